This design comes from an exercise in tuning for small area on the open sky130 flow, not from production work.
Function was checked by simulation only, so behaviour that the tests miss may differ from the original.
Runs are listed by start time; runs that overlapped did not see each other's results, and the first one shown may already differ from the original design.
The series may have gaps, and a smaller design here may also do less where the tests do not look.
Power and IR drop assume default switching activity.

==> run.sh <==
#!/bin/bash
# synth_recipe.tcl (not shown) runs the flow's synth.tcl, then flattens the netlist and writes it again
# the make line also repeats each setting of config.mk as NAME=value (left out here)
make -C /OpenROAD-flow-scripts/flow DESIGN_CONFIG=/design/flow/config.mk WORK_HOME=/design/flow/orfs CLKGATE_MAP_FILE= SYNTH_SCRIPT=/design/flow/synth_recipe.tcl finish
==> config.mk <==
export PLATFORM = sky130hd
export DESIGN_NAME = register_file
export DESIGN_NICKNAME = register_file
export VERILOG_FILES = /design/flow/design.v
export SDC_FILE = /design/flow/constraint.sdc
export NUM_CORES = 4
export LEC_CHECK = 0
export CAP_MARGIN = 20
export CORE_MARGIN = 2
export CORE_UTILIZATION = 40
export SLEW_MARGIN = 20
==> constraint.sdc <==
create_clock -name core_clock -period 6.0 [get_ports {clock}]
set_input_delay 1.2000 -clock core_clock [delete_from_list [all_inputs] [get_ports {clock}]]
set_output_delay 1.2000 -clock core_clock [all_outputs]
set_load 0.01 [all_outputs]
==> design.v <==
package register_file_pkg;
  localparam int unsigned REG_DATA_WIDTH = 32;
  localparam int unsigned REG_ADDR_WIDTH = 5;
  typedef logic [REG_ADDR_WIDTH-1:0] reg_addr_t;
  typedef logic [REG_DATA_WIDTH-1:0] reg_data_t;
  localparam reg_addr_t REG_ZERO = 5'd0;
endpackage
module register_file_read_port
#(
  parameter int unsigned DATA_WIDTH = register_file_pkg::REG_DATA_WIDTH,
  parameter int unsigned ADDR_WIDTH = register_file_pkg::REG_ADDR_WIDTH
) (
  input  logic [(2**ADDR_WIDTH)-1:0][DATA_WIDTH-1:0] regs,
  input  logic [ADDR_WIDTH-1:0]                      addr,
  input  logic [ADDR_WIDTH-1:0]                      addr_d,
  input  logic [DATA_WIDTH-1:0]                      data_d,
  input  logic                                       write_enable,
  input  logic                                       reset_n,
  output logic [DATA_WIDTH-1:0]                      data
);
  localparam logic [ADDR_WIDTH-1:0] ZERO = ADDR_WIDTH'(register_file_pkg::REG_ZERO);
  logic unused_bypass;
  assign unused_bypass = ^{reset_n, write_enable, addr_d, data_d};
  always_comb begin
    data = regs[addr];
    if (addr == ZERO) data = '0;
  end
endmodule
module register_file
#(
  parameter int unsigned DATA_WIDTH = register_file_pkg::REG_DATA_WIDTH,
  parameter int unsigned ADDR_WIDTH = register_file_pkg::REG_ADDR_WIDTH
) (
  input  logic                  clock,
  input  logic                  reset_n,
  input  logic [ADDR_WIDTH-1:0] address_s1,
  input  logic [ADDR_WIDTH-1:0] address_s2,
  input  logic [ADDR_WIDTH-1:0] address_d,
  input  logic [DATA_WIDTH-1:0] data_dval,
  input  logic                  write_enable,
  output logic [DATA_WIDTH-1:0] data_s1val,
  output logic [DATA_WIDTH-1:0] data_s2val
);
  localparam int unsigned DEPTH = 2**ADDR_WIDTH;
  logic [DEPTH-1:0][DATA_WIDTH-1:0] regs_view;
  assign regs_view[0] = '0;
  for (genvar g = 1; g < DEPTH; g++) begin : g_reg
    logic [DATA_WIDTH-1:0] q;
    always_ff @(posedge clock) begin
      if (!reset_n)
        q <= '0;
      else if (write_enable && (address_d == ADDR_WIDTH'(g)))
        q <= data_dval;
    end
    assign regs_view[g] = q;
  end
  register_file_read_port #(
    .DATA_WIDTH (DATA_WIDTH),
    .ADDR_WIDTH (ADDR_WIDTH)
  ) u_port_s1 (
    .regs         (regs_view),
    .addr         (address_s1),
    .addr_d       (address_d),
    .data_d       (data_dval),
    .write_enable (write_enable),
    .reset_n      (reset_n),
    .data         (data_s1val)
  );
  register_file_read_port #(
    .DATA_WIDTH (DATA_WIDTH),
    .ADDR_WIDTH (ADDR_WIDTH)
  ) u_port_s2 (
    .regs         (regs_view),
    .addr         (address_s2),
    .addr_d       (address_d),
    .data_d       (data_dval),
    .write_enable (write_enable),
    .reset_n      (reset_n),
    .data         (data_s2val)
  );
endmodule
==> run summary, run 1 <==
GRT:
- The number of global-route vias before repair is about 46000.
- The overflow left after global routing is 0.
- The maximum number of pins on one net before global-route repair is around 190.
- The global-route total usage across every layer is 0.317.
- The first global-routing pass estimated 323 mm of wire.
- The number of antenna violations at the first check in global routing is 13.

Pwr:
- The post-route total power is 15.4 mW.
- Of the total power, the clock network draws 0.458.
- The leakage dissipation is slightly above 20 nW.
- The internal portion of the total power is 11.3 mW.
- The worst vdd rail ir drop is between 0.2 and 0.3 mV.
- The analysis attributes to net switching a power of between 4 and 5 mW.
- Dividing total power by cell area gives a power density of 257 nW/um^2.
- The switching power share of the total is 0.266.
- The share of total power dissipated in combinational logic is 0.109.
- The share of total power dissipated in sequential elements is 0.433.

Layout:
- The area added between synthesis and finish is 11.1%.
- In the final layout, the registers with the most flip-flops are g.q (992).
- The number of filler cells placed in the layout is between 10000 and 15000.
- Of the cells placed in the final design, the portion with a size suffix greater than 1 is 0.149.
- The most frequent standard cell in the layout excluding fill and tap cells is sky130_fd_sc_hd__nand2_1.
- For this run, the post-layout net count is a little under 6000.
- The final cell count without fillers is 7762.
- The utilization after layout is 0.448.
- The library cells used most frequently in the layout, excluding fill and tap cells, are sky130_fd_sc_hd__nand2_1 (2014), sky130_fd_sc_hd__dfxtp_1 (992), sky130_fd_sc_hd__a21boi_0 (697), sky130_fd_sc_hd__mux2i_1 (401), sky130_fd_sc_hd__a21boi_1 (315).
- The register with the most flip-flops in the layout has between 900 and 1000 of them.
- The register with the most flip-flops is g.q.

Clock tree:
- The total CTS buffers is 107.
- The buffer type at the clock tree root is sky130_fd_sc_hd__clkbuf_16.
- The clock passes through at most 3 buffers.
- The hold buffer count at CTS is 0.
- TritonCTS built the clock tree.
- The clock net sink count is 992.
- After clock tree synthesis, the clock-pin slew on the worst setup and hold paths is 0.06 ns.
- The number of setup buffers added after CTS is 0.
- The clock tree synthesis step divided the H-tree into 3 levels.
- The number of gates resized after CTS is 0.
- The clock insertion delay at the later pin of the skew report is 0.73 ns.

Routing:
- Detailed routing placed a total of around 100 mm of wire on met2.
- The count of routing violations after the opening detailed-route iteration is 6046.
- Wires add up to 224 mm.
- Once detail routing completed, the nets flagged for antenna violations numbered 0.
- Dividing the detail-routed via count by the number of cells gives 6.22.
- Summed over all nets, wire length on met3 after detailed routing comes to about 23 mm.
- In the routed design, unresolved DRC markers number 0.
- After detailed routing, the average wire length per cell comes to 28.8 um.
- The highest routing layer actually used is met5.
- For this block, the via count after detailed routing is 48300.
- The first detailed-routing pass ran for 6 iterations.
- The routed metal-1 wire length is 85.6 mm.

Hold path:
- The path type of the worst min-delay path is reg2reg.

Critical path:
- The arrival time of the worst setup path is 4.51 ns.
- The cell at the slowest stage of the critical path is sky130_fd_sc_hd__a2111oi_0.
- Traced cell by cell, the critical path runs through buf_8 > or3b_2 > buf_4 > o22ai_1 > a2111oi_0 > buf_4 > a221o_1 > clkdlybuf4s50_1.
- The maximum fanout encountered on the critical timing path is 44.
- The peak per-stage delay on the critical path is 0.70 ns.
- STA classifies the critical path endpoint as an output port.
- In this design, the critical path's most frequently occurring cell is sky130_fd_sc_hd__buf_4.
- The critical setup path kind is in2out.
- STA classifies the critical path startpoint as a primary input.
- The data required time of the worst path is 4.80 ns.

STA:
- The final number of max-transition violations is 0.
- The tightest hold path in the finished design has a slack of 0.465 ns.
- The final number of hold-violating endpoints came to 0.
- The number of failing setup endpoints in the final timing report is 0.
- The clock skew is 0 ns.
- The maximum operating frequency is 175 MHz.
- Summed over all failing endpoints, the final setup total negative slack is 0 ns.
- The final worst-path cycle share is 0.951.
- The worst-margin pin slew is 1.16 ns.
- Setup repair after global routing left no endpoint under its margin.
- The worst path in the final design needs a cycle of 5.71 ns, including I/O delays and setup.
- The worst pin sits at a relative slew slack of 0.222.

Synthesis:
- The Yosys step of the flow raised 2 warnings.
- Dividing the synthesized area by the synthesized cell count gives 8.82 um^2.
- The total of flip-flops plus latches after synthesis is 992.
- The sequential fraction of the synthesis area is 0.369.
- The share of async-settable or async-resettable flops after synthesis is 0.
- In the synthesized netlist the dominant register cell turns out to be sky130_fd_sc_hd__dfxtp_1.
- The area of the mapped netlist is 53900 um^2.
- The number of cells produced by synthesis is 6106.
- The count of flip-flops with a built-in enable after synthesis is 0.
- Synthesis produced a netlist with a net count of 6156.
- The number of distinct library cells after synthesis is between 50 and 60.

Floorplan:
- The number of cell rows is 134.
- The floorplan step defined a core boundary enclosing 134000 um^2.
- For this configuration, the core starts out at a cell density of 0.403.
- The die is around 370 um wide.
- The die covers 138000 um^2.
- From bottom edge to top edge, the die measures 371 um.
- For this design the top-level I/O count stands at 114.

Outcome:
- The flow ran to the end and the layout has no timing, DRC or antenna violations.

Placed design:
- The routability congestion estimate from global placement is around 0.9.
- Including well taps, the total number of placed cells is 7556.
- The placed wire-length estimate after detailed placement is 138 mm.
- Buffers placed on the I/O ports in this run total 113.

Flow run:
- Across the run, the number of max-cap violations was 0.
-- per-stage QoR --
stage               area, um^2  setup WS [ns]
global placement         56200          0.394
global route             59800          0.304
finish                   59800          0.293
CTS                      59800          0.419
floorplan                53900           2.30
detailed placement       56100          0.438
-- worst max-delay path: cells and delay by family --
kind                   cells  cell delay, ns
buffers and inverters      4            1.68
AO/OA/AOI/OAI              3            1.14
AND/OR/NAND/NOR            1            0.39
-- area by class of cell --
| cell class | instances | area (um^2) | share of cell area |
|---|---|---|---|
| Multi-Input combinational cell | 4471 | 30900 | 0.517 |
| Timing Repair Buffer | 325 | 3110 | 0.0520 |
| Clock buffer | 150 | 3160 | 0.0528 |
| Antenna cell | 5 | 12.5 | 0.000209 |
| Sequential cell | 992 | 19900 | 0.332 |
| Clock inverter | 51 | 532 | 0.00889 |
| Tap cell | 1768 | 2210 | 0.0370 |
-- power by group through the flow --
stage          Sequential [mW]  Combinational (mW)  Clock (mW)
3_5_place_dp              6.82                1.62           0
5_1_grt                   6.67                1.71        7.34
3_3_place_gp              6.82                1.62           0
2_1_floorplan             6.80               0.992           0
6_report                  6.67                1.68        7.05
4_1_cts                   6.67                1.63        7.07
-- synth_stat cells, drive strengths merged (36+ instances only) --
cell type,number,share of area
o211ai,36,0.0050
a22oi,139,0.019
clkbuf,252,0.018
dfxtp,992,0.37
a21boi,1012,0.14
mux2,159,0.033
buf,391,0.045
mux4,206,0.086
nand3,55,0.0051
o22ai,96,0.011
mux2i,401,0.074
a221oi,52,0.0085
a221o,42,0.0078
nand2,2045,0.14
-- cells by family (layout without fill, tap and decap cells) --
group | after synthesis | count (layout) | share of synthesized area
AOI/OAI and AO/OA | 1493 | 1493 | 0.213
DFF | 992 | 992 | 0.369
muxes | 766 | 766 | 0.194
buffers and inverters | 643 | 526 | 0.0621
and+or+nand+nor | 2212 | 2212 | 0.162
other | 0 | 5 | 0
-- worst paths after layout --
check	from	end	slack, ns	cells past startpoint
setup reg to reg	g_reg[23].q[3]	g_reg[23].q[3]	5.26	2
hold reg to reg	g_reg[19].q[13]	g_reg[19].q[13]	0.47	2
setup / recovery	address_s1[0]	data_s1val[9]	0.29	8
hold / removal	g_reg[19].q[13]	g_reg[19].q[13]	0.47	2
-- metal layers --
metal	vias to the layer above	track usage
met3	845	0.0696
met2	2978	0.492
met1	23600	0.400
li1	20900	-
met4	8	0.199
met5	-	0
==> run 2: changes to the inputs <==
--- a/design.v
+++ b/design.v
@@ -7,2 +7,36 @@
 endpackage
+module register_file_wmux (
+  input  logic en,
+  input  logic en_n,
+  input  logic d,
+  input  logic q,
+  output logic y
+);
+  assign y = (en & d) | (en_n & q);
+endmodule
+module register_file_aoi222 (
+  input  logic s0, d0,
+  input  logic s1, d1,
+  input  logic s2, d2,
+  output logic y_n
+);
+  assign y_n = !((s0 & d0) | (s1 & d1) | (s2 & d2));
+endmodule
+module register_file_read_bit (
+  input  logic [31:1] sel,
+  input  logic [31:1] d,
+  output logic        y
+);
+  logic [10:0] t_n;
+  for (genvar k = 0; k < 10; k++) begin : g_aoi
+    register_file_aoi222 u_aoi (
+      .s0 (sel[3*k+1]), .d0 (d[3*k+1]),
+      .s1 (sel[3*k+2]), .d1 (d[3*k+2]),
+      .s2 (sel[3*k+3]), .d2 (d[3*k+3]),
+      .y_n (t_n[k])
+    );
+  end
+  assign t_n[10] = !(sel[31] & d[31]);
+  assign y = !(&t_n);
+endmodule
 module register_file_read_port
@@ -14,14 +48,19 @@
   input  logic [ADDR_WIDTH-1:0]                      addr,
-  input  logic [ADDR_WIDTH-1:0]                      addr_d,
-  input  logic [DATA_WIDTH-1:0]                      data_d,
-  input  logic                                       write_enable,
-  input  logic                                       reset_n,
   output logic [DATA_WIDTH-1:0]                      data
 );
-  localparam logic [ADDR_WIDTH-1:0] ZERO = ADDR_WIDTH'(register_file_pkg::REG_ZERO);
-  logic unused_bypass;
-  assign unused_bypass = ^{reset_n, write_enable, addr_d, data_d};
-  always_comb begin
-    data = regs[addr];
-    if (addr == ZERO) data = '0;
+  localparam int unsigned DEPTH = 2**ADDR_WIDTH;
+  logic [DEPTH-1:1] sel;
+  for (genvar i = 1; i < DEPTH; i++) begin : g_sel
+    assign sel[i] = (addr == ADDR_WIDTH'(i));
+  end
+  for (genvar b = 0; b < DATA_WIDTH; b++) begin : g_bit
+    logic [DEPTH-1:1] col;
+    for (genvar i = 1; i < DEPTH; i++) begin : g_col
+      assign col[i] = regs[i][b];
+    end
+    register_file_read_bit u_bit (
+      .sel (sel),
+      .d   (col),
+      .y   (data[b])
+    );
   end
@@ -45,10 +84,23 @@
   logic [DEPTH-1:0][DATA_WIDTH-1:0] regs_view;
+  logic [DATA_WIDTH-1:0]            wdata;
   assign regs_view[0] = '0;
+  assign wdata        = data_dval & {DATA_WIDTH{reset_n}};
   for (genvar g = 1; g < DEPTH; g++) begin : g_reg
     logic [DATA_WIDTH-1:0] q;
+    logic [DATA_WIDTH-1:0] d;
+    logic                  en;
+    logic                  en_n;
+    assign en   = !reset_n || (write_enable && (address_d == ADDR_WIDTH'(g)));
+    assign en_n = !en;
+    for (genvar b = 0; b < DATA_WIDTH; b++) begin : g_bit
+      register_file_wmux u_wmux (
+        .en   (en),
+        .en_n (en_n),
+        .d    (wdata[b]),
+        .q    (q[b]),
+        .y    (d[b])
+      );
+    end
     always_ff @(posedge clock) begin
-      if (!reset_n)
-        q <= '0;
-      else if (write_enable && (address_d == ADDR_WIDTH'(g)))
-        q <= data_dval;
+      q <= d;
     end
@@ -60,9 +112,5 @@
   ) u_port_s1 (
-    .regs         (regs_view),
-    .addr         (address_s1),
-    .addr_d       (address_d),
-    .data_d       (data_dval),
-    .write_enable (write_enable),
-    .reset_n      (reset_n),
-    .data         (data_s1val)
+    .regs (regs_view),
+    .addr (address_s1),
+    .data (data_s1val)
   );
@@ -72,9 +120,5 @@
   ) u_port_s2 (
-    .regs         (regs_view),
-    .addr         (address_s2),
-    .addr_d       (address_d),
-    .data_d       (data_dval),
-    .write_enable (write_enable),
-    .reset_n      (reset_n),
-    .data         (data_s2val)
+    .regs (regs_view),
+    .addr (address_s2),
+    .data (data_s2val)
   );
--- a/config.mk
+++ b/config.mk
@@ -11 +11,2 @@
 export SLEW_MARGIN = 20
+export SYNTH_HIERARCHICAL = 1
==> run 2 against run 1 <==
Effect of this change:
- sequential power rose by 14%
- synthesized cell count down 49%
- global-route usage grew 6.8 points
- critical path depth decreased by 1
- total power grew 7.8%
- flip-flop and latch count is the same
- the layout now fails its checks (setup timing)
- clock skew is the same
- critical path type unchanged
- sequential share of layout area rose by 9.0 points
- clock-buffer cell count increased by 1
- core utilization rose by 5.6 points
- first-iteration DRC count increased by 66%
- hold slack gained 0.033 ns
==> run summary, run 2 <==
Outcome:
- Result of the run: failed layout checks (was finished clean).
- The checks that failed were setup timing.

Clock tree:
- The total CTS buffers came to 105 (was 107).
- The buffer type at the clock tree root is sky130_fd_sc_hd__clkbuf_16 (unchanged).
- The hold buffer count at CTS is 0 (unchanged).
- The number of gates resized after CTS is 0 (unchanged).
- The count of H-tree levels built during CTS is 3 (unchanged).
- The number of buffers inserted by post-CTS setup repair was 0 (unchanged).
- The clock insertion delay at the later pin of the skew report is 0.70 ns (was 0.73 ns).
- The clock transition at the registers of the reported paths is 0.06 ns (about the same).
- The clock net sink count came to 992 (unchanged).
- The clock tree from TritonCTS is built (unchanged).
- The buffer levels on the longest clock path is 3 (unchanged).

Routing:
- The post-route antenna net violation count is 0 (unchanged).
- The sum of routed wire length over all layers is 199 mm (was 224 mm).
- The via count of the routed design is 40000 (was 48300).
- The detailed-route wire length per cell is 41.1 um (was 28.8 um).
- The number of design rule violations left after detail routing is 0 (unchanged).
- The detail-routed via count per cell is 8.27 (was 6.22).
- The iteration count of the initial detailed-routing pass was 13 (was 6).
- The count of routing violations after the opening detailed-route iteration is 10000 (was 6046).

Pwr:
- The leakage dissipation came to 18.0 nW (was 20.4 nW).
- The worst vdd rail ir drop is 0.224 mV (was 0.259 mV).
- The power density over cell area is 352 nW/um^2 (was 257 nW/um^2).
- The post-route total power is 16.6 mW (was 15.4 mW).

Floorplan:
- The boundary pin count is 114 (unchanged).
- The horizontal die dimension is 312 um (was 371 um).
- The number of cell rows is 112 (was 134).
- The die span in y is 312 um (was 371 um).
- The initial core utilization was 0.405 (was 0.403).
- The floorplan die area came to 97300 um^2 (was 138000 um^2).
- The area of the core is 93600 um^2 (was 134000 um^2).

STA:
- Unrepaired setup endpoints after global routing: no (unchanged).
- The worst-margin pin slew is 1.39 ns (was 1.16 ns).
- The headroom to the max-slew limit came to 0.0715 (was 0.222).
- The final number of max-transition violations is 0 (unchanged).
- The setup TNS after final layout was -0.240 ns (was 0 ns).
- The maximum operating frequency is 165 MHz (was 175 MHz).
- The number of failing setup endpoints in the final timing report is 7 (was 0).
- The clock skew is 0 ns (unchanged).
- The smallest setup slack after layout was -0.0703 ns (was 0.293 ns).
- The final number of hold-violating endpoints is 0 (unchanged).
- The final worst-path cycle share is 1.01 (was 0.951).
- The time the worst path needs with I/O delays and setup is 6.07 ns (was 5.71 ns).

Critical path:
- The peak per-stage delay on the critical path is 0.95 ns (was 0.70 ns).
- The critical path's top delay family is simple AND/OR/NAND/NOR gates (was buffers and inverters).
- The number of cells traversed by the worst register-to-register path was 1 (was 2).
- The type of element launching the critical path is a primary input (unchanged).
- The maximum fanout encountered on the critical timing path is 32 (was 44).
- The critical path buffer and inverter count is 2 (was 4).
- The arrival time of the worst setup path came to 4.87 ns (was 4.51 ns).
- The cell at the slowest stage of the critical path is sky130_fd_sc_hd__nor2_4 (was sky130_fd_sc_hd__a2111oi_0).
- The worst reg2reg path endpoint is g_reg[10].q[31] (was g_reg[23].q[3]).
- The slack of the worst reg-to-reg path came to 5.33 ns (was 5.26 ns).
- The start of the worst register-to-register path is g_reg[10].q[31] (was g_reg[23].q[3]).
- Critical path, cell by cell: clkdlybuf4s50_1 > or3b_4 > nor2_4 > a222oi_1 > nand4_1 > a2111o_1 > clkdlybuf4s50_1 (was buf_8 > or3b_2 > buf_4 > o22ai_1 > a2111oi_0 > buf_4 > a221o_1 > clkdlybuf4s50_1).
- The endpoint type of the worst setup path was an output port (unchanged).
- The dominant cell type by count on the critical path is sky130_fd_sc_hd__clkdlybuf4s50_1 (was sky130_fd_sc_hd__buf_4).
- The critical setup path kind was in2out (unchanged).
- The data required time of the worst path is 4.80 ns (about the same).

Synthesis:
- The count of synthesis-stage warnings from yosys is 7 (was 2).
- The number of cells produced by synthesis came to 3096 (was 6106).
- The area of the mapped netlist is 37900 um^2 (was 53900 um^2).
- The mean area per synthesized cell was 12.2 um^2 (was 8.82 um^2).
- The post-synth net total is 3146 (was 6156).

GRT:
- The overflow left after global routing is 0 (unchanged).
- The number of antenna violations at the first check in global routing is 6 (was 13).
- The global-route total usage across every layer was 0.385 (was 0.317).
- The number of global-route vias before repair is 38600 (was 45700).
- The global-route wire length before repair was 277 mm (was 323 mm).
- The maximum number of pins on one net before global-route repair came to 53 (was 185).

Hold path:
- The start point of the worst min-delay path is g_reg[20].q[5] (was g_reg[19].q[13]).
- The path type of the worst min-delay path is reg2reg (unchanged).
- The capture endpoint of the worst hold path is g_reg[20].q[5] (was g_reg[19].q[13]).
- The count of cells along the worst hold path is 1 (was 2).

Layout:
- Leading registers by flop count: g.q (992) (unchanged).
- The flip-flop count of the largest register, all copies and words added is 992 (unchanged).
- The share of layout cells above drive strength 1 is 0.135 (was 0.149).
- The register with the most flip-flops is g.q (unchanged).
- The final net count is 3537 (was 5947).
- Commonest cells after routing, fill and taps aside: sky130_fd_sc_hd__a22o_1 (992), sky130_fd_sc_hd__dfxtp_1 (992), sky130_fd_sc_hd__a222oi_1 (640), sky130_fd_sc_hd__buf_4 (146), sky130_fd_sc_hd__nand4_1 (129) (was sky130_fd_sc_hd__nand2_1 (2014), sky130_fd_sc_hd__dfxtp_1 (992), sky130_fd_sc_hd__a21boi_0 (697), sky130_fd_sc_hd__mux2i_1 (401), sky130_fd_sc_hd__a21boi_1 (315)).
- The area added between synthesis and finish is 24.3% (was 11.1%).
- The number of filler cells placed in the layout is 8239 (was 12800).

Placed design:
- The number of input and output port buffers inserted is 113 (unchanged).
- The placed wire-length estimate after detailed placement was 113 mm (was 138 mm).
- The routability congestion estimate from global placement is 0.943 (was 0.917).

Flow run:
- The number of max-capacitance violations reported came to 0 (unchanged).
run 2: per-stage QoR:
| stage | cells | hold WS, ns | instance area (um^2) | utilization | setup WS, ns |
|---|---|---|---|---|---|
| global placement | 4620 | 0.472 | 43000 | 0.460 | 0.0826 |
| detailed placement | 4626 | 0.477 | 43200 | 0.461 | 0.0865 |
| floorplan | 3096 | 0.460 | 37900 | - | 1.63 |
| global route | 4836 | 0.509 | 47100 | 0.503 | 0.0353 |
| CTS | 4824 | 0.497 | 46900 | 0.501 | 0.111 |
| finish | 4836 | 0.499 | 47100 | 0.503 | -0.0703 |
run 2: how the worst max path moves through the flow:
stage	cells past startpoint	slack (ns)	start	endpoint
6_report	7	-0.07	address_s1[2]	data_s1val[9]
5_1_grt	7	0.04	address_s1[2]	data_s1val[16]
4_1_cts	7	0.11	address_s1[0]	data_s1val[16]
3_5_place_dp	8	0.09	address_s2[2]	data_s2val[18]
3_3_place_gp	7	0.08	address_s1[0]	data_s1val[29]
2_1_floorplan	6	1.63	address_s1[4]	data_s1val[0]
run 2: power by group:
group / internal, mW / total [mW] / switching [mW]
sequential: 7.16 / 7.63 / 0.471
combinational: 0.766 / 1.96 / 1.19
clock: 4.14 / 7.03 / 2.88
total: 12.1 / 16.6 / 4.54
run 2: routing by layer:
metal | routed length [um] | vias up | global-route usage
li1 | - | 15400 | -
met1 | 69200 | 19500 | 0.469
met2 | 81200 | 4096 | 0.554
met3 | 30900 | 1069 | 0.138
met4 | 17400 | 4 | 0.290
met5 | 32 | - | 0
run 2: area by class of cell:
cell class,count,area [um^2],area share
antenna,4,10.0,0.000212
clock buffer,151,3120,0.0662
clock inverter,47,634,0.0135
multi-input combinational,2085,18800,0.398
sequential,992,19900,0.421
tap,1254,1570,0.0333
timing repair buffer,303,3170,0.0672
==> run 3: changes to the inputs <==
--- a/design.v
+++ b/design.v
@@ -41,2 +41,10 @@
 endmodule
+module register_file_decode (
+  input  logic [4:0]  addr,
+  output logic [31:1] sel
+);
+  for (genvar i = 1; i < 32; i++) begin : g_sel
+    assign sel[i] = (addr == 5'(i));
+  end
+endmodule
 module register_file_read_port
@@ -51,6 +59,5 @@
   localparam int unsigned DEPTH = 2**ADDR_WIDTH;
-  logic [DEPTH-1:1] sel;
-  for (genvar i = 1; i < DEPTH; i++) begin : g_sel
-    assign sel[i] = (addr == ADDR_WIDTH'(i));
-  end
+  logic [DEPTH-1:1] sel_lo, sel_hi;
+  register_file_decode u_dec_lo (.addr (addr), .sel (sel_lo));
+  register_file_decode u_dec_hi (.addr (addr), .sel (sel_hi));
   for (genvar b = 0; b < DATA_WIDTH; b++) begin : g_bit
@@ -61,3 +68,3 @@
     register_file_read_bit u_bit (
-      .sel (sel),
+      .sel (b < DATA_WIDTH/2 ? sel_lo : sel_hi),
       .d   (col),
--- a/config.mk
+++ b/config.mk
@@ -9,3 +9,5 @@
 export CORE_MARGIN = 2
-export CORE_UTILIZATION = 40
+export CORE_UTILIZATION = 65
+export CTS_CLUSTER_DIAMETER = 80
+export CTS_CLUSTER_SIZE = 30
 export SLEW_MARGIN = 20
==> run 3 against run 2 <==
Effect of this change:
- still fails the layout checks on setup timing
- non-clock buffer count rose by 45
- highest routed layer unchanged
- global-route usage rose by 14 points
- largest cell class unchanged
- synthesized area rose by 1.1%
- clock skew did not move
- hold slack improved by 0.0092 ns
==> run summary, run 3 <==
Routing:
- The post-route antenna net violation count is 0 (unchanged).
- The detail-routed via count per cell is 9.30 (was 8.27).
- The detailed-route wire length per cell is 38.9 um (was 41.1 um).
- The sum of routed wire length over all layers is 169 mm (was 199 mm).
- The via count of the routed design is 40400 (was 40000).
- The iteration count of the initial detailed-routing pass came to 23 (was 13).
- The count of routing violations after the opening detailed-route iteration is 12200 (was 10000).
- The number of design rule violations left after detail routing is 0 (unchanged).

Clock tree:
- The clock net sink count is 992 (unchanged).
- The buffer levels on the longest clock path is 3 (unchanged).
- The hold buffer count at CTS is 0 (unchanged).
- The clock transition at the registers of the reported paths is 0.11 ns (was 0.06 ns).
- The count of H-tree levels built during CTS was 2 (was 3).
- The buffer type at the clock tree root is sky130_fd_sc_hd__clkbuf_16 (unchanged).
- The clock insertion delay at the later pin of the skew report came to 0.64 ns (was 0.70 ns).
- The clock tree from TritonCTS is built (unchanged).
- The total CTS buffers was 43 (was 105).
- The number of buffers inserted by post-CTS setup repair came to 0 (unchanged).

STA:
- The smallest setup slack after layout is -0.0568 ns (was -0.0703 ns).
- The headroom to the max-slew limit is 0.134 (was 0.0715).
- The maximum operating frequency is 165 MHz (about the same).
- The number of failing setup endpoints in the final timing report is 4 (was 7).
- The clock skew came to 0 ns (unchanged).
- The worst-margin pin slew is 1.29 ns (was 1.39 ns).
- The final number of hold-violating endpoints is 0 (unchanged).
- The final number of max-transition violations is 0 (unchanged).
- The time the worst path needs with I/O delays and setup is 6.06 ns (was 6.07 ns).
- The final worst-path cycle share is 1.01 (about the same).
- Unrepaired setup endpoints after global routing: no (unchanged).

Hold path:
- The path type of the worst min-delay path is reg2reg (unchanged).
- The capture endpoint of the worst hold path is g_reg[20].q[9] (was g_reg[20].q[5]).
- The count of cells along the worst hold path is 1 (unchanged).
- The start point of the worst min-delay path is g_reg[20].q[9] (was g_reg[20].q[5]).

Placed design:
- The total placed cells including tap cells is 4281 (was 4626).
- The cell area after placement is 42400 um^2 (was 43200 um^2).
- The placed wire-length estimate after detailed placement is 102 mm (was 113 mm).
- The pre-CTS worst setup slack is 0.194 ns (was 0.0865 ns).
- The routability congestion estimate from global placement is 1.05 (was 0.943).
- The number of input and output port buffers inserted was 113 (unchanged).

Layout:
- The final cell count without fillers came to 4348 (was 4836).
- The register with the most flip-flops is g.q (unchanged).
- The share of layout cells above drive strength 1 is 0.101 (was 0.135).
- The summed area of non-filler cells in the final layout is 43800 um^2 (was 47100 um^2).
- The area added between synthesis and finish is 14.3% (was 24.3%).
- Commonest cells after routing, fill and taps aside: sky130_fd_sc_hd__a22o_1 (992), sky130_fd_sc_hd__dfxtp_1 (992), sky130_fd_sc_hd__a222oi_1 (640), sky130_fd_sc_hd__buf_4 (227), sky130_fd_sc_hd__nand4_1 (129) (was sky130_fd_sc_hd__a22o_1 (992), sky130_fd_sc_hd__dfxtp_1 (992), sky130_fd_sc_hd__a222oi_1 (640), sky130_fd_sc_hd__buf_4 (146), sky130_fd_sc_hd__nand4_1 (129)).
- The final net count came to 3605 (was 3537).
- The area occupied by multi-input gates is 18600 um^2 (was 18800 um^2).
- The number of filler cells placed in the layout is 3934 (was 8239).
- Leading registers by flop count: g.q (992) (unchanged).
- The total area of sequential cells is 19900 um^2 (unchanged).
- The flip-flop count of the largest register, all copies and words added is 992 (unchanged).

Critical path:
- The endpoint type of the worst setup path is an output port (unchanged).
- The slack of the worst reg-to-reg path is 5.32 ns (was 5.33 ns).
- The arrival time of the worst setup path is 4.86 ns (was 4.87 ns).
- The cell at the slowest stage of the critical path is sky130_fd_sc_hd__nor2_1 (was sky130_fd_sc_hd__nor2_4).
- The data required time of the worst path was 4.80 ns (about the same).
- The worst reg2reg path endpoint was g_reg[10].q[11] (was g_reg[10].q[31]).
- The maximum fanout encountered on the critical timing path came to 10 (was 32).
- The type of element launching the critical path is a primary input (unchanged).
- The number of cells traversed by the worst register-to-register path is 1 (unchanged).
- Critical path, cell by cell: clkdlybuf4s50_1 > nand2_1 > nor2_1 > buf_4 > a222oi_1 > nand4_1 > a2111o_1 > clkdlybuf4s50_1 (was clkdlybuf4s50_1 > or3b_4 > nor2_4 > a222oi_1 > nand4_1 > a2111o_1 > clkdlybuf4s50_1).
- The critical setup path kind is in2out (unchanged).
- The critical path's top delay family is simple AND/OR/NAND/NOR gates (unchanged).
- The start of the worst register-to-register path is g_reg[10].q[11] (was g_reg[10].q[31]).
- The peak per-stage delay on the critical path came to 1.08 ns (was 0.95 ns).
- The critical path buffer and inverter count was 3 (was 2).
- The dominant cell type by count on the critical path is sky130_fd_sc_hd__clkdlybuf4s50_1 (unchanged).

Synthesis:
- The post-synth net total came to 3238 (was 3146).
- The count of synthesis-stage warnings from yosys came to 7 (unchanged).
- The area of the mapped netlist is 38400 um^2 (was 37900 um^2).
- The number of cells produced by synthesis is 3188 (was 3096).
- The mean area per synthesized cell is 12.0 um^2 (was 12.2 um^2).

Floorplan:
- The boundary pin count is 114 (unchanged).
- The initial core utilization is 0.654 (was 0.405).
- The floorplan die area was 61000 um^2 (was 97300 um^2).
- The horizontal die dimension came to 247 um (was 312 um).
- The number of cell rows is 89 (was 112).
- The die span in y is 247 um (was 312 um).
- The area of the core is 58700 um^2 (was 93600 um^2).

GRT:
- The number of global-route vias before repair was 37300 (was 38600).
- The global-route total usage across every layer is 0.524 (was 0.385).
- The overflow left after global routing is 0 (unchanged).
- The maximum number of pins on one net before global-route repair came to 61 (was 53).
- The global-route wire length before repair is 242 mm (was 277 mm).
- The number of antenna violations at the first check in global routing is 19 (was 6).

Flow run:
- The number of max-capacitance violations reported was 0 (unchanged).

Pwr:
- The power density over cell area was 302 nW/um^2 (was 352 nW/um^2).
- The worst vdd rail ir drop was 0.409 mV (was 0.224 mV).
- The leakage dissipation came to 17.1 nW (was 18.0 nW).

Outcome:
- Layout violations: setup timing (unchanged).
- Result of the run: failed layout checks (unchanged).
[run 3: worst max path at each step]
| stage | endpoint | start | slack, ns | depth (start not counted) |
|---|---|---|---|---|
| finish | data_s1val[29] | address_s1[3] | -0.06 | 8 |
| global route | data_s1val[16] | address_s1[3] | 0.07 | 7 |
| CTS | data_s1val[31] | address_s1[2] | 0.20 | 8 |
| detailed placement | data_s1val[31] | address_s1[0] | 0.19 | 8 |
| global placement | data_s2val[27] | address_s2[1] | 0.27 | 7 |
| floorplan | data_s1val[0] | address_s1[4] | 2.18 | 6 |
[run 3: final cells by class]
cell class,count,area share
antenna,6,0.000342
clock buffer,47,0.0263
clock inverter,12,0.00471
multi-input combinational,2170,0.424
sequential,992,0.453
tap,773,0.0221
timing repair buffer,348,0.0695
[run 3: power breakdown]
part / internal, mW / total, mW / switching (mW)
combinational: 0.761 / 1.87 / 1.10
clock: 1.49 / 3.72 / 2.23
sequential: 7.15 / 7.63 / 0.485
[run 3: metal layers]
metal / share of wire / global-route usage / vias to the layer above / wire length, um
met4: 0.076 / 0.268 / 26 / 12900
met3: 0.20 / 0.255 / 1256 / 34300
li1: - / - / 15500 / -
met2: 0.39 / 0.719 / 4673 / 65600
met5: 0.0018 / 0.0302 / - / 298
met1: 0.33 / 0.676 / 19000 / 56100
[run 3: stage by stage]
stage	util	hold WS [ns]	TNS, ns	power, mW
global route	0.747	0.520	0	13.5
finish	0.747	0.508	-0.134	13.2
global placement	0.720	0.473	0	9.36
CTS	0.745	0.507	0	13.0
detailed placement	0.722	0.475	0	9.47
floorplan	-	0.460	0	8.58
[run 3: what timing repair did]
item,4_1_cts,5_1_grt
endpoints found under the setup margin,0,2
resized for setup,0,5
hold endpoints to repair,0,0
==> run 4: changes to the inputs <==
--- a/config.mk
+++ b/config.mk
@@ -9,5 +9,6 @@
 export CORE_MARGIN = 2
-export CORE_UTILIZATION = 65
+export CORE_UTILIZATION = 50
 export CTS_CLUSTER_DIAMETER = 80
 export CTS_CLUSTER_SIZE = 30
+export SETUP_SLACK_MARGIN = 0.25
 export SLEW_MARGIN = 20
==> run 4 against run 3 <==
Effect of this change:
- largest cell class unchanged
- clock skew unchanged
- cell area up 2.1%
- now clean on timing, DRC and antenna
- synthesized cell count unchanged
- maximum frequency up 3.4%
==> run summary, run 4 <==
Clock tree:
- The total CTS buffers is 47 (was 43).
- The clock tree from TritonCTS is built (unchanged).
- The clock insertion delay at the later pin of the skew report is 0.64 ns (about the same).
- The count of H-tree levels built during CTS came to 2 (unchanged).
- The hold buffer count at CTS is 0 (unchanged).
- The clock net sink count is 992 (unchanged).
- The buffer levels on the longest clock path was 3 (unchanged).
- The clock transition at the registers of the reported paths is 0.09 ns (was 0.11 ns).
- The buffer type at the clock tree root was sky130_fd_sc_hd__clkbuf_16 (unchanged).

Layout:
- The flip-flop count of the largest register, all copies and words added is 992 (unchanged).
- The register with the most flip-flops is g.q (unchanged).
- The summed area of non-filler cells in the final layout is 44800 um^2 (was 43800 um^2).
- The final net count is 3639 (was 3605).
- Leading registers by flop count: g.q (992) (unchanged).
- The share of layout cells above drive strength 1 is 0.113 (was 0.101).
- The area added between synthesis and finish is 16.7% (was 14.3%).
- Commonest cells after routing, fill and taps aside: sky130_fd_sc_hd__a22o_1 (992), sky130_fd_sc_hd__dfxtp_1 (992), sky130_fd_sc_hd__a222oi_1 (640), sky130_fd_sc_hd__buf_4 (251), sky130_fd_sc_hd__nand4_1 (129) (was sky130_fd_sc_hd__a22o_1 (992), sky130_fd_sc_hd__dfxtp_1 (992), sky130_fd_sc_hd__a222oi_1 (640), sky130_fd_sc_hd__buf_4 (227), sky130_fd_sc_hd__nand4_1 (129)).
- The utilization after layout is 0.589 (was 0.747).

Placed design:
- The placed wire-length estimate after detailed placement is 110 mm (was 102 mm).
- The routability congestion estimate from global placement is 0.999 (was 1.05).
- The number of input and output port buffers inserted is 113 (unchanged).
- The cell area after placement is 43100 um^2 (was 42400 um^2).

Critical path:
- The arrival time of the worst setup path is 4.66 ns (was 4.86 ns).
- The cell at the slowest stage of the critical path was sky130_fd_sc_hd__clkdlybuf4s50_1 (was sky130_fd_sc_hd__nor2_1).
- The data required time of the worst path is 4.80 ns (about the same).
- The endpoint type of the worst setup path is an output port (unchanged).
- The maximum fanout encountered on the critical timing path came to 10 (unchanged).
- The dominant cell type by count on the critical path is sky130_fd_sc_hd__clkdlybuf4s50_1 (unchanged).
- The critical path's top delay family is buffers and inverters (was simple AND/OR/NAND/NOR gates).
- The critical path buffer and inverter count was 3 (unchanged).
- The peak per-stage delay on the critical path is 0.57 ns (was 1.08 ns).
- The critical setup path kind is in2out (unchanged).
- The startpoint of the most critical setup path is address_s2[3] (was address_s1[3]).
- Critical path, cell by cell: clkdlybuf4s50_1 > nand2_1 > nor2_1 > buf_4 > a222oi_1 > nand4_1 > a2111o_1 > clkdlybuf4s50_1 (unchanged).
- The start of the worst register-to-register path is g_reg[11].q[28] (was g_reg[10].q[11]).
- The type of element launching the critical path is a primary input (unchanged).

Outcome:
- Result of the run: finished clean (was failed layout checks).

Synthesis:
- The count of synthesis-stage warnings from yosys is 7 (unchanged).
- The post-synth net total is 3238 (unchanged).
- The area of the mapped netlist is 38400 um^2 (unchanged).
- The mean area per synthesized cell is 12.0 um^2 (unchanged).
- The number of cells produced by synthesis is 3188 (unchanged).

Hold path:
- The path type of the worst min-delay path is reg2reg (unchanged).
- The start point of the worst min-delay path was g_reg[29].q[24] (was g_reg[20].q[9]).

Flow run:
- The number of max-capacitance violations reported was 0 (unchanged).

Floorplan:
- The number of cell rows came to 101 (was 89).
- The boundary pin count is 114 (unchanged).
- The horizontal die dimension came to 281 um (was 247 um).
- The floorplan die area is 78900 um^2 (was 61000 um^2).
- The die span in y is 281 um (was 247 um).
- The area of the core came to 75900 um^2 (was 58700 um^2).
- The initial core utilization came to 0.505 (was 0.654).

STA:
- The headroom to the max-slew limit was 0.220 (was 0.134).
- The number of failing setup endpoints in the final timing report is 0 (was 4).
- The final worst-path cycle share is 0.976 (was 1.01).
- The worst-margin pin slew is 1.17 ns (was 1.29 ns).
- The tightest hold margin came to 0.506 ns (was 0.508 ns).
- The time the worst path needs with I/O delays and setup is 5.86 ns (was 6.06 ns).
- The final number of max-transition violations is 0 (unchanged).
- The clock skew came to 0 ns (unchanged).
- The setup TNS after final layout is 0 ns (was -0.134 ns).
- The maximum operating frequency came to 171 MHz (was 165 MHz).
- The final number of hold-violating endpoints is 0 (unchanged).
- Unrepaired setup endpoints after global routing: yes (was no).

Pwr:
- The power spent charging and discharging nets was 4.02 mW (was 3.82 mW).
- The switching power share of the total is 0.297 (was 0.289).
- The cell-internal power came to 9.54 mW (was 9.40 mW).
- The leakage dissipation was 17.4 nW (was 17.1 nW).
- The power density over cell area is 303 nW/um^2 (was 302 nW/um^2).
- The worst vdd rail ir drop came to 0.264 mV (was 0.409 mV).
- The clock share of power was 0.298 (was 0.281).
- The fraction of power consumed by combinational cells is 0.139 (was 0.141).
- The proportion of power drawn by flip-flops and latches was 0.563 (was 0.577).

GRT:
- The global-route total usage across every layer was 0.436 (was 0.524).
- The number of global-route vias before repair is 36900 (was 37300).
- The number of antenna violations at the first check in global routing was 14 (was 19).
- The overflow left after global routing is 0 (unchanged).
- The maximum number of pins on one net before global-route repair is 65 (was 61).
- The global-route wire length before repair is 256 mm (was 242 mm).

Routing:
- The detail-routed via count per cell is 8.51 (was 9.30).
- The iteration count of the initial detailed-routing pass is 11 (was 23).
- The via count of the routed design is 39700 (was 40400).
- The post-route antenna net violation count is 0 (unchanged).
- The detailed-route wire length per cell is 38.9 um (about the same).
- The number of design rule violations left after detail routing is 0 (unchanged).
- The count of routing violations after the opening detailed-route iteration is 9416 (was 12200).
- The sum of routed wire length over all layers is 181 mm (was 169 mm).
run 4: metal layers:
| metal | global-route usage | up-vias | wire, um |
|---|---|---|---|
| met5 | 0 | - | 123 |
| met4 | 0.177 | 18 | 9890 |
| met3 | 0.156 | 794 | 30400 |
| met2 | 0.627 | 3948 | 74000 |
| met1 | 0.592 | 19300 | 66800 |
| li1 | - | 15600 | - |
run 4: stage by stage:
stage          setup slack, ns  cells  power [mW]
2_1_floorplan             2.18   3188        8.58
3_3_place_gp            -0.133   4556        9.44
3_5_place_dp             0.218   4569        9.54
4_1_cts                  0.244   4651        13.4
5_1_grt                  0.210   4655        13.9
6_report                 0.143   4659        13.6
run 4: cell type report:
type                    count  area (um^2)
clock buffers              55         1260
diodes                      7         17.5
multi-input cells        2170        18700
flip-flops and latches    992        19900
repair buffers            378         3340
fillers                  6268        31200
well taps                1030         1290
clock inverters            27          328
run 4: power by group through the flow:
stage               clock network [mW]  logic [mW]  registers, mW
floorplan                            0       0.978           7.60
global placement                     0        1.73           7.71
detailed placement                   0        1.80           7.74
CTS                               4.02        1.80           7.60
global route                      4.26        1.93           7.68
finish                            4.04        1.89           7.63
run 4: worst paths after layout:
path / to / slack, ns / cells after the start
worst max-delay path: data_s2val[9] / 0.14 / 8
worst min-delay path: g_reg[29].q[24] / 0.51 / 1
worst max register to register: g_reg[11].q[28] / 5.28 / 1
worst min register to register: g_reg[29].q[24] / 0.51 / 1
run 4: timing repair:
item,CTS,global route
gates cloned,0,0
pin swaps,2,8
gates resized for setup,4,8
endpoints found under the setup margin,7,46
setup buffers,0,1
==> run 5: changes to the inputs <==
==> flow/run.sh (new file) <==
#!/bin/bash
# The standard ORFS layout (standard.sh), with two changes:
#  - ports are buffered with plain sky130_fd_sc_hd__buf_1 cells instead of the
#    delay cell buffer_ports picks by default;
#  - CTS does not add dummy loads to balance the tree.
set -euo pipefail
export BUFFER_PORTS_ARGS="-buffer_cell sky130_fd_sc_hd__buf_1"
export CTS_ARGS="-sink_clustering_enable -repair_clock_nets -dont_use_dummy_load -sink_clustering_size 30 -sink_clustering_max_diameter 80"
bash standard.sh > standard.log 2>&1
==> standard.sh (new file) <==
#!/bin/bash
# synth_recipe.tcl (not shown) runs the flow's synth.tcl, then flattens the netlist and writes it again
# the make line also repeats each setting of config.mk as NAME=value (left out here)
make -C /OpenROAD-flow-scripts/flow DESIGN_CONFIG=/design/flow/config.mk WORK_HOME=/design/flow/orfs CLKGATE_MAP_FILE= SYNTH_SCRIPT=/design/flow/synth_recipe.tcl "${@:-finish}"
--- a/config.mk
+++ b/config.mk
@@ -12,3 +12,3 @@
 export CTS_CLUSTER_SIZE = 30
-export SETUP_SLACK_MARGIN = 0.25
+export SETUP_SLACK_MARGIN = 0.1
 export SLEW_MARGIN = 20
removed: run.sh
==> run 5 against run 4 <==
Effect of this change:
- critical path depth grew 1
- sequential power is essentially flat
- die area is the same
- first-iteration DRC count grew 2.4%
- combinational power shrank 7%
- setup slack gained 0.40 ns
- highest routed layer unchanged
==> run summary, run 5 <==
Clock tree:
- The hold buffer count at CTS is 0 (unchanged).
- The clock net sink count is 992 (unchanged).
- The clock tree from TritonCTS is built (unchanged).
- The clock insertion delay at the later pin of the skew report was 0.64 ns (about the same).
- The count of H-tree levels built during CTS is 2 (unchanged).
- The clock transition at the registers of the reported paths is 0.08 ns (was 0.09 ns).
- The total CTS buffers is 44 (was 47).
- The number of buffers inserted by post-CTS setup repair was 0 (unchanged).
- The buffer type at the clock tree root is sky130_fd_sc_hd__clkbuf_16 (unchanged).
- The buffer levels on the longest clock path is 3 (unchanged).
- The number of gates resized after CTS is 0 (was 4).

STA:
- The tightest hold margin came to 0.504 ns (was 0.506 ns).
- The maximum operating frequency is 183 MHz (was 171 MHz).
- The clock skew is 0 ns (unchanged).
- The headroom to the max-slew limit came to 0.190 (was 0.220).
- The number of failing setup endpoints in the final timing report is 0 (unchanged).
- Unrepaired setup endpoints after global routing: no (was yes).
- The smallest setup slack after layout came to 0.546 ns (was 0.143 ns).
- The time the worst path needs with I/O delays and setup is 5.45 ns (was 5.86 ns).
- The final worst-path cycle share was 0.909 (was 0.976).
- The worst-margin pin slew was 1.21 ns (was 1.17 ns).
- The final number of max-transition violations is 0 (unchanged).
- The setup TNS after final layout is 0 ns (unchanged).
- The final number of hold-violating endpoints was 0 (unchanged).

GRT:
- The number of antenna violations at the first check in global routing was 15 (was 14).
- The global-route wire length before repair is 256 mm (about the same).
- The overflow left after global routing is 0 (unchanged).
- The global-route total usage across every layer came to 0.435 (was 0.436).
- The number of global-route vias before repair was 36300 (was 36900).
- The maximum number of pins on one net before global-route repair is 61 (was 65).

Routing:
- The iteration count of the initial detailed-routing pass is 14 (was 11).
- The detailed-route wire length per cell is 39.2 um (was 38.9 um).
- The via count of the routed design is 39000 (was 39700).
- The count of routing violations after the opening detailed-route iteration is 9641 (was 9416).
- The sum of routed wire length over all layers was 179 mm (was 181 mm).
- The post-route antenna net violation count is 0 (unchanged).
- The detail-routed via count per cell is 8.51 (about the same).
- The number of design rule violations left after detail routing is 0 (unchanged).

Layout:
- The share of layout cells above drive strength 1 is 0.0915 (was 0.113).
- The final net count is 3594 (was 3639).
- The number of filler cells placed in the layout is 6433 (was 6268).
- Commonest cells after routing, fill and taps aside: sky130_fd_sc_hd__a22o_1 (992), sky130_fd_sc_hd__dfxtp_1 (992), sky130_fd_sc_hd__a222oi_1 (640), sky130_fd_sc_hd__buf_4 (215), sky130_fd_sc_hd__nand4_1 (129) (was sky130_fd_sc_hd__a22o_1 (992), sky130_fd_sc_hd__dfxtp_1 (992), sky130_fd_sc_hd__a222oi_1 (640), sky130_fd_sc_hd__buf_4 (251), sky130_fd_sc_hd__nand4_1 (129)).
- The area added between synthesis and finish is 12.6% (was 16.7%).
- The register with the most flip-flops was g.q (unchanged).
- Leading registers by flop count: g.q (992) (unchanged).
- The flip-flop count of the largest register, all copies and words added is 992 (unchanged).
- The summed area of non-filler cells in the final layout is 43200 um^2 (was 44800 um^2).

Outcome:
- Result of the run: finished clean (unchanged).

Floorplan:
- The initial core utilization is 0.505 (unchanged).
- The die span in y is 281 um (unchanged).
- The number of cell rows is 101 (unchanged).
- The horizontal die dimension is 281 um (unchanged).
- The floorplan die area came to 78900 um^2 (unchanged).
- The boundary pin count is 114 (unchanged).
- The area of the core is 75900 um^2 (unchanged).

Critical path:
- The arrival time of the worst setup path is 4.25 ns (was 4.66 ns).
- Critical path, cell by cell: buf_1 > or3b_4 > nor2_1 > buf_4 > buf_4 > a222oi_1 > nand4_1 > a2111o_1 > buf_1 (was clkdlybuf4s50_1 > nand2_1 > nor2_1 > buf_4 > a222oi_1 > nand4_1 > a2111o_1 > clkdlybuf4s50_1).
- The data required time of the worst path was 4.80 ns (about the same).
- The critical setup path kind is in2out (unchanged).
- The endpoint type of the worst setup path is an output port (unchanged).
- The cell at the slowest stage of the critical path is sky130_fd_sc_hd__buf_1 (was sky130_fd_sc_hd__clkdlybuf4s50_1).
- The peak per-stage delay on the critical path is 0.62 ns (was 0.57 ns).
- The maximum fanout encountered on the critical timing path came to 16 (was 10).
- The type of element launching the critical path is a primary input (unchanged).

Synthesis:
- The area of the mapped netlist is 38400 um^2 (unchanged).
- The number of cells produced by synthesis came to 3188 (unchanged).
- The mean area per synthesized cell was 12.0 um^2 (unchanged).
- The post-synth net total was 3238 (unchanged).
- The count of synthesis-stage warnings from yosys was 7 (unchanged).

Pwr:
- The post-route total power is 12.8 mW (was 13.6 mW).
- The leakage dissipation is 16.6 nW (was 17.4 nW).
- The worst vdd rail ir drop is 0.215 mV (was 0.264 mV).
- The power density over cell area is 297 nW/um^2 (was 303 nW/um^2).

Placed design:
- The placed wire-length estimate after detailed placement came to 110 mm (about the same).
- The number of input and output port buffers inserted is 113 (unchanged).
- The cell area after placement is 42000 um^2 (was 43100 um^2).
- The pre-CTS worst setup slack is 0.779 ns (was 0.218 ns).
- The routability congestion estimate from global placement was 1.00 (was 0.999).

Hold path:
- The path type of the worst min-delay path is reg2reg (unchanged).

Flow run:
- The number of max-capacitance violations reported is 0 (unchanged).
run 5: cell count changes in the layout (fill, tap and decap cells not counted), sizes merged:
cell and change:
clkbuf -10, dlygate4sd2 -1, clkinv -8, dlymetal6s2s -4, buf +69, inv -14, clkinvlp -5, clkdlybuf4s50 -107
run 5: worst paths after layout:
path / depth (start not counted) / end / startpoint / slack, ns
worst min-delay path: 1 / g_reg[20].q[12] / g_reg[20].q[12] / 0.50
worst max-delay path: 9 / data_s1val[10] / address_s1[2] / 0.55
worst min register to register: 1 / g_reg[20].q[12] / g_reg[20].q[12] / 0.50
worst max register to register: 1 / g_reg[11].q[22] / g_reg[11].q[22] / 5.28
run 5: final cells by class:
class	count	area [um^2]	area share
Sequential cell	992	19900	0.460
Multi-Input combinational cell	2170	18700	0.433
Clock buffer	44	1100	0.0255
Timing Repair Buffer	336	2240	0.0518
Antenna cell	7	17.5	0.000405
Tap cell	1030	1290	0.0298
run 5: where the power goes:
part	switching, mW	leakage, nW	total, mW	internal [mW]
clock	2.11	0.542	3.43	1.32
sequential	0.481	8.25	7.63	7.15
combinational	1.11	7.83	1.76	0.655
run 5: per-stage QoR:
step / std cells / util
floorplan: 3188 / -
global placement: 4520 / 0.551
finish: 4579 / 0.569
CTS: 4571 / 0.568
global route: 4573 / 0.569
detailed placement: 4527 / 0.554
run 5: routing by layer:
metal	vias up	share of wire	track usage
met1	19200	0.38	0.584
met2	3666	0.41	0.622
met5	-	0.00061	0
met3	650	0.16	0.166
li1	15500	-	-
met4	18	0.052	0.179
run 5: worst max-delay path: cells and delay by family:
family                 cells  cell delay [ns]
buffers and inverters      4             1.20
AOI/OAI and AO/OA          2             1.01
and+or+nand+nor            3             0.81
==> run 6: changes to the inputs <==
==> flow/run.sh (replaced) <==
#!/bin/bash
# The standard ORFS layout (standard.sh), with these changes:
#  - ports are buffered with plain sky130_fd_sc_hd__buf_1 cells instead of the
#    delay cell buffer_ports picks by default;
#  - CTS does not add dummy loads to balance the tree;
#  - after global-route timing repair, non-critical cells are downsized
#    (ORFS's RECOVER_POWER step).
set -euo pipefail
export BUFFER_PORTS_ARGS="-buffer_cell sky130_fd_sc_hd__buf_1"
export CTS_ARGS="-sink_clustering_enable -repair_clock_nets -dont_use_dummy_load -sink_clustering_size 30 -sink_clustering_max_diameter 80"
export RECOVER_POWER=100
bash standard.sh > standard.log 2>&1
--- a/config.mk
+++ b/config.mk
@@ -7,3 +7,3 @@
 export LEC_CHECK = 0
-export CAP_MARGIN = 20
+export CAP_MARGIN = 0
 export CORE_MARGIN = 2
@@ -12,4 +12,4 @@
 export CTS_CLUSTER_SIZE = 30
-export SETUP_SLACK_MARGIN = 0.1
-export SLEW_MARGIN = 20
+export SETUP_SLACK_MARGIN = 0.05
+export SLEW_MARGIN = 0
 export SYNTH_HIERARCHICAL = 1
==> run 6 against run 5 <==
Effect of this change:
- the layout now fails its checks (capacitance limit, slew limit)
- clock power is 5% higher
- hold slack worse by 0.0068 ns
- final cell count barely moved
- synthesized cell count unchanged
- clock skew did not move
- critical path type unchanged
- largest cell class unchanged
- largest power group unchanged
==> run summary, run 6 <==
Critical path:
- Critical path, cell by cell: clkbuf_1 > or3b_1 > nor2_1 > clkbuf_1 > a222oi_1 > nand4_1 > a2111o_1 > buf_1 (was buf_1 > or3b_4 > nor2_1 > buf_4 > buf_4 > a222oi_1 > nand4_1 > a2111o_1 > buf_1).
- The number of cells traversed by the worst register-to-register path is 1 (unchanged).
- The dominant cell type by count on the critical path is sky130_fd_sc_hd__clkbuf_1.
- The endpoint type of the worst setup path is an output port (unchanged).
- The data required time of the worst path is 4.80 ns (about the same).
- The type of element launching the critical path is a primary input (unchanged).
- The cell at the slowest stage of the critical path is sky130_fd_sc_hd__nor2_1 (was sky130_fd_sc_hd__buf_1).
- The peak per-stage delay on the critical path is 0.65 ns (was 0.62 ns).
- The maximum fanout encountered on the critical timing path is 16 (unchanged).
- The critical setup path kind is in2out (unchanged).
- The arrival time of the worst setup path is 4.56 ns (was 4.25 ns).

Clock tree:
- The clock tree from TritonCTS is built (unchanged).
- The buffer levels on the longest clock path is 3 (unchanged).
- The clock transition at the registers of the reported paths was 0.06 ns (was 0.08 ns).
- The number of buffers inserted by post-CTS setup repair is 0 (unchanged).
- The hold buffer count at CTS is 0 (unchanged).
- The count of H-tree levels built during CTS came to 2 (unchanged).
- The total CTS buffers was 48 (was 44).
- The buffer type at the clock tree root is sky130_fd_sc_hd__clkbuf_16 (unchanged).
- The clock insertion delay at the later pin of the skew report is 0.63 ns (was 0.64 ns).
- The number of gates resized after CTS is 0 (unchanged).
- The clock net sink count is 992 (unchanged).

GRT:
- The number of global-route vias before repair is 36600 (was 36300).
- The maximum number of pins on one net before global-route repair is 61 (unchanged).
- The global-route wire length before repair is 255 mm (was 256 mm).
- The number of antenna violations at the first check in global routing is 21 (was 15).
- The overflow left after global routing was 0 (unchanged).
- The global-route total usage across every layer is 0.434 (was 0.435).

Outcome:
- The violated checks flagged are capacitance limit, slew limit.
- Result of the run: failed layout checks (was finished clean).

Synthesis:
- The post-synth net total is 3238 (unchanged).
- The count of synthesis-stage warnings from yosys is 7 (unchanged).
- The mean area per synthesized cell came to 12.0 um^2 (unchanged).
- The number of cells produced by synthesis was 3188 (unchanged).
- The area of the mapped netlist came to 38400 um^2 (unchanged).

Pwr:
- The power density over cell area is 302 nW/um^2 (was 297 nW/um^2).
- The fraction of power consumed by combinational cells is 0.134 (was 0.137).
- The proportion of power drawn by flip-flops and latches was 0.589 (was 0.595).
- The clock share of power was 0.277 (was 0.268).
- The post-route total power is 13.0 mW (was 12.8 mW).
- The worst vdd rail ir drop was 0.306 mV (was 0.215 mV).
- The leakage dissipation was 16.5 nW (was 16.6 nW).
- The power spent charging and discharging nets is 3.75 mW (was 3.70 mW).
- The cell-internal power is 9.22 mW (was 9.12 mW).
- The switching power share of the total is 0.289 (was 0.288).

Floorplan:
- The horizontal die dimension was 281 um (unchanged).
- The number of cell rows is 101 (unchanged).
- The area of the core is 75900 um^2 (unchanged).
- The boundary pin count came to 114 (unchanged).
- The initial core utilization is 0.505 (unchanged).
- The floorplan die area came to 78900 um^2 (unchanged).
- The die span in y is 281 um (unchanged).

Routing:
- The via count of the routed design is 39000 (about the same).
- The number of design rule violations left after detail routing was 0 (unchanged).
- The post-route antenna net violation count came to 0 (unchanged).
- The iteration count of the initial detailed-routing pass is 15 (was 14).
- The sum of routed wire length over all layers is 180 mm (was 179 mm).
- The count of routing violations after the opening detailed-route iteration is 9908 (was 9641).
- The detail-routed via count per cell came to 8.53 (was 8.51).
- The detailed-route wire length per cell is 39.3 um (was 39.2 um).

STA:
- The headroom to the max-slew limit is -1.49 (was 0.190).
- Unrepaired setup endpoints after global routing: no (unchanged).
- The smallest setup slack after layout is 0.242 ns (was 0.546 ns).
- The maximum operating frequency is 174 MHz (was 183 MHz).
- The time the worst path needs with I/O delays and setup is 5.76 ns (was 5.45 ns).
- The tightest hold margin is 0.497 ns (was 0.504 ns).
- The final number of hold-violating endpoints is 0 (unchanged).
- The clock skew is 0 ns (unchanged).
- The setup TNS after final layout is 0 ns (unchanged).
- The final worst-path cycle share came to 0.960 (was 0.909).
- The final number of max-transition violations was 242 (was 0).
- The worst-margin pin slew came to 3.74 ns (was 1.21 ns).
- The number of failing setup endpoints in the final timing report came to 0 (unchanged).

Layout:
- The register with the most flip-flops is g.q (unchanged).
- The flip-flop count of the largest register, all copies and words added is 992 (unchanged).
- The utilization after layout is 0.565 (was 0.569).
- The number of filler cells placed in the layout is 6446 (was 6433).
- Commonest cells after routing, fill and taps aside: sky130_fd_sc_hd__a22o_1 (992), sky130_fd_sc_hd__dfxtp_1 (992), sky130_fd_sc_hd__a222oi_1 (640), sky130_fd_sc_hd__buf_4 (173), sky130_fd_sc_hd__nand4_1 (129) (was sky130_fd_sc_hd__a22o_1 (992), sky130_fd_sc_hd__dfxtp_1 (992), sky130_fd_sc_hd__a222oi_1 (640), sky130_fd_sc_hd__buf_4 (215), sky130_fd_sc_hd__nand4_1 (129)).
- The final net count is 3592 (was 3594).
- Leading registers by flop count: g.q (992) (unchanged).
- The area added between synthesis and finish came to 11.9% (was 12.6%).
- The share of layout cells above drive strength 1 is 0.0853 (was 0.0915).

Placed design:
- The number of input and output port buffers inserted came to 113 (unchanged).
- The routability congestion estimate from global placement is 1.00 (unchanged).
- The placed wire-length estimate after detailed placement was 109 mm (was 110 mm).
- The pre-CTS worst setup slack is 0.818 ns (was 0.779 ns).

Hold path:
- The count of cells along the worst hold path was 1 (unchanged).
- The path type of the worst min-delay path is reg2reg (unchanged).

Flow run:
- The number of max-capacitance violations reported is 8 (was 0).
-- run 6: final timing paths --
kind	slack [ns]	from	endpoint
max	0.24	address_s2[2]	data_s2val[10]
min	0.50	g_reg[5].q[16]	g_reg[5].q[16]
max reg2reg	5.26	g_reg[10].q[25]	g_reg[10].q[25]
min reg2reg	0.50	g_reg[5].q[16]	g_reg[5].q[16]
-- run 6: through the flow --
| stage | area [um^2] | instances |
|---|---|---|
| after floorplan | 38400 | 3188 |
| after global placement | 41900 | 4520 |
| after detailed placement | 41900 | 4522 |
| after CTS | 43100 | 4570 |
| after global routing | 42900 | 4572 |
| final | 42900 | 4575 |
-- run 6: layout make-up --
class	count	area [um^2]	area share
diodes	5	12.5	0.000291
flip-flops and latches	992	19900	0.463
repair buffers	330	1950	0.0454
multi-input cells	2170	18600	0.434
well taps	1030	1290	0.0300
clock buffers	48	1200	0.0280
-- run 6: worst max-delay path: cells and delay by family --
kind / cells / cell delay [ns]
and+or+nand+nor: 3 / 1.39
buffers and inverters: 3 / 1.42
AOI/OAI and AO/OA: 2 / 0.53
-- run 6: power by group through the flow --
stage                     Clock (mW)  Sequential [mW]  Combinational [mW]
after floorplan                    0             7.60               0.978
after global placement             0             7.71                1.62
after detailed placement           0             7.74                1.65
after CTS                       3.57             7.60                1.66
after global routing            3.81             7.69                1.78
final                           3.59             7.63                1.74
-- run 6: metal layers --
metal	GRT usage	vias to the layer above	share of wire
li1	-	15400	-
met1	0.580	19200	0.37
met2	0.621	3753	0.41
met3	0.172	651	0.17
met4	0.178	34	0.052
met5	0	-	0.0012
==> run 7: changes to the inputs <==
--- a/design.v
+++ b/design.v
@@ -41,10 +41,2 @@
 endmodule
-module register_file_decode (
-  input  logic [4:0]  addr,
-  output logic [31:1] sel
-);
-  for (genvar i = 1; i < 32; i++) begin : g_sel
-    assign sel[i] = (addr == 5'(i));
-  end
-endmodule
 module register_file_read_port
@@ -59,5 +51,6 @@
   localparam int unsigned DEPTH = 2**ADDR_WIDTH;
-  logic [DEPTH-1:1] sel_lo, sel_hi;
-  register_file_decode u_dec_lo (.addr (addr), .sel (sel_lo));
-  register_file_decode u_dec_hi (.addr (addr), .sel (sel_hi));
+  logic [DEPTH-1:1] sel;
+  for (genvar i = 1; i < DEPTH; i++) begin : g_sel
+    assign sel[i] = (addr == ADDR_WIDTH'(i));
+  end
   for (genvar b = 0; b < DATA_WIDTH; b++) begin : g_bit
@@ -68,3 +61,3 @@
     register_file_read_bit u_bit (
-      .sel (b < DATA_WIDTH/2 ? sel_lo : sel_hi),
+      .sel (sel),
       .d   (col),
==> run 7 against run 6 <==
Effect of this change:
- total power about the same
- highest routed layer unchanged
- synthesized area fell by 1.1%
- register-to-register slack gained 0.06 ns
- routed wire length is 5.8% higher
- die area decreased by 1.1%
- sequential power is essentially flat
- first-iteration DRC count rose by 7.3%
- critical endpoint is now data_s2val[14]
- the layout still fails its checks (capacitance limit, slew limit)
- sequential share of layout area grew 0.49 points
- synthesized cell count shrank 2.9%
- hold slack improved by 0.0055 ns
- combinational power grew 2%
==> run summary, run 7 <==
STA:
- The setup TNS after final layout was 0 ns (unchanged).
- The headroom to the max-slew limit was -0.953 (was -1.49).
- The time the worst path needs with I/O delays and setup was 5.80 ns (was 5.76 ns).
- The final number of hold-violating endpoints is 0 (unchanged).
- The number of failing setup endpoints in the final timing report is 0 (unchanged).
- The final number of max-transition violations is 1021 (was 242).
- The worst-margin pin slew is 2.93 ns (was 3.74 ns).
- The clock skew is 0 ns (unchanged).
- Unrepaired setup endpoints after global routing: no (unchanged).
- The maximum operating frequency came to 172 MHz (was 174 MHz).
- The final worst-path cycle share came to 0.967 (was 0.960).

Layout:
- The number of diodes is 0 (was 5).
- The number of filler cells placed in the layout is 6327 (was 6446).
- The register with the most flip-flops is g.q (unchanged).
- The flip-flop count of the largest register, all copies and words added is 992 (unchanged).
- The share of layout cells above drive strength 1 is 0.0846 (was 0.0853).
- The area added between synthesis and finish is 12.0% (was 11.9%).
- Leading registers by flop count: g.q (992) (unchanged).
- The final net count is 3446 (was 3592).
- Commonest cells after routing, fill and taps aside: sky130_fd_sc_hd__a22o_1 (992), sky130_fd_sc_hd__dfxtp_1 (992), sky130_fd_sc_hd__a222oi_1 (640), sky130_fd_sc_hd__nand4_1 (129), sky130_fd_sc_hd__buf_4 (128) (was sky130_fd_sc_hd__a22o_1 (992), sky130_fd_sc_hd__dfxtp_1 (992), sky130_fd_sc_hd__a222oi_1 (640), sky130_fd_sc_hd__buf_4 (173), sky130_fd_sc_hd__nand4_1 (129)).

Placed design:
- The placed wire-length estimate after detailed placement is 114 mm (was 109 mm).
- The number of input and output port buffers inserted was 113 (unchanged).
- The routability congestion estimate from global placement came to 1.05 (was 1.00).

Hold path:
- The path type of the worst min-delay path is reg2reg (unchanged).

Routing:
- The detail-routed via count per cell was 8.87 (was 8.53).
- The detailed-route wire length per cell is 43.7 um (was 39.3 um).
- The iteration count of the initial detailed-routing pass is 15 (unchanged).
- The via count of the routed design was 38700 (was 39000).
- The count of routing violations after the opening detailed-route iteration is 10600 (was 9908).
- The sum of routed wire length over all layers is 190 mm (was 180 mm).
- The post-route antenna net violation count is 0 (unchanged).
- The number of design rule violations left after detail routing came to 0 (unchanged).

Clock tree:
- The buffer levels on the longest clock path came to 3 (unchanged).
- The count of H-tree levels built during CTS came to 2 (unchanged).
- The clock net sink count is 992 (unchanged).
- The hold buffer count at CTS is 0 (unchanged).
- The number of gates resized after CTS came to 0 (unchanged).
- The buffer type at the clock tree root is sky130_fd_sc_hd__clkbuf_16 (unchanged).
- The clock transition at the registers of the reported paths is 0.08 ns (was 0.06 ns).
- The clock tree from TritonCTS is built (unchanged).
- The number of buffers inserted by post-CTS setup repair is 0 (unchanged).
- The clock insertion delay at the later pin of the skew report was 0.59 ns (was 0.63 ns).
- The total CTS buffers is 47 (was 48).

Critical path:
- The endpoint type of the worst setup path is an output port (unchanged).
- The critical setup path kind is in2out (unchanged).
- The data required time of the worst path came to 4.80 ns (about the same).
- The maximum fanout encountered on the critical timing path was 23 (was 16).
- The arrival time of the worst setup path was 4.60 ns (was 4.56 ns).
- The type of element launching the critical path is a primary input (unchanged).

Pwr:
- The post-route total power was 13.0 mW (about the same).
- The power density over cell area is 305 nW/um^2 (was 302 nW/um^2).
- The worst vdd rail ir drop is 0.202 mV (was 0.306 mV).
- The leakage dissipation came to 16.0 nW (was 16.5 nW).

Flow run:
- The number of max-capacitance violations reported is 33 (was 8).

Floorplan:
- The number of cell rows is 100 (was 101).
- The horizontal die dimension came to 279 um (was 281 um).
- The die span in y is 279 um (was 281 um).
- The floorplan die area came to 78100 um^2 (was 78900 um^2).
- The initial core utilization was 0.507 (was 0.505).
- The boundary pin count is 114 (unchanged).
- The area of the core was 74800 um^2 (was 75900 um^2).

GRT:
- The number of global-route vias before repair came to 36400 (was 36600).
- The number of antenna violations at the first check in global routing was 4 (was 21).
- The global-route wire length before repair was 266 mm (was 255 mm).
- The overflow left after global routing is 0 (unchanged).
- The global-route total usage across every layer was 0.463 (was 0.434).
- The maximum number of pins on one net before global-route repair was 58 (was 61).

Synthesis:
- The number of cells produced by synthesis was 3096 (was 3188).
- The count of synthesis-stage warnings from yosys came to 7 (unchanged).
- The area of the mapped netlist is 37900 um^2 (was 38400 um^2).
- The mean area per synthesized cell is 12.2 um^2 (was 12.0 um^2).
- The post-synth net total was 3146 (was 3238).

Outcome:
- Result of the run: failed layout checks (unchanged).
- Layout violations: capacitance limit, slew limit (unchanged).
## run 7: cell count changes in the layout (fill, tap and decap cells not counted), sizes merged, moves of 4 or more
cell	change
buf	-40
clkbuf	-20
diode	-5
nand2b	-4
nand3b	-6
nor2	-62
or3b	-6
## run 7: critical path, stage by stage
cell	delay [ns]
sky130_fd_sc_hd__buf_1	0.15
sky130_fd_sc_hd__nand2_1	0.47
sky130_fd_sc_hd__nor2_2	1.25
sky130_fd_sc_hd__clkbuf_1	0.52
sky130_fd_sc_hd__a222oi_1	0.24
sky130_fd_sc_hd__nand4_1	0.39
sky130_fd_sc_hd__a2111o_1	0.21
sky130_fd_sc_hd__buf_1	0.17
## run 7: layout make-up
cell class | instances | area (um^2) | share of cell area
clock buffer | 47 | 1180 | 0.0277
timing repair buffer | 271 | 1560 | 0.0367
multi-input combinational | 2084 | 18700 | 0.440
sequential | 992 | 19900 | 0.467
tap | 969 | 1210 | 0.0285
## run 7: through the flow
| stage | worst slack, ns | utilization | cell area [um^2] | instances | hold WS, ns |
|---|---|---|---|---|---|
| CTS | 0.773 | 0.571 | 42700 | 4363 | 0.502 |
| global route | 0.255 | 0.568 | 42500 | 4363 | 0.514 |
| floorplan | 1.63 | - | 37900 | 3096 | 0.460 |
| detailed placement | 0.780 | 0.555 | 41500 | 4316 | 0.477 |
| finish | 0.198 | 0.568 | 42500 | 4363 | 0.502 |
| global placement | 0.782 | 0.555 | 41500 | 4316 | 0.472 |
## run 7: power breakdown
group | internal [mW] | switching [mW]
clock network | 1.41 | 2.15
logic | 0.630 | 1.15
registers | 7.15 | 0.486
total | 9.18 | 3.79
## run 7: final timing paths
kind	end	slack (ns)	from	depth (start not counted)
min	g_reg[23].q[3]	0.50	g_reg[23].q[3]	1
max	data_s2val[14]	0.20	address_s2[3]	8
min reg2reg	g_reg[23].q[3]	0.50	g_reg[23].q[3]	1
max reg2reg	g_reg[26].q[0]	5.32	g_reg[26].q[0]	1
## run 7: layer usage
metal | share of wire | wire [um] | track usage | up-vias
met5 | 0.0012 | 230 | 0 | -
met4 | 0.082 | 15500 | 0.310 | 12
met3 | 0.18 | 34100 | 0.188 | 753
met2 | 0.38 | 72500 | 0.620 | 3986
met1 | 0.36 | 68100 | 0.607 | 18900
li1 | - | - | - | 15000
==> run 8: changes to the inputs <==
--- a/design.v
+++ b/design.v
@@ -41,2 +41,23 @@
 endmodule
+module register_file_predecode (
+  input  logic [4:0] addr,
+  output logic [3:0] hi_n,
+  output logic [7:0] lo_n
+);
+  for (genvar j = 0; j < 4; j++) begin : g_hi
+    assign hi_n[j] = (addr[4:3] != 2'(j));
+  end
+  for (genvar j = 0; j < 8; j++) begin : g_lo
+    assign lo_n[j] = (addr[2:0] != 3'(j));
+  end
+endmodule
+module register_file_decode (
+  input  logic [3:0]  hi_n,
+  input  logic [7:0]  lo_n,
+  output logic [31:1] sel
+);
+  for (genvar i = 1; i < 32; i++) begin : g_sel
+    assign sel[i] = !(hi_n[i/8] | lo_n[i%8]);
+  end
+endmodule
 module register_file_read_port
@@ -51,6 +72,8 @@
   localparam int unsigned DEPTH = 2**ADDR_WIDTH;
-  logic [DEPTH-1:1] sel;
-  for (genvar i = 1; i < DEPTH; i++) begin : g_sel
-    assign sel[i] = (addr == ADDR_WIDTH'(i));
-  end
+  logic [3:0]       hi_n;
+  logic [7:0]       lo_n;
+  logic [DEPTH-1:1] sel_lo, sel_hi;
+  register_file_predecode u_pre (.addr (addr), .hi_n (hi_n), .lo_n (lo_n));
+  register_file_decode u_dec_lo (.hi_n (hi_n), .lo_n (lo_n), .sel (sel_lo));
+  register_file_decode u_dec_hi (.hi_n (hi_n), .lo_n (lo_n), .sel (sel_hi));
   for (genvar b = 0; b < DATA_WIDTH; b++) begin : g_bit
@@ -61,3 +84,3 @@
     register_file_read_bit u_bit (
-      .sel (sel),
+      .sel (b < DATA_WIDTH/2 ? sel_lo : sel_hi),
       .d   (col),
--- a/config.mk
+++ b/config.mk
@@ -7,3 +7,3 @@
 export LEC_CHECK = 0
-export CAP_MARGIN = 0
+export CAP_MARGIN = 20
 export CORE_MARGIN = 2
@@ -13,3 +13,3 @@
 export SETUP_SLACK_MARGIN = 0.05
-export SLEW_MARGIN = 0
+export SLEW_MARGIN = 20
 export SYNTH_HIERARCHICAL = 1
==> run 8 against run 7 <==
Effect of this change:
- still fails the layout checks on capacitance limit, slew limit
- final cell count increased by 2.7%
- synthesized cell count increased by 2.2%
- flip-flop and latch count unchanged
- die area increased by 0.94%
- synthesized area increased by 0.95%
- sequential share of layout area decreased by 0.058 points
- combinational power decreased by 3%
- clock power decreased by 1%
- largest cell class unchanged
- largest power group unchanged
- highest routed layer unchanged
==> run summary, run 8 <==
Pwr:
- The switching power share of the total is 0.288 (was 0.292).
- The cell-internal power is 9.15 mW (was 9.18 mW).
- The power spent charging and discharging nets is 3.70 mW (was 3.79 mW).
- The proportion of power drawn by flip-flops and latches was 0.592 (was 0.588).
- The leakage dissipation is 16.3 nW (was 16.0 nW).
- The fraction of power consumed by combinational cells came to 0.135 (was 0.137).
- The post-route total power is 12.9 mW (was 13.0 mW).
- The worst vdd rail ir drop is 0.250 mV (was 0.202 mV).
- The clock share of power is 0.273 (was 0.274).
- The power density over cell area is 302 nW/um^2 (was 305 nW/um^2).

Critical path:
- The type of element launching the critical path was a primary input (unchanged).
- Critical path, cell by cell: clkbuf_1 > nand3_1 > nor2_1 > a222oi_1 > nand4_1 > a2111o_1 > buf_1 (was buf_1 > nand2_1 > nor2_2 > clkbuf_1 > a222oi_1 > nand4_1 > a2111o_1 > buf_1).
- The critical path's top delay family was simple AND/OR/NAND/NOR gates (unchanged).
- The critical path buffer and inverter count is 2 (was 3).
- The critical setup path kind is in2out (unchanged).
- The maximum fanout encountered on the critical timing path was 16 (was 23).
- The arrival time of the worst setup path is 4.47 ns (was 4.60 ns).
- The peak per-stage delay on the critical path is 1.47 ns (was 1.25 ns).
- The cell at the slowest stage of the critical path is sky130_fd_sc_hd__nor2_1 (was sky130_fd_sc_hd__nor2_2).
- The data required time of the worst path is 4.80 ns (about the same).
- The endpoint type of the worst setup path is an output port (unchanged).

Clock tree:
- The clock tree from TritonCTS is built (unchanged).
- The number of gates resized after CTS is 0 (unchanged).
- The count of H-tree levels built during CTS is 2 (unchanged).
- The buffer type at the clock tree root was sky130_fd_sc_hd__clkbuf_16 (unchanged).
- The number of buffers inserted by post-CTS setup repair is 0 (unchanged).
- The clock insertion delay at the later pin of the skew report was 0.62 ns (was 0.59 ns).
- The total CTS buffers was 46 (was 47).
- The clock net sink count was 992 (unchanged).
- The hold buffer count at CTS is 0 (unchanged).
- The clock transition at the registers of the reported paths is 0.08 ns (about the same).
- The buffer levels on the longest clock path is 3 (unchanged).

STA:
- The worst-margin pin slew is 2.63 ns (was 2.93 ns).
- The headroom to the max-slew limit is -0.754 (was -0.953).
- Unrepaired setup endpoints after global routing: no (unchanged).
- The setup TNS after final layout was 0 ns (unchanged).
- The number of failing setup endpoints in the final timing report came to 0 (unchanged).
- The time the worst path needs with I/O delays and setup is 5.67 ns (was 5.80 ns).
- The final worst-path cycle share is 0.945 (was 0.967).
- The final number of max-transition violations is 372 (was 1021).
- The maximum operating frequency is 176 MHz (was 172 MHz).
- The final number of hold-violating endpoints is 0 (unchanged).
- The clock skew is 0 ns (unchanged).

Routing:
- The count of routing violations after the opening detailed-route iteration is 8664 (was 10600).
- The sum of routed wire length over all layers came to 177 mm (was 190 mm).
- The via count of the routed design is 38900 (was 38700).
- The number of design rule violations left after detail routing is 0 (unchanged).
- The detail-routed via count per cell is 8.68 (was 8.87).
- The post-route antenna net violation count is 0 (unchanged).
- The iteration count of the initial detailed-routing pass came to 12 (was 15).
- The detailed-route wire length per cell is 39.6 um (was 43.7 um).

Layout:
- The flip-flop count of the largest register, all copies and words added is 992 (unchanged).
- The final cell count without fillers was 4479 (was 4363).
- The share of layout cells above drive strength 1 is 0.0798 (was 0.0846).
- The area added between synthesis and finish is 11.1% (was 12.0%).
- Commonest cells after routing, fill and taps aside: sky130_fd_sc_hd__a22o_1 (992), sky130_fd_sc_hd__dfxtp_1 (992), sky130_fd_sc_hd__a222oi_1 (640), sky130_fd_sc_hd__buf_4 (149), sky130_fd_sc_hd__nand4_1 (129) (was sky130_fd_sc_hd__a22o_1 (992), sky130_fd_sc_hd__dfxtp_1 (992), sky130_fd_sc_hd__a222oi_1 (640), sky130_fd_sc_hd__nand4_1 (129), sky130_fd_sc_hd__buf_4 (128)).
- The register with the most flip-flops is g.q (unchanged).
- Leading registers by flop count: g.q (992) (unchanged).
- The final net count is 3550 (was 3446).

Floorplan:
- The die span in y was 281 um (was 279 um).
- The initial core utilization is 0.505 (was 0.507).
- The area of the core is 75800 um^2 (was 74800 um^2).
- The horizontal die dimension is 281 um (was 279 um).
- The boundary pin count is 114 (unchanged).
- The floorplan die area is 78800 um^2 (was 78100 um^2).
- The number of cell rows is 101 (was 100).

GRT:
- The number of global-route vias before repair came to 36000 (was 36400).
- The overflow left after global routing was 0 (unchanged).
- The global-route total usage across every layer is 0.426 (was 0.463).
- The maximum number of pins on one net before global-route repair is 51 (was 58).
- The global-route wire length before repair is 250 mm (was 266 mm).
- The number of antenna violations at the first check in global routing was 15 (was 4).

Placed design:
- The routability congestion estimate from global placement is 0.983 (was 1.05).
- The number of input and output port buffers inserted was 113 (unchanged).
- The placed wire-length estimate after detailed placement is 104 mm (was 114 mm).
- The total placed cells including tap cells is 4429 (was 4316).

Synthesis:
- The count of synthesis-stage warnings from yosys is 7 (unchanged).
- The mean area per synthesized cell came to 12.1 um^2 (was 12.2 um^2).
- The area of the mapped netlist came to 38300 um^2 (was 37900 um^2).
- The number of cells produced by synthesis came to 3164 (was 3096).
- The post-synth net total came to 3214 (was 3146).

Hold path:
- The path type of the worst min-delay path is reg2reg (unchanged).

Flow run:
- The number of max-capacitance violations reported is 14 (was 33).

Outcome:
- Layout violations: capacitance limit, slew limit (unchanged).
- Result of the run: failed layout checks (unchanged).
run 8: cell types whose count changed in the layout (fill, tap and decap cells not counted), moves of 11 or more:
cell / delta
sky130_fd_sc_hd__buf_4: +21
sky130_fd_sc_hd__nor2_1: +106
sky130_fd_sc_hd__clkbuf_2: +21
sky130_fd_sc_hd__and2_0: +11
sky130_fd_sc_hd__and2_1: -13
sky130_fd_sc_hd__nor2_4: -52
run 8: through the flow:
step	setup WS (ns)	instance area (um^2)	util	hold WS (ns)
after floorplan	2.05	38300	-	0.460
after global placement	0.941	41500	0.548	0.472
after detailed placement	0.955	41600	0.548	0.477
after CTS	0.953	42700	0.563	0.501
after global routing	0.352	42500	0.561	0.515
final	0.327	42500	0.561	0.504
run 8: path summary, 6_finish.rpt:
check                                        to  cells past startpoint  slack (ns)       startpoint
worst max-delay path             data_s2val[18]                      7        0.33    address_s2[2]
worst min-delay path             g_reg[14].q[5]                      1        0.50   g_reg[14].q[5]
worst max register to register  g_reg[29].q[14]                      1        5.31  g_reg[29].q[14]
worst min register to register   g_reg[14].q[5]                      1        0.50   g_reg[14].q[5]
run 8: per-layer routing:
layer  vias up  routed length, um  part of all wire  global-route usage
met3       726              29300              0.17               0.161
met1     19100              66400              0.37               0.575
li1      15300                  -                 -                   -
met4        22               8850             0.050               0.171
met2      3764              72500              0.41               0.612
met5         -                158           0.00089                   0
run 8: cell type report:
cell class                      count  area, um^2
Clock buffer                       46        1150
Antenna cell                        3        7.51
Tap cell                          978        1220
Timing Repair Buffer              314        1810
Multi-Input combinational cell   2146       18500
Fill cell                        6384       33300
Sequential cell                   992       19900
run 8: power by group through the flow:
stage / clock network, mW / logic (mW) / registers (mW)
4_1_cts: 3.50 / 1.65 / 7.59
5_1_grt: 3.72 / 1.77 / 7.67
3_5_place_dp: 0 / 1.65 / 7.73
3_3_place_gp: 0 / 1.60 / 7.69
2_1_floorplan: 0 / 0.979 / 7.60
6_report: 3.51 / 1.73 / 7.62
==> run 9: changes to the inputs <==
--- a/design.v
+++ b/design.v
@@ -74,6 +74,5 @@
   logic [7:0]       lo_n;
-  logic [DEPTH-1:1] sel_lo, sel_hi;
+  logic [DEPTH-1:1] sel;
   register_file_predecode u_pre (.addr (addr), .hi_n (hi_n), .lo_n (lo_n));
-  register_file_decode u_dec_lo (.hi_n (hi_n), .lo_n (lo_n), .sel (sel_lo));
-  register_file_decode u_dec_hi (.hi_n (hi_n), .lo_n (lo_n), .sel (sel_hi));
+  register_file_decode u_dec (.hi_n (hi_n), .lo_n (lo_n), .sel (sel));
   for (genvar b = 0; b < DATA_WIDTH; b++) begin : g_bit
@@ -84,3 +83,3 @@
     register_file_read_bit u_bit (
-      .sel (b < DATA_WIDTH/2 ? sel_lo : sel_hi),
+      .sel (sel),
       .d   (col),
==> flow/run.sh (replaced) <==
#!/bin/bash
# The standard ORFS layout (standard.sh), with these changes:
#  - ports are buffered with plain sky130_fd_sc_hd__buf_1 cells instead of the
#    delay cell buffer_ports picks by default;
#  - CTS does not add dummy loads to balance the tree.
set -euo pipefail
export BUFFER_PORTS_ARGS="-buffer_cell sky130_fd_sc_hd__buf_1"
export CTS_ARGS="-sink_clustering_enable -repair_clock_nets -dont_use_dummy_load -sink_clustering_size 30 -sink_clustering_max_diameter 80"
bash standard.sh > standard.log 2>&1
==> run 9 against run 8 <==
Effect of this change:
- the run now finishes clean
- highest routed layer unchanged
- register-to-register slack barely moved
- clock-buffer cell count up 1
- largest power group unchanged
- sequential share of layout area is 0.63 points lower
- critical path type unchanged
- clock skew unchanged
- non-clock buffer count fell by 42
- clock power rose by 2%
==> run summary, run 9 <==
Outcome:
- Result of the run: finished clean (was failed layout checks).

Clock tree:
- The buffer type at the clock tree root is sky130_fd_sc_hd__clkbuf_16 (unchanged).
- The number of buffers inserted by post-CTS setup repair is 0 (unchanged).
- The total CTS buffers is 47 (was 46).
- The clock transition at the registers of the reported paths is 0.05 ns (was 0.08 ns).
- The buffer levels on the longest clock path is 3 (unchanged).
- The clock insertion delay at the later pin of the skew report was 0.66 ns (was 0.62 ns).
- The hold buffer count at CTS is 0 (unchanged).
- The count of H-tree levels built during CTS was 2 (unchanged).
- The number of gates resized after CTS is 0 (unchanged).
- The clock net sink count is 992 (unchanged).
- The clock tree from TritonCTS is built (unchanged).

Critical path:
- The number of cells traversed by the worst register-to-register path came to 1 (unchanged).
- The slack of the worst reg-to-reg path is 5.31 ns (about the same).
- The termination of the worst setup path is data_s1val[14] (was data_s2val[18]).
- The critical setup path kind is in2out (unchanged).
- The endpoint type of the worst setup path is an output port (unchanged).
- The arrival time of the worst setup path is 4.48 ns (was 4.47 ns).
- The worst reg2reg path endpoint is g_reg[31].q[25] (was g_reg[29].q[14]).
- The data required time of the worst path came to 4.80 ns (about the same).
- The startpoint of the most critical setup path is address_s1[3] (was address_s2[2]).
- The maximum fanout encountered on the critical timing path is 17 (was 16).
- The type of element launching the critical path is a primary input (unchanged).
- The start of the worst register-to-register path is g_reg[31].q[25] (was g_reg[29].q[14]).

Flow run:
- The number of max-capacitance violations reported is 0 (was 14).

Routing:
- The detail-routed via count per cell is 8.92 (was 8.68).
- The post-route antenna net violation count came to 0 (unchanged).
- The via count of the routed design came to 39100 (was 38900).
- The count of routing violations after the opening detailed-route iteration is 10500 (was 8664).
- The iteration count of the initial detailed-routing pass came to 12 (unchanged).
- The sum of routed wire length over all layers came to 189 mm (was 177 mm).
- The number of design rule violations left after detail routing is 0 (unchanged).
- The detailed-route wire length per cell was 43.2 um (was 39.6 um).

Floorplan:
- The horizontal die dimension was 280 um (was 281 um).
- The number of cell rows is 101 (unchanged).
- The boundary pin count is 114 (unchanged).
- The floorplan die area is 78200 um^2 (was 78800 um^2).
- The area of the core is 75600 um^2 (was 75800 um^2).
- The initial core utilization was 0.502 (was 0.505).
- The die span in y came to 280 um (was 281 um).

Placed design:
- The cell area after placement was 41800 um^2 (was 41600 um^2).
- The routability congestion estimate from global placement is 0.971 (was 0.983).
- The placed wire-length estimate after detailed placement was 112 mm (was 104 mm).
- The number of input and output port buffers inserted was 113 (unchanged).

STA:
- The tightest hold margin is 0.507 ns (was 0.504 ns).
- The number of failing setup endpoints in the final timing report is 0 (unchanged).
- The time the worst path needs with I/O delays and setup was 5.68 ns (was 5.67 ns).
- The final worst-path cycle share was 0.947 (was 0.945).
- The worst-margin pin slew was 1.30 ns (was 2.63 ns).
- The maximum operating frequency came to 176 MHz (about the same).
- The clock skew is 0 ns (unchanged).
- The setup TNS after final layout is 0 ns (unchanged).
- The final number of hold-violating endpoints was 0 (unchanged).
- Unrepaired setup endpoints after global routing: no (unchanged).
- The final number of max-transition violations is 0 (was 372).
- The headroom to the max-slew limit came to 0.133 (was -0.754).

GRT:
- The number of antenna violations at the first check in global routing is 14 (was 15).
- The maximum number of pins on one net before global-route repair is 52 (was 51).
- The number of global-route vias before repair is 36800 (was 36000).
- The overflow left after global routing is 0 (unchanged).
- The global-route total usage across every layer was 0.459 (was 0.426).
- The global-route wire length before repair is 264 mm (was 250 mm).

Layout:
- The summed area of non-filler cells in the final layout is 43100 um^2 (was 42500 um^2).
- The share of layout cells above drive strength 1 is 0.0943 (was 0.0798).
- Leading registers by flop count: g.q (992) (unchanged).
- The flip-flop count of the largest register, all copies and words added came to 992 (unchanged).
- The final net count is 3447 (was 3550).
- Commonest cells after routing, fill and taps aside: sky130_fd_sc_hd__a22o_1 (992), sky130_fd_sc_hd__dfxtp_1 (992), sky130_fd_sc_hd__a222oi_1 (640), sky130_fd_sc_hd__buf_4 (132), sky130_fd_sc_hd__nand4_1 (129) (was sky130_fd_sc_hd__a22o_1 (992), sky130_fd_sc_hd__dfxtp_1 (992), sky130_fd_sc_hd__a222oi_1 (640), sky130_fd_sc_hd__buf_4 (149), sky130_fd_sc_hd__nand4_1 (129)).
- The area added between synthesis and finish is 13.6% (was 11.1%).
- The register with the most flip-flops is g.q (unchanged).
- The number of filler cells placed in the layout came to 6285 (was 6384).

Synthesis:
- The area of the mapped netlist was 38000 um^2 (was 38300 um^2).
- The count of synthesis-stage warnings from yosys was 7 (unchanged).
- The post-synth net total is 3146 (was 3214).
- The number of cells produced by synthesis is 3096 (was 3164).
- The mean area per synthesized cell is 12.3 um^2 (was 12.1 um^2).

Pwr:
- The post-route total power is 13.0 mW (was 12.9 mW).
- The leakage dissipation was 16.3 nW (about the same).
- The worst vdd rail ir drop is 0.235 mV (was 0.250 mV).
- The power density over cell area is 301 nW/um^2 (was 302 nW/um^2).

Hold path:
- The path type of the worst min-delay path is reg2reg (unchanged).
==> run 9: worst min-delay path by stage <==
stage	startpoint	endpoint	slack [ns]	cells after the start
2_1_floorplan	g_reg[10].q[0]	g_reg[10].q[0]	0.46	1
3_3_place_gp	g_reg[28].q[24]	g_reg[28].q[24]	0.47	1
3_5_place_dp	g_reg[22].q[13]	g_reg[22].q[13]	0.48	1
4_1_cts	g_reg[6].q[29]	g_reg[6].q[29]	0.50	1
5_1_grt	g_reg[6].q[21]	g_reg[6].q[21]	0.52	1
6_report	g_reg[6].q[29]	g_reg[6].q[29]	0.51	1
==> run 9: metrics by stage <==
step / worst slack [ns] / cells / utilization
after global routing: 0.406 / 4373 / 0.570
after CTS: 0.668 / 4366 / 0.568
final: 0.319 / 4380 / 0.571
after global placement: 0.718 / 4311 / 0.550
after detailed placement: 0.689 / 4319 / 0.552
after floorplan: 1.60 / 3096 / -
==> run 9: routing by layer <==
metal,vias up,wire length [um],share of wire,global-route usage
li1,15100,-,-,-
met1,19000,67500,0.36,0.597
met2,4032,76900,0.41,0.649
met3,902,32600,0.17,0.179
met4,22,11900,0.063,0.251
met5,-,151,0.00080,0
==> run 9: area by class of cell <==
type | instances | area, um^2 | area share
multi-input combinational | 2084 | 18800 | 0.436
clock buffer | 47 | 1180 | 0.0273
sequential | 992 | 19900 | 0.461
timing repair buffer | 272 | 2040 | 0.0474
antenna | 7 | 17.5 | 0.000406
tap | 978 | 1220 | 0.0284
==> run 9: power by group <==
part / leakage, nW / total [mW] / internal, mW / switching [mW]
clock network: 0.579 / 3.58 / 1.41 / 2.17
registers: 8.25 / 7.63 / 7.15 / 0.480
logic: 7.45 / 1.79 / 0.650 / 1.14
==> run 9: critical path, cell delays in order <==
cell and delay [ns]:
sky130_fd_sc_hd__buf_1 0.23, sky130_fd_sc_hd__nand2b_1 0.75, sky130_fd_sc_hd__nor2_4 0.32, sky130_fd_sc_hd__buf_16 0.26
sky130_fd_sc_hd__a222oi_1 0.41, sky130_fd_sc_hd__nand4_1 0.60, sky130_fd_sc_hd__a2111o_1 0.54, sky130_fd_sc_hd__buf_1 0.15
==> run 10: changes to the inputs <==
--- a/config.mk
+++ b/config.mk
@@ -9,3 +9,3 @@
 export CORE_MARGIN = 2
-export CORE_UTILIZATION = 50
+export CORE_UTILIZATION = 58
 export CTS_CLUSTER_DIAMETER = 80
==> run 10 against run 9 <==
Effect of this change:
- still clean
- combinational power is essentially flat
- final cell count decreased by 2.8%
- first-iteration DRC count is 1.7% higher
- critical path type unchanged
- largest cell class unchanged
- largest power group unchanged
==> run summary, run 10 <==
Critical path:
- The arrival time of the worst setup path is 4.15 ns (was 4.48 ns).
- The type of element launching the critical path is a primary input (unchanged).
- The maximum fanout encountered on the critical timing path is 24 (was 17).
- The critical setup path kind is in2out (unchanged).
- The number of cells traversed by the worst register-to-register path was 1 (unchanged).
- The endpoint type of the worst setup path is an output port (unchanged).
- The slack of the worst reg-to-reg path came to 5.28 ns (was 5.31 ns).
- The start of the worst register-to-register path was g_reg[2].q[11] (was g_reg[31].q[25]).
- The data required time of the worst path came to 4.80 ns (about the same).
- The worst reg2reg path endpoint is g_reg[2].q[11] (was g_reg[31].q[25]).

Hold path:
- The count of cells along the worst hold path came to 1 (unchanged).
- The capture endpoint of the worst hold path is g_reg[11].q[29] (was g_reg[6].q[29]).
- The start point of the worst min-delay path is g_reg[11].q[29] (was g_reg[6].q[29]).
- The path type of the worst min-delay path is reg2reg (unchanged).

Floorplan:
- The area of the core is 64600 um^2 (was 75600 um^2).
- The number of cell rows is 93 (was 101).
- The horizontal die dimension came to 260 um (was 280 um).
- The die span in y is 260 um (was 280 um).
- The boundary pin count is 114 (unchanged).
- The initial core utilization came to 0.588 (was 0.502).
- The floorplan die area came to 67500 um^2 (was 78200 um^2).

Layout:
- Commonest cells after routing, fill and taps aside: sky130_fd_sc_hd__a22o_1 (992), sky130_fd_sc_hd__dfxtp_1 (992), sky130_fd_sc_hd__a222oi_1 (640), sky130_fd_sc_hd__buf_4 (155), sky130_fd_sc_hd__nand4_1 (129) (was sky130_fd_sc_hd__a22o_1 (992), sky130_fd_sc_hd__dfxtp_1 (992), sky130_fd_sc_hd__a222oi_1 (640), sky130_fd_sc_hd__buf_4 (132), sky130_fd_sc_hd__nand4_1 (129)).
- The share of layout cells above drive strength 1 is 0.0947 (was 0.0943).
- The summed area of non-filler cells in the final layout is 42700 um^2 (was 43100 um^2).
- The utilization after layout is 0.661 (was 0.571).
- The register with the most flip-flops is g.q (unchanged).
- The final net count is 3451 (was 3447).
- The area added between synthesis and finish is 12.4% (was 13.6%).
- The flip-flop count of the largest register, all copies and words added is 992 (unchanged).
- Leading registers by flop count: g.q (992) (unchanged).

STA:
- The number of failing setup endpoints in the final timing report is 0 (unchanged).
- The clock skew was 0 ns (unchanged).
- The worst-margin pin slew is 1.32 ns (was 1.30 ns).
- The setup TNS after final layout was 0 ns (unchanged).
- The maximum operating frequency is 187 MHz (was 176 MHz).
- The final number of hold-violating endpoints is 0 (unchanged).
- The time the worst path needs with I/O delays and setup is 5.35 ns (was 5.68 ns).
- The final worst-path cycle share is 0.891 (was 0.947).
- The headroom to the max-slew limit came to 0.120 (was 0.133).
- Unrepaired setup endpoints after global routing: no (unchanged).
- The final number of max-transition violations is 0 (unchanged).

GRT:
- The maximum number of pins on one net before global-route repair is 55 (was 52).
- The number of antenna violations at the first check in global routing is 11 (was 14).
- The global-route total usage across every layer is 0.506 (was 0.459).
- The global-route wire length before repair is 254 mm (was 264 mm).
- The overflow left after global routing came to 0 (unchanged).
- The number of global-route vias before repair is 38200 (was 36800).

Pwr:
- The leakage dissipation came to 16.2 nW (was 16.3 nW).
- The worst vdd rail ir drop is 0.291 mV (was 0.235 mV).
- The power density over cell area is 300 nW/um^2 (was 301 nW/um^2).

Clock tree:
- The buffer type at the clock tree root is sky130_fd_sc_hd__clkbuf_16 (unchanged).
- The clock tree from TritonCTS is built (unchanged).
- The total CTS buffers was 43 (was 47).
- The buffer levels on the longest clock path is 3 (unchanged).
- The count of H-tree levels built during CTS is 2 (unchanged).
- The clock transition at the registers of the reported paths is 0.05 ns (about the same).
- The clock insertion delay at the later pin of the skew report is 0.64 ns (was 0.66 ns).
- The number of gates resized after CTS is 0 (unchanged).
- The number of buffers inserted by post-CTS setup repair is 0 (unchanged).
- The clock net sink count is 992 (unchanged).
- The hold buffer count at CTS is 0 (unchanged).

Outcome:
- Result of the run: finished clean (unchanged).

Routing:
- The post-route antenna net violation count is 0 (unchanged).
- The count of routing violations after the opening detailed-route iteration is 10700 (was 10500).
- The sum of routed wire length over all layers is 179 mm (was 189 mm).
- The iteration count of the initial detailed-routing pass is 17 (was 12).
- The via count of the routed design was 39600 (was 39100).
- The number of design rule violations left after detail routing is 0 (unchanged).
- The detail-routed via count per cell is 9.30 (was 8.92).
- The detailed-route wire length per cell was 42.1 um (was 43.2 um).

Placed design:
- The routability congestion estimate from global placement is 0.996 (was 0.971).
- The cell area after placement came to 41500 um^2 (was 41800 um^2).
- The number of input and output port buffers inserted is 113 (unchanged).
- The placed wire-length estimate after detailed placement is 103 mm (was 112 mm).

Synthesis:
- The count of synthesis-stage warnings from yosys came to 7 (unchanged).
- The mean area per synthesized cell was 12.3 um^2 (unchanged).
- The area of the mapped netlist is 38000 um^2 (unchanged).
- The number of cells produced by synthesis is 3096 (unchanged).
- The post-synth net total is 3146 (unchanged).

Flow run:
- The number of max-capacitance violations reported is 0 (unchanged).
run 10: changes by cell type in the layout (fill, tap and decap cells not counted), sizes merged:
cell and delta:
buf +8, clkbuf -4, diode -4
run 10: how the worst max path moves through the flow:
stage / start / endpoint / slack [ns]
final: address_s2[0] / data_s2val[1] / 0.65
after global routing: address_s1[1] / data_s1val[1] / 0.76
after CTS: address_s1[1] / data_s1val[7] / 0.97
after detailed placement: address_s1[1] / data_s1val[7] / 0.96
after global placement: address_s2[1] / data_s2val[4] / 1.0
after floorplan: address_s1[2] / data_s1val[0] / 1.60
run 10: cell type report:
class	count	area [um^2]
Antenna cell	3	7.51
Clock buffer	43	1080
Fill cell	4990	21900
Multi-Input combinational cell	2084	18800
Sequential cell	992	19900
Tap cell	855	1070
Timing Repair Buffer	280	1880
run 10: routing by layer:
metal / GRT usage / share of wire / vias up
li1: - / - / 15100
met1: 0.634 / 0.34 / 19000
met2: 0.698 / 0.39 / 4320
met3: 0.242 / 0.19 / 1135
met4: 0.309 / 0.077 / 18
met5: 0.00712 / 0.0011 / -
run 10: power by group:
group | total, mW | leakage (nW) | switching, mW | internal [mW]
Combinational | 1.77 | 7.42 | 1.13 | 0.642
Sequential | 7.62 | 8.25 | 0.476 | 7.15
Clock | 3.39 | 0.530 | 2.10 | 1.29
Total | 12.8 | 16.2 | 3.71 | 9.08
run 10: critical path, cell delays in order:
cell,delay (ns)
sky130_fd_sc_hd__buf_1,0.23
sky130_fd_sc_hd__or3b_1,0.58
sky130_fd_sc_hd__nor2_4,0.90
sky130_fd_sc_hd__buf_4,0.36
sky130_fd_sc_hd__a222oi_1,0.10
sky130_fd_sc_hd__nand4_1,0.43
sky130_fd_sc_hd__a2111o_1,0.18
sky130_fd_sc_hd__buf_1,0.17
run 10: through the flow:
stage	power [mW]	std cells	setup WS (ns)	hold slack, ns
after detailed placement	9.39	4209	0.958	0.476
after CTS	12.6	4252	0.970	0.497
after global placement	9.28	4200	0.995	0.472
after global routing	13.1	4255	0.760	0.515
after floorplan	8.57	3096	1.60	0.460
final	12.8	4257	0.652	0.492
==> run 11: changes to the inputs <==
--- a/design.v
+++ b/design.v
@@ -8,4 +8,4 @@
 module register_file_wmux (
-  input  logic en,
-  input  logic en_n,
+  input  logic load,
+  input  logic hold,
   input  logic d,
@@ -14,3 +14,3 @@
 );
-  assign y = (en & d) | (en_n & q);
+  assign y = (load & d) | (hold & q);
 endmodule
@@ -106,5 +106,3 @@
   logic [DEPTH-1:0][DATA_WIDTH-1:0] regs_view;
-  logic [DATA_WIDTH-1:0]            wdata;
   assign regs_view[0] = '0;
-  assign wdata        = data_dval & {DATA_WIDTH{reset_n}};
   for (genvar g = 1; g < DEPTH; g++) begin : g_reg
@@ -112,11 +110,13 @@
     logic [DATA_WIDTH-1:0] d;
-    logic                  en;
-    logic                  en_n;
-    assign en   = !reset_n || (write_enable && (address_d == ADDR_WIDTH'(g)));
-    assign en_n = !en;
+    logic                  wsel;
+    logic                  load;
+    logic                  hold;
+    assign wsel = write_enable && (address_d == ADDR_WIDTH'(g));
+    assign load = reset_n && wsel;
+    assign hold = reset_n && !wsel;
     for (genvar b = 0; b < DATA_WIDTH; b++) begin : g_bit
       register_file_wmux u_wmux (
-        .en   (en),
-        .en_n (en_n),
-        .d    (wdata[b]),
+        .load (load),
+        .hold (hold),
+        .d    (data_dval[b]),
         .q    (q[b]),
==> run 11 against run 10 <==
Effect of this change:
- largest power group unchanged
- routed wire length grew 3.0%
- highest routed layer unchanged
- total power decreased by 16%
- sequential power down 12%
- via count grew 0.13%
- still clean
==> run summary, run 11 <==
Synthesis:
- The area of the mapped netlist was 37900 um^2 (was 38000 um^2).
- The mean area per synthesized cell was 12.3 um^2 (about the same).
- The number of cells produced by synthesis is 3075 (was 3096).
- The post-synth net total is 3125 (was 3146).
- The count of synthesis-stage warnings from yosys is 7 (unchanged).

Critical path:
- The data required time of the worst path came to 4.80 ns (about the same).
- The critical path buffer and inverter count is 2 (was 3).
- The worst reg2reg path endpoint is g_reg[31].q[15] (was g_reg[2].q[11]).
- The maximum fanout encountered on the critical timing path came to 15 (was 24).
- The cell at the slowest stage of the critical path is sky130_fd_sc_hd__a222oi_1 (was sky130_fd_sc_hd__nor2_4).
- The start of the worst register-to-register path was g_reg[31].q[15] (was g_reg[2].q[11]).
- The peak per-stage delay on the critical path came to 0.76 ns (was 0.90 ns).
- The dominant cell type by count on the critical path is sky130_fd_sc_hd__buf_1 (unchanged).
- The critical path's top delay family is simple AND/OR/NAND/NOR gates (unchanged).
- The type of element launching the critical path is a primary input (unchanged).
- The number of cells traversed by the worst register-to-register path is 1 (unchanged).
- The slack of the worst reg-to-reg path is 5.32 ns (was 5.28 ns).
- The endpoint type of the worst setup path is an output port (unchanged).
- The startpoint of the most critical setup path is address_s1[2] (was address_s2[0]).
- Critical path, cell by cell: buf_1 > nand3b_1 > nor2_4 > a222oi_1 > nand4_1 > a2111o_1 > buf_1 (was buf_1 > or3b_1 > nor2_4 > buf_4 > a222oi_1 > nand4_1 > a2111o_1 > buf_1).
- The critical setup path kind is in2out (unchanged).
- The arrival time of the worst setup path is 4.44 ns (was 4.15 ns).

Layout:
- The summed area of non-filler cells in the final layout is 42500 um^2 (was 42700 um^2).
- The area added between synthesis and finish is 12.2% (was 12.4%).
- The number of filler cells placed in the layout was 4912 (was 4990).
- The flip-flop count of the largest register, all copies and words added is 992 (unchanged).
- The total area of sequential cells is 19900 um^2 (unchanged).
- The share of layout cells above drive strength 1 was 0.0978 (was 0.0947).
- The final net count was 3438 (was 3451).
- The register with the most flip-flops is g.q (unchanged).
- Commonest cells after routing, fill and taps aside: sky130_fd_sc_hd__a22o_1 (992), sky130_fd_sc_hd__dfxtp_1 (992), sky130_fd_sc_hd__a222oi_1 (640), sky130_fd_sc_hd__buf_4 (166), sky130_fd_sc_hd__nand4_1 (130) (was sky130_fd_sc_hd__a22o_1 (992), sky130_fd_sc_hd__dfxtp_1 (992), sky130_fd_sc_hd__a222oi_1 (640), sky130_fd_sc_hd__buf_4 (155), sky130_fd_sc_hd__nand4_1 (129)).
- The area occupied by multi-input gates is 18600 um^2 (was 18800 um^2).
- Leading registers by flop count: g.q (992) (unchanged).

Flow run:
- The number of max-capacitance violations reported was 0 (unchanged).

STA:
- The clock skew came to 0 ns (unchanged).
- The setup TNS after final layout is 0 ns (unchanged).
- The final worst-path cycle share was 0.940 (was 0.891).
- Unrepaired setup endpoints after global routing: no (unchanged).
- The headroom to the max-slew limit was 0.150 (was 0.120).
- The final number of max-transition violations is 0 (unchanged).
- The maximum operating frequency came to 177 MHz (was 187 MHz).
- The worst-margin pin slew was 1.27 ns (was 1.32 ns).
- The time the worst path needs with I/O delays and setup is 5.64 ns (was 5.35 ns).
- The final number of hold-violating endpoints was 0 (unchanged).
- The number of failing setup endpoints in the final timing report was 0 (unchanged).

Pwr:
- The leakage dissipation is 15.5 nW (was 16.2 nW).
- The power density over cell area is 254 nW/um^2 (was 300 nW/um^2).
- The worst vdd rail ir drop is 0.289 mV (was 0.291 mV).

Routing:
- The detail-routed via count per cell is 9.33 (was 9.30).
- The sum of routed wire length over all layers was 184 mm (was 179 mm).
- The detailed-route wire length per cell was 43.4 um (was 42.1 um).
- The iteration count of the initial detailed-routing pass was 15 (was 17).
- The post-route antenna net violation count is 0 (unchanged).
- The number of design rule violations left after detail routing was 0 (unchanged).
- The via count of the routed design is 39600 (about the same).
- The count of routing violations after the opening detailed-route iteration was 11100 (was 10700).

Floorplan:
- The die span in y was 260 um (about the same).
- The area of the core came to 64500 um^2 (was 64600 um^2).
- The floorplan die area is 67400 um^2 (was 67500 um^2).
- The initial core utilization is 0.588 (about the same).
- The number of cell rows is 93 (unchanged).
- The horizontal die dimension is 260 um (about the same).
- The boundary pin count is 114 (unchanged).

Placed design:
- The number of input and output port buffers inserted is 113 (unchanged).
- The routability congestion estimate from global placement is 1.04 (was 0.996).
- The placed wire-length estimate after detailed placement is 110 mm (was 103 mm).
- The cell area after placement is 41400 um^2 (was 41500 um^2).

Clock tree:
- The hold buffer count at CTS is 0 (unchanged).
- The clock net sink count is 992 (unchanged).
- The total CTS buffers is 43 (unchanged).
- The buffer type at the clock tree root is sky130_fd_sc_hd__clkbuf_16 (unchanged).
- The buffer levels on the longest clock path is 3 (unchanged).
- The clock tree from TritonCTS was built (unchanged).
- The number of buffers inserted by post-CTS setup repair came to 0 (unchanged).
- The count of H-tree levels built during CTS is 2 (unchanged).
- The clock transition at the registers of the reported paths is 0.10 ns (was 0.05 ns).
- The clock insertion delay at the later pin of the skew report is 0.63 ns (was 0.64 ns).
- The number of gates resized after CTS is 0 (unchanged).

GRT:
- The global-route total usage across every layer is 0.524 (was 0.506).
- The global-route wire length before repair is 261 mm (was 254 mm).
- The maximum number of pins on one net before global-route repair is 36 (was 55).
- The number of antenna violations at the first check in global routing is 8 (was 11).
- The number of global-route vias before repair is 37300 (was 38200).
- The overflow left after global routing is 0 (unchanged).

Hold path:
- The capture endpoint of the worst hold path was g_reg[8].q[12] (was g_reg[11].q[29]).
- The path type of the worst min-delay path is reg2reg (unchanged).
- The count of cells along the worst hold path is 1 (unchanged).
- The start point of the worst min-delay path is g_reg[8].q[12] (was g_reg[11].q[29]).

Outcome:
- Result of the run: finished clean (unchanged).
[run 11: layer usage]
| metal | GRT usage | up-vias | part of all wire |
|---|---|---|---|
| li1 | - | 15000 | - |
| met1 | 0.641 | 19000 | 0.33 |
| met2 | 0.720 | 4355 | 0.39 |
| met3 | 0.273 | 1196 | 0.20 |
| met4 | 0.322 | 18 | 0.082 |
| met5 | 0.0413 | - | 0.0023 |
[run 11: power breakdown]
group / leakage, nW / switching, mW / internal [mW]
clock: 0.530 / 2.09 / 1.29
sequential: 8.00 / 0.0408 / 6.63
combinational: 6.93 / 0.606 / 0.130
[run 11: layout make-up]
class / instances / area share
Antenna cell: 6 / 0.000353
Inverter: 1 / 0.0000883
Tap cell: 855 / 0.0252
Timing Repair Buffer: 289 / 0.0441
Clock buffer: 43 / 0.0253
Multi-Input combinational cell: 2061 / 0.438
Sequential cell: 992 / 0.467
[run 11: worst max-delay path by stage]
stage / endpoint / slack (ns) / depth (start not counted)
after floorplan: data_s1val[0] / 1.60 / 5
after global placement: data_s1val[28] / 0.75 / 8
after detailed placement: data_s1val[28] / 0.74 / 8
after CTS: data_s1val[28] / 0.73 / 8
after global routing: data_s1val[3] / 0.41 / 7
final: data_s1val[3] / 0.36 / 7
[run 11: metrics by stage]
stage	util	hold slack (ns)	std cells	power, mW	worst slack, ns
2_1_floorplan	-	0.460	3075	7.04	1.60
3_3_place_gp	0.641	0.472	4194	7.47	0.753
3_5_place_dp	0.642	0.477	4196	7.49	0.735
4_1_cts	0.659	0.502	4239	10.7	0.728
5_1_grt	0.659	0.513	4242	11.0	0.413
6_report	0.660	0.505	4247	10.8	0.361
==> run 12: changes to the inputs <==
--- a/config.mk
+++ b/config.mk
@@ -7,3 +7,3 @@
 export LEC_CHECK = 0
-export CAP_MARGIN = 20
+export CAP_MARGIN = 10
 export CORE_MARGIN = 2
@@ -13,3 +13,3 @@
 export SETUP_SLACK_MARGIN = 0.05
-export SLEW_MARGIN = 20
+export SLEW_MARGIN = 10
 export SYNTH_HIERARCHICAL = 1
==> run 12 against run 11 <==
Effect of this change:
- still clean on timing, DRC and antenna
- register-to-register slack is essentially flat
- hold slack is essentially flat
- final cell count is essentially flat
- combinational power is essentially flat
- cell area shrank 0.14%
- setup slack lost 0.049 ns
- clock power grew 1%
- critical path type unchanged
- critical endpoint is now data_s2val[23]
==> run summary, run 12 <==
Outcome:
- Result of the run: finished clean (unchanged).

Synthesis:
- The number of cells produced by synthesis is 3075 (unchanged).
- The mean area per synthesized cell is 12.3 um^2 (unchanged).
- The area of the mapped netlist was 37900 um^2 (unchanged).
- The post-synth net total was 3125 (unchanged).
- The count of synthesis-stage warnings from yosys is 7 (unchanged).

Layout:
- Leading registers by flop count: g.q (992) (unchanged).
- The utilization after layout came to 0.659 (was 0.660).
- The share of layout cells above drive strength 1 is 0.0970 (was 0.0978).
- The final net count is 3435 (was 3438).
- Commonest cells after routing, fill and taps aside: sky130_fd_sc_hd__a22o_1 (992), sky130_fd_sc_hd__dfxtp_1 (992), sky130_fd_sc_hd__a222oi_1 (640), sky130_fd_sc_hd__buf_4 (166), sky130_fd_sc_hd__nand4_1 (130) (unchanged).
- The number of filler cells placed in the layout is 4894 (was 4912).
- The final cell count without fillers is 4244 (was 4247).
- The flip-flop count of the largest register, all copies and words added is 992 (unchanged).
- The summed area of non-filler cells in the final layout is 42500 um^2 (about the same).
- The register with the most flip-flops is g.q (unchanged).
- The area added between synthesis and finish is 12.1% (was 12.2%).

STA:
- The headroom to the max-slew limit is 0.0546 (was 0.150).
- The setup TNS after final layout was 0 ns (unchanged).
- The number of failing setup endpoints in the final timing report is 0 (unchanged).
- The tightest hold margin came to 0.504 ns (was 0.505 ns).
- The time the worst path needs with I/O delays and setup is 5.69 ns (was 5.64 ns).
- The clock skew is 0 ns (unchanged).
- The worst-margin pin slew is 1.41 ns (was 1.27 ns).
- The final worst-path cycle share is 0.948 (was 0.940).
- The final number of max-transition violations came to 0 (unchanged).
- The maximum operating frequency is 176 MHz (was 177 MHz).
- The final number of hold-violating endpoints is 0 (unchanged).
- Unrepaired setup endpoints after global routing: no (unchanged).
- The smallest setup slack after layout is 0.313 ns (was 0.361 ns).

Clock tree:
- The hold buffer count at CTS is 0 (unchanged).
- The clock transition at the registers of the reported paths is 0.09 ns (was 0.10 ns).
- The clock tree from TritonCTS was built (unchanged).
- The buffer levels on the longest clock path is 3 (unchanged).
- The count of H-tree levels built during CTS is 2 (unchanged).
- The total CTS buffers came to 43 (unchanged).
- The clock insertion delay at the later pin of the skew report is 0.62 ns (was 0.63 ns).
- The number of buffers inserted by post-CTS setup repair was 0 (unchanged).
- The buffer type at the clock tree root is sky130_fd_sc_hd__clkbuf_16 (unchanged).
- The clock net sink count was 992 (unchanged).
- The number of gates resized after CTS came to 0 (unchanged).

GRT:
- The global-route wire length before repair is 260 mm (was 261 mm).
- The global-route total usage across every layer is 0.525 (was 0.524).
- The maximum number of pins on one net before global-route repair was 36 (unchanged).
- The number of antenna violations at the first check in global routing is 14 (was 8).
- The overflow left after global routing is 0 (unchanged).
- The number of global-route vias before repair is 37300 (about the same).

Routing:
- The wire length on met2 came to 72.2 mm (was 71.7 mm).
- The detail-routed via count per cell is 9.39 (was 9.33).
- The post-route antenna net violation count is 0 (unchanged).
- The sum of routed wire length over all layers was 185 mm (was 184 mm).
- The routed metal-1 wire length is 61.5 mm (was 60.8 mm).
- The detailed-route wire length per cell is 43.6 um (was 43.4 um).
- The iteration count of the initial detailed-routing pass came to 17 (was 15).
- The highest routing layer actually used is met5 (unchanged).
- The count of routing violations after the opening detailed-route iteration is 11400 (was 11100).
- The via count of the routed design is 39800 (was 39600).
- The number of design rule violations left after detail routing is 0 (unchanged).
- The length of routed met3 wiring was 36.4 mm (about the same).

Floorplan:
- The number of cell rows was 93 (unchanged).
- The initial core utilization is 0.588 (unchanged).
- The die span in y came to 260 um (unchanged).
- The floorplan die area is 67400 um^2 (unchanged).
- The area of the core is 64500 um^2 (unchanged).
- The boundary pin count is 114 (unchanged).
- The horizontal die dimension was 260 um (unchanged).

Pwr:
- The worst vdd rail ir drop is 0.183 mV (was 0.289 mV).
- The power spent charging and discharging nets is 2.77 mW (was 2.74 mW).
- The fraction of power consumed by combinational cells is 0.068 (about the same).
- The power density over cell area is 255 nW/um^2 (was 254 nW/um^2).
- The switching power share of the total is 0.256 (was 0.254).
- The proportion of power drawn by flip-flops and latches is 0.616 (was 0.618).
- The cell-internal power is 8.05 mW (about the same).
- The clock share of power is 0.316 (was 0.314).
- The leakage dissipation is 15.4 nW (was 15.5 nW).
- The post-route total power is 10.8 mW (about the same).

Hold path:
- The count of cells along the worst hold path is 1 (unchanged).
- The capture endpoint of the worst hold path is g_reg[8].q[12] (unchanged).
- The path type of the worst min-delay path was reg2reg (unchanged).
- The start point of the worst min-delay path is g_reg[8].q[12] (unchanged).

Placed design:
- The cell area after placement was 41400 um^2 (about the same).
- The routability congestion estimate from global placement is 1.04 (unchanged).
- The placed wire-length estimate after detailed placement is 110 mm (about the same).
- The pre-CTS worst setup slack was 0.751 ns (was 0.735 ns).
- The number of input and output port buffers inserted came to 113 (unchanged).
- The total placed cells including tap cells is 4194 (was 4196).

Critical path:
- The arrival time of the worst setup path is 4.49 ns (was 4.44 ns).
- The endpoint type of the worst setup path is an output port (unchanged).
- The type of element launching the critical path is a primary input (unchanged).
- The data required time of the worst path is 4.80 ns (about the same).
- The start of the worst register-to-register path is g_reg[31].q[14] (was g_reg[31].q[15]).
- The worst reg2reg path endpoint is g_reg[31].q[14] (was g_reg[31].q[15]).
- The slack of the worst reg-to-reg path is 5.31 ns (was 5.32 ns).
- The maximum fanout encountered on the critical timing path is 15 (unchanged).
- The number of cells traversed by the worst register-to-register path is 1 (unchanged).
- The critical setup path kind was in2out (unchanged).

Flow run:
- The number of max-capacitance violations reported is 0 (unchanged).
run 12: changes by cell type in the layout (fill, tap and decap cells not counted), sizes merged:
cell,before,now
buf,286,283
run 12: cell type report:
type | instances | area [um^2] | share of cell area
flip-flops and latches | 992 | 19900 | 0.468
multi-input cells | 2061 | 18600 | 0.439
well taps | 855 | 1070 | 0.0252
repair buffers | 286 | 1810 | 0.0427
inverters | 1 | 3.75 | 0.0000884
diodes | 6 | 15.0 | 0.000354
clock buffers | 43 | 1080 | 0.0253
run 12: worst max-delay path by stage:
stage | slack (ns) | depth (start not counted) | endpoint | start
after detailed placement | 0.75 | 8 | data_s1val[28] | address_s1[3]
after global routing | 0.44 | 7 | data_s2val[3] | address_s2[2]
after global placement | 0.75 | 8 | data_s1val[28] | address_s1[3]
final | 0.31 | 7 | data_s2val[23] | address_s2[2]
after floorplan | 1.60 | 5 | data_s1val[0] | address_s1[2]
after CTS | 0.74 | 8 | data_s1val[28] | address_s1[3]
run 12: critical path: stages:
cell and delay (ns):
sky130_fd_sc_hd__buf_1 0.30, sky130_fd_sc_hd__nand3b_1 0.47, sky130_fd_sc_hd__nor2_4 0.26, sky130_fd_sc_hd__a222oi_1 0.78
sky130_fd_sc_hd__nand4_1 0.73, sky130_fd_sc_hd__a2111o_1 0.57, sky130_fd_sc_hd__buf_1 0.15
run 12: power by group through the flow:
stage          clock network [mW]  logic [mW]  registers [mW]
2_1_floorplan                   0       0.230            6.81
3_3_place_gp                    0       0.655            6.81
3_5_place_dp                    0       0.670            6.82
4_1_cts                      3.34       0.671            6.67
5_1_grt                      3.57       0.716            6.68
6_report                     3.42       0.736            6.67
run 12: layer usage:
metal | track usage | up-vias
met1 | 0.641 | 19100
met5 | 0.00783 | -
met4 | 0.309 | 16
met2 | 0.723 | 4538
li1 | - | 15000
met3 | 0.288 | 1154
==> run 13: changes to the inputs <==
--- a/config.mk
+++ b/config.mk
@@ -9,3 +9,3 @@
 export CORE_MARGIN = 2
-export CORE_UTILIZATION = 58
+export CORE_UTILIZATION = 64
 export CTS_CLUSTER_DIAMETER = 80
==> run 13 against run 12 <==
Effect of this change:
- the layout now fails its checks (capacitance limit, slew limit)
- combinational power fell by 0.7%
- register-to-register slack got worse by 0.02 ns
- critical path depth stayed put
- largest power group unchanged
- critical endpoint is now data_s2val[5]
- flip-flop and latch count did not move
- first-iteration DRC count is 2.3% higher
- sequential share of layout area increased by 0.18 points
- cell area is 0.39% lower
- non-clock buffer count is 2 lower
- hold slack better by 0.0031 ns
- critical path type unchanged
==> run summary, run 13 <==
Outcome:
- Result of the run: failed layout checks (was finished clean).
- A clean result was blocked by capacitance limit, slew limit.

STA:
- The number of failing setup endpoints in the final timing report is 0 (unchanged).
- The maximum operating frequency came to 180 MHz (was 176 MHz).
- The clock skew is 0 ns (unchanged).
- The worst-margin pin slew was 1.53 ns (was 1.41 ns).
- The final number of max-transition violations came to 34 (was 0).
- The setup TNS after final layout is 0 ns (unchanged).
- The time the worst path needs with I/O delays and setup came to 5.56 ns (was 5.69 ns).
- The headroom to the max-slew limit is -0.0201 (was 0.0546).
- The final worst-path cycle share was 0.927 (was 0.948).
- The final number of hold-violating endpoints is 0 (unchanged).
- Unrepaired setup endpoints after global routing: no (unchanged).

Floorplan:
- The initial core utilization is 0.644 (was 0.588).
- The floorplan die area came to 61200 um^2 (was 67400 um^2).
- The horizontal die dimension came to 247 um (was 260 um).
- The die span in y is 247 um (was 260 um).
- The boundary pin count came to 114 (unchanged).
- The area of the core came to 58800 um^2 (was 64500 um^2).
- The number of cell rows is 89 (was 93).

Flow run:
- The number of max-capacitance violations reported is 2 (was 0).

Layout:
- The flip-flop count of the largest register, all copies and words added was 992 (unchanged).
- Commonest cells after routing, fill and taps aside: sky130_fd_sc_hd__a22o_1 (992), sky130_fd_sc_hd__dfxtp_1 (992), sky130_fd_sc_hd__a222oi_1 (640), sky130_fd_sc_hd__buf_4 (164), sky130_fd_sc_hd__nand4_1 (130) (was sky130_fd_sc_hd__a22o_1 (992), sky130_fd_sc_hd__dfxtp_1 (992), sky130_fd_sc_hd__a222oi_1 (640), sky130_fd_sc_hd__buf_4 (166), sky130_fd_sc_hd__nand4_1 (130)).
- The area added between synthesis and finish is 11.6% (was 12.1%).
- Leading registers by flop count: g.q (992) (unchanged).
- The share of layout cells above drive strength 1 is 0.0967 (was 0.0970).
- The utilization after layout is 0.719 (was 0.659).
- The final net count is 3432 (was 3435).
- The register with the most flip-flops is g.q (unchanged).

Clock tree:
- The clock tree from TritonCTS is built (unchanged).
- The number of gates resized after CTS is 0 (unchanged).
- The buffer levels on the longest clock path is 3 (unchanged).
- The total CTS buffers is 42 (was 43).
- The clock net sink count is 992 (unchanged).
- The clock transition at the registers of the reported paths is 0.09 ns (about the same).
- The buffer type at the clock tree root is sky130_fd_sc_hd__clkbuf_16 (unchanged).
- The clock insertion delay at the later pin of the skew report was 0.64 ns (was 0.62 ns).
- The count of H-tree levels built during CTS is 2 (unchanged).
- The number of buffers inserted by post-CTS setup repair is 0 (unchanged).
- The hold buffer count at CTS came to 0 (unchanged).

Hold path:
- The start point of the worst min-delay path is g_reg[8].q[10] (was g_reg[8].q[12]).
- The path type of the worst min-delay path is reg2reg (unchanged).
- The capture endpoint of the worst hold path is g_reg[8].q[10] (was g_reg[8].q[12]).
- The count of cells along the worst hold path is 1 (unchanged).

Critical path:
- The number of cells traversed by the worst register-to-register path came to 1 (unchanged).
- The start of the worst register-to-register path is g_reg[31].q[20] (was g_reg[31].q[14]).
- The slack of the worst reg-to-reg path was 5.29 ns (was 5.31 ns).
- The arrival time of the worst setup path is 4.36 ns (was 4.49 ns).
- The critical setup path kind is in2out (unchanged).
- The data required time of the worst path is 4.80 ns (about the same).
- The maximum fanout encountered on the critical timing path came to 32 (was 15).
- The endpoint type of the worst setup path is an output port (unchanged).
- The type of element launching the critical path is a primary input (unchanged).
- The worst reg2reg path endpoint was g_reg[31].q[20] (was g_reg[31].q[14]).

Routing:
- The number of design rule violations left after detail routing is 0 (unchanged).
- The sum of routed wire length over all layers is 181 mm (was 185 mm).
- The detail-routed via count per cell came to 9.69 (was 9.39).
- The via count of the routed design is 40300 (was 39800).
- The iteration count of the initial detailed-routing pass is 16 (was 17).
- The post-route antenna net violation count was 0 (unchanged).
- The count of routing violations after the opening detailed-route iteration is 11700 (was 11400).
- The detailed-route wire length per cell is 43.6 um (about the same).

Synthesis:
- The post-synth net total came to 3125 (unchanged).
- The area of the mapped netlist is 37900 um^2 (unchanged).
- The number of cells produced by synthesis is 3075 (unchanged).
- The count of synthesis-stage warnings from yosys came to 7 (unchanged).
- The mean area per synthesized cell was 12.3 um^2 (unchanged).

Pwr:
- The power density over cell area is 254 nW/um^2 (was 255 nW/um^2).
- The worst vdd rail ir drop came to 0.349 mV (was 0.183 mV).
- The leakage dissipation came to 15.4 nW (about the same).

GRT:
- The global-route wire length before repair came to 257 mm (was 260 mm).
- The global-route total usage across every layer came to 0.572 (was 0.525).
- The number of antenna violations at the first check in global routing is 6 (was 14).
- The overflow left after global routing is 0 (unchanged).
- The number of global-route vias before repair was 38300 (was 37300).
- The maximum number of pins on one net before global-route repair was 36 (unchanged).

Placed design:
- The placed wire-length estimate after detailed placement came to 103 mm (was 110 mm).
- The number of input and output port buffers inserted is 113 (unchanged).
- The routability congestion estimate from global placement is 1.03 (was 1.04).
-- run 13: power breakdown --
part,switching [mW],internal (mW)
registers,0.0424,6.63
logic,0.603,0.128
clock network,2.07,1.27
total,2.72,8.02
-- run 13: layout make-up --
class	count	area [um^2]
flip-flops and latches	992	19900
multi-input cells	2061	18600
fillers	4201	16500
repair buffers	284	1800
clock buffers	42	1050
well taps	773	967
diodes	7	17.5
inverters	1	3.75
-- run 13: worst max path at each step --
stage | startpoint | endpoint | slack, ns | cells past startpoint
3_5_place_dp | address_s2[0] | data_s2val[19] | 0.87 | 7
3_3_place_gp | address_s2[0] | data_s2val[19] | 0.91 | 7
5_1_grt | address_s1[4] | data_s1val[4] | 0.59 | 8
4_1_cts | address_s2[0] | data_s2val[19] | 0.86 | 7
2_1_floorplan | address_s1[2] | data_s1val[0] | 1.60 | 5
6_report | address_s2[0] | data_s2val[5] | 0.44 | 7
-- run 13: critical path: stages --
cell	delay (ns)
sky130_fd_sc_hd__buf_1	0.24
sky130_fd_sc_hd__or3b_1	0.58
sky130_fd_sc_hd__nor2_4	1.10
sky130_fd_sc_hd__a222oi_1	0.40
sky130_fd_sc_hd__nand4_1	0.49
sky130_fd_sc_hd__a2111o_1	0.18
sky130_fd_sc_hd__buf_1	0.15
-- run 13: through the flow --
stage	instance area [um^2]	setup WS, ns	cells	hold WS, ns	power [mW]
floorplan	37900	1.60	3075	0.460	7.04
global placement	41200	0.914	4111	0.472	7.46
detailed placement	41200	0.866	4111	0.477	7.48
CTS	42300	0.855	4153	0.503	10.6
global route	42300	0.590	4155	0.523	10.9
finish	42300	0.438	4160	0.507	10.7
-- run 13: per-layer routing --
layer / vias up / track usage / wire [um]
met5: - / 0.0207 / 287
met2: 4923 / 0.746 / 67600
met4: 15 / 0.457 / 18800
li1: 15000 / - / -
met1: 18900 / 0.687 / 58100
met3: 1488 / 0.308 / 36600

-- separate check: timing with driven ports --
How much do the figures lean on ideal ports? The routed layouts below were timed once more, with nothing changed but the port constraints.
Step 1 (the two cells are an assumption about what drives the block):
set clk [get_ports {clock}]
set_driving_cell -lib_cell sky130_fd_sc_hd__clkbuf_16 $clk
set_driving_cell -lib_cell sky130_fd_sc_hd__buf_2 [delete_from_list [all_inputs] $clk]
Step 2 also shifts input and output timing later by t, the mid clock arrival at the registers, as if the neighbouring blocks saw the same clock.
Three values: ideal, step 1, step 2; two values: the first two.
run | shift t [ns] | setup WS [ns] | hold WS [ns] | worst setup path after step 2 | worst slew at a driven data input, ns
run 1 | 0.801 | 0.293 / 0.244 / 0.244 | 0.465 / 0.465 / 0.465 | input to output | 0.19
run 2 | 0.754 | -0.070 / -0.095 / -0.095 | 0.499 / 0.499 / 0.499 | input to output | 0.15
run 3 | 0.706 | -0.057 / -0.115 / -0.115 | 0.508 / 0.508 / 0.508 | input to output | 0.13
run 4 | 0.717 | 0.143 / 0.080 / 0.080 | 0.506 / 0.506 / 0.506 | input to output | 0.14
run 5 | 0.705 | 0.546 / 0.424 / 0.424 | 0.504 / 0.504 / 0.504 | input to output | 0.13
run 6 | 0.701 | 0.242 / 0.129 / -0.283 | 0.497 / 0.497 / 0.497 | input to register | 0.13
run 7 | 0.705 | 0.198 / 0.164 / -0.231 | 0.502 / 0.502 / 0.502 | input to register | 0.12
run 8 | 0.709 | 0.327 / 0.229 / -0.241 | 0.504 / 0.504 / 0.504 | input to register | 0.13
run 9 | 0.705 | 0.319 / 0.284 / 0.284 | 0.507 / 0.507 / 0.507 | input to output | 0.10
run 10 | 0.712 | 0.652 / 0.602 / 0.602 | 0.492 / 0.492 / 0.492 | input to output | 0.12
run 11 | 0.696 | 0.361 / 0.315 / 0.315 | 0.505 / 0.505 / 0.505 | input to output | 0.12
run 12 | 0.710 | 0.313 / 0.284 / 0.284 | 0.504 / 0.504 / 0.504 | input to output | 0.12
run 13 | 0.709 | 0.438 / 0.408 / 0.408 | 0.507 / 0.507 / 0.507 | input to output | 0.14
The setup slack of run 8, which loses most, moves by -0.098 ns with the drivers and by -0.568 ns with both steps.
